This is an optimization exercise on Yosys and OpenROAD, whose aim is small area, a short achievable clock period and few clock cycles per item, not a production implementation.
Only simulation tests tie the RTL to the original design; equivalence was not proved.
Order is by start time. A run may have started before the one above it ended, and the first run may already hold edits.
The series may have gaps, and a smaller design here may also do less where the tests do not look.

`flow/run.sh`:
```
#!/bin/bash
# synth_recipe.tcl (not shown) runs the flow's synth.tcl, then flattens the netlist and writes it again
# the make line also repeats each setting of config.mk as NAME=value (left out here)
make -C /OpenROAD-flow-scripts/flow DESIGN_CONFIG=/design/flow/config.mk WORK_HOME=/design/flow/orfs CLKGATE_MAP_FILE= SYNTH_SCRIPT=/design/flow/synth_recipe.tcl finish
```
`flow/config.mk`:
```
export PLATFORM = sky130hd
export DESIGN_NAME = dct2d
export DESIGN_NICKNAME = dct2d
export VERILOG_FILES = /design/flow/design.v
export SDC_FILE = /design/flow/constraint.sdc
export NUM_CORES = 4
export LEC_CHECK = 0
export CAP_MARGIN = 20
export CORE_MARGIN = 2
export CORE_UTILIZATION = 45
export PLACE_DENSITY = 0.6
export SLEW_MARGIN = 20
```
`flow/constraint.sdc`:
```
create_clock -name core_clock -period 9.0 [get_ports {clk}]
set_input_delay 1.8000 -clock core_clock [delete_from_list [all_inputs] [get_ports {clk}]]
set_output_delay 1.8000 -clock core_clock [all_outputs]
set_load 0.01 [all_outputs]
```
`flow/design.v`:
```
`default_nettype none
package dctPkg;
   typedef logic signed [31:0] sampleT;    
   typedef logic [33:0] colAccT;           
   localparam int BlockDim = 8;            
   localparam int BlockSize = 64;          
   localparam int NumMags = 7;             
   localparam int RowWidth = 32;           
   localparam int ColWidth = 42;           
   localparam logic [5:0] RowAccPhase = 6'd2;      
   localparam logic [5:0] ColAccPhase = 6'd11;     
   localparam logic [5:0] DonePhase = 6'd10;       
endpackage
`default_nettype wire
`default_nettype none
module cosineRom
(
   input logic [2:0] freq,
   input logic [2:0] index,
   output logic neg,
   output logic [2:0] mag
);
   always_comb
   begin
      case ({freq, index})
         6'd0: begin neg = 1'b0; mag = 3'd0; end    
         6'd1: begin neg = 1'b0; mag = 3'd0; end    
         6'd2: begin neg = 1'b0; mag = 3'd0; end    
         6'd3: begin neg = 1'b0; mag = 3'd0; end    
         6'd4: begin neg = 1'b0; mag = 3'd0; end    
         6'd5: begin neg = 1'b0; mag = 3'd0; end    
         6'd6: begin neg = 1'b0; mag = 3'd0; end    
         6'd7: begin neg = 1'b0; mag = 3'd0; end    
         6'd8: begin neg = 1'b0; mag = 3'd1; end    
         6'd9: begin neg = 1'b0; mag = 3'd3; end    
         6'd10: begin neg = 1'b0; mag = 3'd4; end    
         6'd11: begin neg = 1'b0; mag = 3'd6; end    
         6'd12: begin neg = 1'b1; mag = 3'd6; end    
         6'd13: begin neg = 1'b1; mag = 3'd4; end    
         6'd14: begin neg = 1'b1; mag = 3'd3; end    
         6'd15: begin neg = 1'b1; mag = 3'd1; end    
         6'd16: begin neg = 1'b0; mag = 3'd2; end    
         6'd17: begin neg = 1'b0; mag = 3'd5; end    
         6'd18: begin neg = 1'b1; mag = 3'd5; end    
         6'd19: begin neg = 1'b1; mag = 3'd2; end    
         6'd20: begin neg = 1'b1; mag = 3'd2; end    
         6'd21: begin neg = 1'b1; mag = 3'd5; end    
         6'd22: begin neg = 1'b0; mag = 3'd5; end    
         6'd23: begin neg = 1'b0; mag = 3'd2; end    
         6'd24: begin neg = 1'b0; mag = 3'd3; end    
         6'd25: begin neg = 1'b1; mag = 3'd6; end    
         6'd26: begin neg = 1'b1; mag = 3'd1; end    
         6'd27: begin neg = 1'b1; mag = 3'd4; end    
         6'd28: begin neg = 1'b0; mag = 3'd4; end    
         6'd29: begin neg = 1'b0; mag = 3'd1; end    
         6'd30: begin neg = 1'b0; mag = 3'd6; end    
         6'd31: begin neg = 1'b1; mag = 3'd3; end    
         6'd32: begin neg = 1'b0; mag = 3'd0; end    
         6'd33: begin neg = 1'b1; mag = 3'd0; end    
         6'd34: begin neg = 1'b1; mag = 3'd0; end    
         6'd35: begin neg = 1'b0; mag = 3'd0; end    
         6'd36: begin neg = 1'b0; mag = 3'd0; end    
         6'd37: begin neg = 1'b1; mag = 3'd0; end    
         6'd38: begin neg = 1'b1; mag = 3'd0; end    
         6'd39: begin neg = 1'b0; mag = 3'd0; end    
         6'd40: begin neg = 1'b0; mag = 3'd4; end    
         6'd41: begin neg = 1'b1; mag = 3'd1; end    
         6'd42: begin neg = 1'b0; mag = 3'd6; end    
         6'd43: begin neg = 1'b0; mag = 3'd3; end    
         6'd44: begin neg = 1'b1; mag = 3'd3; end    
         6'd45: begin neg = 1'b1; mag = 3'd6; end    
         6'd46: begin neg = 1'b0; mag = 3'd1; end    
         6'd47: begin neg = 1'b1; mag = 3'd4; end    
         6'd48: begin neg = 1'b0; mag = 3'd5; end    
         6'd49: begin neg = 1'b1; mag = 3'd2; end    
         6'd50: begin neg = 1'b0; mag = 3'd2; end    
         6'd51: begin neg = 1'b1; mag = 3'd5; end    
         6'd52: begin neg = 1'b1; mag = 3'd5; end    
         6'd53: begin neg = 1'b0; mag = 3'd2; end    
         6'd54: begin neg = 1'b1; mag = 3'd2; end    
         6'd55: begin neg = 1'b0; mag = 3'd5; end    
         6'd56: begin neg = 1'b0; mag = 3'd6; end    
         6'd57: begin neg = 1'b1; mag = 3'd4; end    
         6'd58: begin neg = 1'b0; mag = 3'd3; end    
         6'd59: begin neg = 1'b1; mag = 3'd1; end    
         6'd60: begin neg = 1'b0; mag = 3'd1; end    
         6'd61: begin neg = 1'b1; mag = 3'd3; end    
         6'd62: begin neg = 1'b0; mag = 3'd4; end    
         6'd63: begin neg = 1'b1; mag = 3'd6; end    
         default: begin neg = 1'b0; mag = 3'd0; end
      endcase
   end
endmodule
`default_nettype wire
`default_nettype none
module blockBuffer
(
   input logic clk,
   input logic fill,
   input logic [8*32-1:0] fillData,
   input logic [2:0] readRow,
   output dctPkg::sampleT readData
);
   logic [64*32-1:0] mem;         
   genvar v;
   generate
      for (v = 0; v < 8; v++)
      begin : gRow
         always_ff @(posedge clk)
         begin
            mem[(8*v)*32 +: 7*32] <= mem[(8*v+1)*32 +: 7*32];
            mem[(8*v+7)*32 +: 32] <= fill ? fillData[v*32 +: 32] : mem[(8*v)*32 +: 32];
         end
      end
   endgenerate
   always_comb
   begin
      case (readRow)
         3'd0: readData = mem[(8*0)*32 +: 32];
         3'd1: readData = mem[(8*1)*32 +: 32];
         3'd2: readData = mem[(8*2)*32 +: 32];
         3'd3: readData = mem[(8*3)*32 +: 32];
         3'd4: readData = mem[(8*4)*32 +: 32];
         3'd5: readData = mem[(8*5)*32 +: 32];
         3'd6: readData = mem[(8*6)*32 +: 32];
         default: readData = mem[(8*7)*32 +: 32];
      endcase
   end
endmodule
`default_nettype wire
`default_nettype none
module macEngine
#(
   parameter int Width = 32
)
(
   input logic [Width-1:0] x,
   output logic [7*Width-1:0] prod
);
   logic [Width-1:0] x3;
   logic [Width-1:0] x5;
   logic [Width-1:0] x7;
   logic [Width-1:0] x9;
   assign x3 = x + (x << 1);
   assign x5 = x + (x << 2);
   assign x7 = (x << 3) - x;
   assign x9 = x + (x << 3);
   assign prod[0*Width +: Width] = (x << 1) + (x5 << 7) - (x5 << 11) + (x << 15);
   assign prod[1*Width +: Width] = (x5 << 1) - (x5 << 7) + (x << 15);
   assign prod[2*Width +: Width] = (x << 1) + (x << 6) - (x5 << 9) + (x << 15);
   assign prod[3*Width +: Width] = (x5 << 7) - (x9 << 1) - (x3 << 11) + (x << 15);
   assign prod[4*Width +: Width] = (x9 << 11) - x3 - (x7 << 5);
   assign prod[5*Width +: Width] = (x << 8) - (x << 2) + (x3 << 12);
   assign prod[6*Width +: Width] = (x << 13) - x7 - (x7 << 8);
endmodule
`default_nettype wire
`default_nettype none
module dctControl
(
   input logic clk,
   input logic reset,
   input logic start,
   output logic reading,
   output logic done,
   output logic [5:0] phase
);
   logic loadFrame;       
   logic prev1;           
   logic prev2;           
   logic busy;
   assign busy = loadFrame || prev1 || prev2;
   always_ff @(posedge clk or posedge reset)
   begin
      if (reset)
      begin
         phase <= '0;
         loadFrame <= 1'b0;
         prev1 <= 1'b0;
         prev2 <= 1'b0;
         reading <= 1'b0;
         done <= 1'b0;
      end
      else
      begin
         done <= prev1 && (phase == dctPkg::DonePhase);
         if (!busy)
         begin
            reading <= start;
            loadFrame <= start;
         end
         else
         begin
            phase <= phase + 6'd1;
            if (phase == 6'd63)
            begin
               reading <= start;
               loadFrame <= start;
               prev1 <= loadFrame;
               prev2 <= prev1;
            end
         end
      end
   end
endmodule
`default_nettype wire
`default_nettype none
module dct2d
(
   input logic clk,
   input logic reset,
   input logic start,
   input logic [31:0] din,
   output logic reading,
   output logic done,
   output logic [31:0] dout
);
   localparam int RW = dctPkg::RowWidth;
   localparam int CW = dctPkg::ColWidth;
   logic [5:0] phase;
   dctControl control
   (
      .clk(clk),
      .reset(reset),
      .start(start),
      .reading(reading),
      .done(done),
      .phase(phase)
   );
   logic [RW-1:0] sampleQ;                 
   logic [7*RW-1:0] rowProd;
   logic [7*RW-1:0] rowProdQ;
   logic [2:0] rowIdx;                     
   logic [8*RW-1:0] rowAcc;                
   logic [8*RW-1:0] rowSum;
   logic [8*RW-1:0] rowOut;                
   always_ff @(posedge clk)
   begin
      sampleQ <= din;
      rowProdQ <= rowProd;
   end
   macEngine #(.Width(RW)) rowMcm
   (
      .x(sampleQ),
      .prod(rowProd)
   );
   logic [5:0] rowPos;
   assign rowPos = phase - dctPkg::RowAccPhase;
   assign rowIdx = rowPos[2:0];
   genvar u;
   generate
      for (u = 0; u < 8; u++)
      begin : gRow
         logic neg;
         logic [2:0] mag;
         logic [RW-1:0] term;
         logic [RW-1:0] base;
         cosineRom rom
         (
            .freq(3'(u)),
            .index(rowIdx),
            .neg(neg),
            .mag(mag)
         );
         always_comb
         begin
            case (mag)
               3'd0: term = rowProdQ[0*RW +: RW];
               3'd1: term = rowProdQ[1*RW +: RW];
               3'd2: term = rowProdQ[2*RW +: RW];
               3'd3: term = rowProdQ[3*RW +: RW];
               3'd4: term = rowProdQ[4*RW +: RW];
               3'd5: term = rowProdQ[5*RW +: RW];
               default: term = rowProdQ[6*RW +: RW];
            endcase
         end
         assign base = (rowIdx == 3'd0) ? '0 : rowAcc[u*RW +: RW];
         assign rowSum[u*RW +: RW] = base + (term ^ {RW{neg}}) + RW'(neg);
         always_ff @(posedge clk)
         begin
            rowAcc[u*RW +: RW] <= rowSum[u*RW +: RW];
            if (rowIdx == 3'd7)
            begin
               rowOut[u*RW +: RW] <= rowSum[u*RW +: RW];
            end
            else if (u < 7)
            begin
               rowOut[u*RW +: RW] <= rowOut[(u+1)*RW +: RW];
            end
         end
      end
   endgenerate
   logic [CW-1:0] colIn;
   logic [7*CW-1:0] colProd;
   logic [7*32-1:0] colProdQ;              
   logic [6:0] colLowZero;                 
   assign colIn = {{(CW-RW){rowOut[RW-1]}}, rowOut[0 +: RW]};
   macEngine #(.Width(CW)) colMcm
   (
      .x(colIn),
      .prod(colProd)
   );
   genvar m;
   generate
      for (m = 0; m < 7; m++)
      begin : gColProd
         always_ff @(posedge clk)
         begin
            colProdQ[m*32 +: 32] <= colProd[m*CW + 10 +: 32];
            colLowZero[m] <= (colProd[m*CW +: 10] == 10'd0);
         end
      end
   endgenerate
   logic [5:0] colPos;
   logic [2:0] colRow;
   assign colPos = phase - dctPkg::ColAccPhase;
   assign colRow = colPos[5:3];
   logic [8*32-1:0] fillData;
   logic fill;
   assign fill = (colRow == 3'd7);
   genvar v;
   generate
      for (v = 0; v < 8; v++)
      begin : gCol
         logic neg;
         logic [2:0] mag;
         logic [31:0] prodHi;
         logic lowZero;
         logic [31:0] term;
         logic [33:0] base;
         logic [33:0] sum;
         logic [8*34-1:0] acc;            
         cosineRom rom
         (
            .freq(3'(v)),
            .index(colRow),
            .neg(neg),
            .mag(mag)
         );
         always_comb
         begin
            case (mag)
               3'd0: begin prodHi = colProdQ[0*32 +: 32]; lowZero = colLowZero[0]; end
               3'd1: begin prodHi = colProdQ[1*32 +: 32]; lowZero = colLowZero[1]; end
               3'd2: begin prodHi = colProdQ[2*32 +: 32]; lowZero = colLowZero[2]; end
               3'd3: begin prodHi = colProdQ[3*32 +: 32]; lowZero = colLowZero[3]; end
               3'd4: begin prodHi = colProdQ[4*32 +: 32]; lowZero = colLowZero[4]; end
               3'd5: begin prodHi = colProdQ[5*32 +: 32]; lowZero = colLowZero[5]; end
               default: begin prodHi = colProdQ[6*32 +: 32]; lowZero = colLowZero[6]; end
            endcase
         end
         assign term = prodHi ^ {32{neg}};
         assign base = (colRow == 3'd0) ? '0 : acc[0 +: 34];
         assign sum = base + {{2{term[31]}}, term} + 34'(neg && lowZero);
         always_ff @(posedge clk)
         begin
            acc[0 +: 7*34] <= acc[34 +: 7*34];
            acc[7*34 +: 34] <= sum;
         end
         assign fillData[v*32 +: 32] = sum[33:2];
      end
   endgenerate
   logic [5:0] outPos;
   dctPkg::sampleT outWord;
   assign outPos = phase - (dctPkg::DonePhase + 6'd1);
   blockBuffer buffer
   (
      .clk(clk),
      .fill(fill),
      .fillData(fillData),
      .readRow(outPos[5:3]),
      .readData(outWord)
   );
   always_ff @(posedge clk)
   begin
      dout <= outWord;
   end
endmodule
`default_nettype wire
```
==> run notes, run 1 <==
- DR vias/cell: 5.200
- Fill count: 39772
- FMAX: 0.1311 GHz
- CTS Buf Count: 521
- Worst setup EP type: flop
- Area share of the largest cell type after synthesis: 0.5194
- Port bufs: 68
- Max Slew Vio Count: 0
- Die Y: 671.6 um
- Flop and latch count out of synthesis: 5246
- First-pass GRT wire length: 849200 um
- Most common cell after layout, fill and taps aside: dfxtp_1
- Worst-Margin Slew: 1461 ps
- Clock latency on the worst-skew pair: 1060 ps
- Kind of cell adding the most delay to the critical path: compound AO/OA/AOI/OAI gates
- Most frequent CP cell: a21oi_1
- Total grt overflow: 0
- Hold endpoint: buffer.mem[1063]
- Post-synthesis cell count: 18761
- Worst R2R Start: control.phase[2]
- Hold Path Class: reg2reg
- # Max-Cap Violations: 0
- Post-route ant nets: 0
- Crit path arrival time: 8530 ps
- I/O Pins: 69
- Most frequent cells in the layout: dfxtp_1 (5204), nand2_1 (1902), ha_1 (1384)
- CTS tree: built
- CP Cell Sequence: inv_1 > buf_4 > ha_2 > nand2_1 > a21boi_1 > nor2_4 > inv_2 > ha_4 > buf_12 > mux2i_1 > nor2_1 > fa_1 > a21o_1 > a21oi_1 > o21bai_1 > a21oi_1 > o21ai_0 > a21oi_2 > nand2_1 > a21oi_1 > nor3b_1 > o21ai_0 > xor3_1 > mux2_2
- Worst R2R Setup Slack: 1370 ps
- Fin util: 0.5127
- Min cycle time layout: 7625 ps
- Initial core utilization: 0.4512
- Number of DRC markers in iteration 0: 10041
- Leading post-synthesis cells by cell area: dfxtp_1 (52%), ha_1 (8.7%), xnor2_1 (5.1%)
- Root Buffer: clkbuf_16
- Clock Path Buffers: 4
- Worst Clk Skew: 74.72 ps
- Run status: no timing/DRC/antenna violations
- Initial antenna violation count: 37
- Vias in the first global route: 131278
- Min-Delay Path Depth: 0
- Die area: 451000 um^2
- DP Area: 209700 um^2
- RePlAce Congestion: 0.9794
- CP Buf/Inv Count: 4
- Layout cell share with drive strength beyond 1: 0.07405
- Post-synth EDFFs: 32
- Slowest CP cell: a21oi_2
- Core region area: 444500 um^2
- Yosys Warn Count: 4
- Final wirelength: 583000 um
- Final instance area: 227900 um^2
- Die X: 671.6 um
- Type of origin of the critical path: flop
- Worst endpoint required time: 9910 ps
- Routed len/inst: 22.75 um
- Layout net count: 21058
- Seq/Total Area, Yosys: 0.5255
- Post-CTS Resized: 0
- Largest net degree at the start of global routing: 132
- Unique masters post-synth: 98
- Worst R2R End: buffer.mem[767]
- Clock sink count: 5246
- Post-CTS Setup Bufs: 0
- Setup TNS Final: 0 ps
- Syn_area_per_cell: 10.69 um^2
- Synth area leader: dfxtp_1
- Crit Path Class: reg2reg
- Final setup viols: 0
- Mapped Area: 200600 um^2
- DRT Pass-1 Iters: 13
- HPWL after DPL: 447300 um
- Reg clk slew, reported paths: 80 ps
- Area growth, synth to finish: 13.62%
- Final worst path period share: 0.8473
- Slew headroom: 0.02315
- GR Util All Layers: 0.2516
- Top_reg_cell synth: dfxtp_1
- FP Rows: 245
- Crit-path max FO: 101
- Final Hold Fails: 0
- # hold bufs at CTS: 0
- DR DRC count: 0
- Vias: 133284
- RSZ-0062 raised after global routing: false
- Reg2Reg Depth: 24
- Worst Min Path Start: buffer.mem[1095]
- CTS HTree Levels: 6
- Asr flop ratio synth: 0.001906
- Max incr delay on CP: 840 ps
[how the worst max path moves through the flow]
stage,end,cells after the start,slack (ps),start
after floorplan,buffer.mem[1278],30,1930,control.phase[2]
after global placement,buffer.mem[767],24,1400,control.phase[2]
after detailed placement,buffer.mem[767],24,1420,control.phase[2]
after CTS,buffer.mem[767],24,1340,control.phase[2]
after global routing,colProdQ[63],26,1010,rowOut[3]
final,buffer.mem[767],24,1370,control.phase[2]
[worst register-to-register path, cell delays in order, from the launching register on]
cell,delay (ps)
dfrtp_1,390
inv_1,60
buf_4,170
ha_2,240
nand2_1,170
a21boi_1,350
nor2_4,80
inv_2,420
ha_4,360
buf_12,400
mux2i_1,560
nor2_1,80
fa_1,500
a21o_1,190
a21oi_1,220
o21bai_1,100
a21oi_1,300
o21ai_0,270
a21oi_2,840
nand2_1,260
a21oi_1,420
nor3b_1,170
o21ai_0,200
xor3_1,450
mux2_2,270
[stage by stage]
step	worst slack, ps	cells	hold slack (ps)
3_5_place_dp	1419	24601	312.1
5_1_grt	1014	25619	275.8
6_report	1375	25631	278.4
4_1_cts	1336	25536	272.0
2_1_floorplan	1927	18761	309.6
3_3_place_gp	1397	24601	309.5
[layout make-up]
| cell class | count | area (um^2) | share of cell area |
|---|---|---|---|
| flip-flops and latches | 5246 | 105400 | 0.4625 |
| clock buffers | 718 | 14800 | 0.06496 |
| inverters | 1047 | 3943 | 0.01730 |
| multi-input cells | 11994 | 89730 | 0.3938 |
| well taps | 5928 | 7417 | 0.03255 |
| clock inverters | 217 | 3172 | 0.01392 |
| repair buffers | 386 | 3181 | 0.01396 |
| diodes | 95 | 237.7 | 0.001043 |
[registers in the layout (all words and copies together) (netlist names), 6 cells and up]
signal	cells
gCol.acc	2176
buffer.mem	2048
rowAcc	256
rowOut	256
colProdQ	224
rowProdQ	205
dout	32
sampleQ	32
colLowZero	7
control.phase	6
[logic make-up (layout without fill, tap and decap cells)]
group	after synthesis	count (layout)	share of synthesized area
DFF	5246	5246	0.5255
and+or+nand+nor	4341	4341	0.09949
AOI/OAI and AO/OA	3866	3866	0.1240
adders and majority gates	1827	1827	0.1304
xor gates and xnor gates	1660	1660	0.07264
buffers and inverters	1521	2368	0.02857
muxes	300	300	0.01948
other	0	95	0
[cells in the mapped netlist (58+ instances only)]
| cell type | n |
|---|---|
| dfxtp_1 | 5204 |
| nand2_1 | 1905 |
| ha_1 | 1389 |
| a21oi_1 | 1249 |
| xnor2_1 | 1168 |
| inv_1 | 1036 |
| nor2_1 | 851 |
| o21ai_0 | 577 |
| and2_1 | 543 |
| a21o_1 | 541 |
| xor2_1 | 489 |
| fa_1 | 438 |
| clkbuf_1 | 399 |
| o21bai_1 | 201 |
| nand3_1 | 187 |
| nand2b_1 | 167 |
| nor3_1 | 167 |
| o21a_1 | 157 |
| mux2i_1 | 135 |
| a31oi_1 | 134 |
| nor2b_1 | 132 |
| a22oi_1 | 130 |
| mux2_2 | 103 |
| and3_1 | 101 |
| a211oi_1 | 88 |
| nand4_1 | 83 |
| o21ai_1 | 79 |
| or3_1 | 68 |
| o22ai_1 | 67 |
| mux4_2 | 62 |
| buf_1 | 58 |
[routing by layer]
metal	up-vias	routed length (um)	track usage
li1	64670	-	-
met3	1018	26730	0.02987
met1	64016	252100	0.3214
met5	-	13	0
met2	3578	274400	0.4253
met4	2	29790	0.1174
Testbench counts, summed over its fixed seeds: cycles 3,688, blocks 48.
Power of run 1 is not shown: default switching activity piles up to over one toggle a cycle in this logic, so the estimate is an artifact.
==> run 2: changes to the inputs <==
--- a/flow/design.v
+++ b/flow/design.v
@@ -1,15 +1,15 @@
 `default_nettype none
 package dctPkg;
    typedef logic signed [31:0] sampleT;    
-   typedef logic [33:0] colAccT;           
    localparam int BlockDim = 8;            
    localparam int BlockSize = 64;          
    localparam int NumMags = 7;             
    localparam int RowWidth = 32;           
+   localparam int ColBasisWidth = 36;      
    localparam int ColWidth = 42;           
-   localparam logic [5:0] RowAccPhase = 6'd2;      
-   localparam logic [5:0] ColAccPhase = 6'd11;     
-   localparam logic [5:0] DonePhase = 6'd10;       
+   localparam logic [5:0] RowAccPhase = 6'd3;      
+   localparam logic [5:0] ColAccPhase = 6'd14;     
+   localparam logic [5:0] OutPhase = 6'd15;        
 endpackage
 `default_nettype wire
 `default_nettype none
@@ -129,22 +129,65 @@
 endmodule
 `default_nettype wire
 `default_nettype none
+module mcmBasis
+#(
+   parameter int InWidth = 32,
+   parameter int BasisWidth = 36
+)
+(
+   input logic [InWidth-1:0] x,
+   output logic [5*BasisWidth-1:0] basis
+);
+   logic [BasisWidth-1:0] xe;
+   generate
+      if (BasisWidth > InWidth)
+      begin : gExt
+         assign xe = {{(BasisWidth-InWidth){x[InWidth-1]}}, x};
+      end
+      else
+      begin : gSame
+         assign xe = x[BasisWidth-1:0];
+      end
+   endgenerate
+   assign basis[0*BasisWidth +: BasisWidth] = xe;
+   assign basis[1*BasisWidth +: BasisWidth] = xe + (xe << 1);
+   assign basis[2*BasisWidth +: BasisWidth] = xe + (xe << 2);
+   assign basis[3*BasisWidth +: BasisWidth] = (xe << 3) - xe;
+   assign basis[4*BasisWidth +: BasisWidth] = xe + (xe << 3);
+endmodule
 module macEngine
 #(
-   parameter int Width = 32
+   parameter int BasisWidth = 36,
+   parameter int Width = 42
 )
 (
-   input logic [Width-1:0] x,
+   input logic [5*BasisWidth-1:0] basis,
    output logic [7*Width-1:0] prod
 );
+   logic [Width-1:0] x;
    logic [Width-1:0] x3;
    logic [Width-1:0] x5;
    logic [Width-1:0] x7;
    logic [Width-1:0] x9;
-   assign x3 = x + (x << 1);
-   assign x5 = x + (x << 2);
-   assign x7 = (x << 3) - x;
-   assign x9 = x + (x << 3);
+   generate
+      if (Width > BasisWidth)
+      begin : gExt
+         localparam int E = Width - BasisWidth;
+         assign x = {{E{basis[1*BasisWidth-1]}}, basis[0*BasisWidth +: BasisWidth]};
+         assign x3 = {{E{basis[2*BasisWidth-1]}}, basis[1*BasisWidth +: BasisWidth]};
+         assign x5 = {{E{basis[3*BasisWidth-1]}}, basis[2*BasisWidth +: BasisWidth]};
+         assign x7 = {{E{basis[4*BasisWidth-1]}}, basis[3*BasisWidth +: BasisWidth]};
+         assign x9 = {{E{basis[5*BasisWidth-1]}}, basis[4*BasisWidth +: BasisWidth]};
+      end
+      else
+      begin : gTrunc
+         assign x = basis[0*BasisWidth +: Width];
+         assign x3 = basis[1*BasisWidth +: Width];
+         assign x5 = basis[2*BasisWidth +: Width];
+         assign x7 = basis[3*BasisWidth +: Width];
+         assign x9 = basis[4*BasisWidth +: Width];
+      end
+   endgenerate
    assign prod[0*Width +: Width] = (x << 1) + (x5 << 7) - (x5 << 11) + (x << 15);
    assign prod[1*Width +: Width] = (x5 << 1) - (x5 << 7) + (x << 15);
    assign prod[2*Width +: Width] = (x << 1) + (x << 6) - (x5 << 9) + (x << 15);
@@ -182,7 +225,7 @@
       end
       else
       begin
-         done <= prev1 && (phase == dctPkg::DonePhase);
+         done <= prev1 && (phase == dctPkg::OutPhase - 6'd1);
          if (!busy)
          begin
             reading <= start;
@@ -215,6 +258,7 @@
    output logic [31:0] dout
 );
    localparam int RW = dctPkg::RowWidth;
+   localparam int CBW = dctPkg::ColBasisWidth;
    localparam int CW = dctPkg::ColWidth;
    logic [5:0] phase;
    dctControl control
@@ -227,60 +271,79 @@
       .phase(phase)
    );
    logic [RW-1:0] sampleQ;                 
+   logic [5*RW-1:0] rowBasis;
+   logic [5*RW-1:0] rowBasisQ;
    logic [7*RW-1:0] rowProd;
    logic [7*RW-1:0] rowProdQ;
-   logic [2:0] rowIdx;                     
    logic [8*RW-1:0] rowAcc;                
-   logic [8*RW-1:0] rowSum;
    logic [8*RW-1:0] rowOut;                
    always_ff @(posedge clk)
    begin
       sampleQ <= din;
+      rowBasisQ <= rowBasis;
       rowProdQ <= rowProd;
    end
-   macEngine #(.Width(RW)) rowMcm
+   mcmBasis #(.InWidth(RW), .BasisWidth(RW)) rowMcmBasis
    (
       .x(sampleQ),
+      .basis(rowBasis)
+   );
+   macEngine #(.BasisWidth(RW), .Width(RW)) rowMcm
+   (
+      .basis(rowBasisQ),
       .prod(rowProd)
    );
-   logic [5:0] rowPos;
-   assign rowPos = phase - dctPkg::RowAccPhase;
-   assign rowIdx = rowPos[2:0];
+   logic [5:0] rowPosNext;
+   logic [2:0] rowIdxNext;
+   logic rowFirstQ;                        
+   logic rowLoadQ;                         
+   assign rowPosNext = phase - (dctPkg::RowAccPhase - 6'd1);
+   assign rowIdxNext = rowPosNext[2:0];
+   always_ff @(posedge clk)
+   begin
+      rowFirstQ <= (rowIdxNext == 3'd0);
+      rowLoadQ <= (rowIdxNext == 3'd0);
+   end
    genvar u;
    generate
       for (u = 0; u < 8; u++)
       begin : gRow
          logic neg;
          logic [2:0] mag;
+         logic [6:0] selQ;
+         logic negQ;
          logic [RW-1:0] term;
          logic [RW-1:0] base;
          cosineRom rom
          (
             .freq(3'(u)),
-            .index(rowIdx),
+            .index(rowIdxNext),
             .neg(neg),
             .mag(mag)
          );
+         always_ff @(posedge clk)
+         begin
+            for (int i = 0; i < 7; i++)
+            begin
+               selQ[i] <= (mag == 3'(i));
+            end
+            negQ <= neg;
+         end
          always_comb
          begin
-            case (mag)
-               3'd0: term = rowProdQ[0*RW +: RW];
-               3'd1: term = rowProdQ[1*RW +: RW];
-               3'd2: term = rowProdQ[2*RW +: RW];
-               3'd3: term = rowProdQ[3*RW +: RW];
-               3'd4: term = rowProdQ[4*RW +: RW];
-               3'd5: term = rowProdQ[5*RW +: RW];
-               default: term = rowProdQ[6*RW +: RW];
-            endcase
+            term = '0;
+            for (int i = 0; i < 7; i++)
+            begin
+               term = term | (rowProdQ[i*RW +: RW] & {RW{selQ[i]}});
+            end
          end
-         assign base = (rowIdx == 3'd0) ? '0 : rowAcc[u*RW +: RW];
-         assign rowSum[u*RW +: RW] = base + (term ^ {RW{neg}}) + RW'(neg);
+         assign base = rowFirstQ ? '0 : rowAcc[u*RW +: RW];
          always_ff @(posedge clk)
          begin
-            rowAcc[u*RW +: RW] <= rowSum[u*RW +: RW];
-            if (rowIdx == 3'd7)
+            rowAcc[u*RW +: RW] <= base + (term ^ {RW{negQ}}) + RW'(negQ);
+            if (rowLoadQ)
             begin
-               rowOut[u*RW +: RW] <= rowSum[u*RW +: RW];
+               rowOut[u*RW +: RW] <= rowAcc[u*RW +: RW];
             end
             else if (u < 7)
             begin
@@ -289,14 +352,23 @@
          end
       end
    endgenerate
-   logic [CW-1:0] colIn;
+   logic [5*CBW-1:0] colBasis;
+   logic [5*CBW-1:0] colBasisQ;
    logic [7*CW-1:0] colProd;
    logic [7*32-1:0] colProdQ;              
    logic [6:0] colLowZero;                 
-   assign colIn = {{(CW-RW){rowOut[RW-1]}}, rowOut[0 +: RW]};
-   macEngine #(.Width(CW)) colMcm
+   mcmBasis #(.InWidth(RW), .BasisWidth(CBW)) colMcmBasis
    (
-      .x(colIn),
+      .x(rowOut[0 +: RW]),
+      .basis(colBasis)
+   );
+   always_ff @(posedge clk)
+   begin
+      colBasisQ <= colBasis;
+   end
+   macEngine #(.BasisWidth(CBW), .Width(CW)) colMcm
+   (
+      .basis(colBasisQ),
       .prod(colProd)
    );
    genvar m;
@@ -310,64 +382,82 @@
          end
       end
    endgenerate
-   logic [5:0] colPos;
-   logic [2:0] colRow;
-   assign colPos = phase - dctPkg::ColAccPhase;
-   assign colRow = colPos[5:3];
+   logic [5:0] colPosNext;
+   logic [2:0] colRowNext;
+   logic colFirstQ;                        
+   logic [5:0] fillPosNext;
+   logic fillQ;                            
+   assign colPosNext = phase - (dctPkg::ColAccPhase - 6'd1);
+   assign colRowNext = colPosNext[5:3];
+   assign fillPosNext = phase - dctPkg::ColAccPhase;
+   always_ff @(posedge clk)
+   begin
+      colFirstQ <= (colRowNext == 3'd0);
+      fillQ <= (fillPosNext[5:3] == 3'd7);
+   end
    logic [8*32-1:0] fillData;
-   logic fill;
-   assign fill = (colRow == 3'd7);
    genvar v;
    generate
       for (v = 0; v < 8; v++)
       begin : gCol
          logic neg;
          logic [2:0] mag;
+         logic [6:0] selQ;
+         logic negQ;
          logic [31:0] prodHi;
          logic lowZero;
          logic [31:0] term;
          logic [33:0] base;
-         logic [33:0] sum;
          logic [8*34-1:0] acc;            
          cosineRom rom
          (
             .freq(3'(v)),
-            .index(colRow),
+            .index(colRowNext),
             .neg(neg),
             .mag(mag)
          );
+         always_ff @(posedge clk)
+         begin
+            for (int i = 0; i < 7; i++)
+            begin
+               selQ[i] <= (mag == 3'(i));
+            end
+            negQ <= neg;
+         end
          always_comb
          begin
-            case (mag)
-               3'd0: begin prodHi = colProdQ[0*32 +: 32]; lowZero = colLowZero[0]; end
-               3'd1: begin prodHi = colProdQ[1*32 +: 32]; lowZero = colLowZero[1]; end
-               3'd2: begin prodHi = colProdQ[2*32 +: 32]; lowZero = colLowZero[2]; end
-               3'd3: begin prodHi = colProdQ[3*32 +: 32]; lowZero = colLowZero[3]; end
-               3'd4: begin prodHi = colProdQ[4*32 +: 32]; lowZero = colLowZero[4]; end
-               3'd5: begin prodHi = colProdQ[5*32 +: 32]; lowZero = colLowZero[5]; end
-               default: begin prodHi = colProdQ[6*32 +: 32]; lowZero = colLowZero[6]; end
-            endcase
+            prodHi = '0;
+            lowZero = 1'b0;
+            for (int i = 0; i < 7; i++)
+            begin
+               prodHi = prodHi | (colProdQ[i*32 +: 32] & {32{selQ[i]}});
+               lowZero = lowZero | (colLowZero[i] & selQ[i]);
+            end
          end
-         assign term = prodHi ^ {32{neg}};
-         assign base = (colRow == 3'd0) ? '0 : acc[0 +: 34];
-         assign sum = base + {{2{term[31]}}, term} + 34'(neg && lowZero);
+         assign term = prodHi ^ {32{negQ}};
+         assign base = colFirstQ ? '0 : acc[0 +: 34];
          always_ff @(posedge clk)
          begin
             acc[0 +: 7*34] <= acc[34 +: 7*34];
-            acc[7*34 +: 34] <= sum;
+            acc[7*34 +: 34] <= base + {{2{term[31]}}, term} + 34'(negQ && lowZero);
          end
-         assign fillData[v*32 +: 32] = sum[33:2];
+         assign fillData[v*32 +: 32] = acc[7*34 + 2 +: 32];
       end
    endgenerate
-   logic [5:0] outPos;
+   logic [5:0] outPosNext;
+   logic [2:0] readRowQ;
    dctPkg::sampleT outWord;
-   assign outPos = phase - (dctPkg::DonePhase + 6'd1);
+   assign outPosNext = phase - (dctPkg::OutPhase - 6'd1);
+   always_ff @(posedge clk)
+   begin
+      readRowQ <= outPosNext[5:3];
+   end
    blockBuffer buffer
    (
       .clk(clk),
-      .fill(fill),
+      .fill(fillQ),
       .fillData(fillData),
-      .readRow(outPos[5:3]),
+      .readRow(readRowQ),
       .readData(outWord)
    );
    always_ff @(posedge clk)
==> run 2 against run 1 <==
  * Still clean on timing, DRC and antenna
  * Clock skew grew 12 ps
  * Via count up 4.2%
  * Hold slack got worse by 3.8 ps
  * Non-clock buffer count fell by 139
  * Sequential share of layout area is 1.3 points higher
  * Core utilization decreased by 0.28 points
  * Routed wire length rose by 11%
  * Final cell count shrank 0.43%
  * Fmax up 19%
  * Global-route usage rose by 1.6 points
  * Cell area grew 4.5%
  * Worst setup slack gained 1200 ps
==> run notes, run 2 <==
- Number of DRC markers in iteration 0: 14314 (+43%)
- Hold Path Class: reg2reg
- Area growth, synth to finish: 12.89%
- Port bufs: 68 (unchanged)
- First-pass GRT wire length: 930000 um (+9.5%)
- Vias in the first global route: 135329 (+3.1%)
- Slowest CP cell: o311ai_1
- Post-route ant nets: 0 (unchanged)
- Setup ws final: 2612 ps (+1238 ps)
- DRT Pass-1 Iters: 17 (+4)
- Max Slew Vio Count: 0 (unchanged)
- FP Rows: 251 (+2.4%)
- Total grt overflow: 0 (unchanged)
- Worst setup EP type: flop
- Die Y: 688.6 um (+2.5%)
- Synth area leader: dfxtp_1
- Fill count: 41321 (+3.9%)
- Post-CTS Setup Bufs: 0 (unchanged)
- Clock latency on the worst-skew pair: 1070 ps (about the same)
- Layout cell share with drive strength beyond 1: 0.09246 (+0.01841)
- CP Cell Sequence: buf_4 > a222oi_1 > nand2b_1 > fa_1 > fa_1 > nor2b_1 > o31a_1 > o21ai_0 > o311ai_1 > a32oi_1 > buf_4 > a21oi_1 > a41oi_1 > o311ai_1 > a21o_1 > a21oi_1 > xnor2_1
- Final Hold Fails: 0 (unchanged)
- Most common cell after layout, fill and taps aside: dfxtp_1
- Initial core utilization: 0.4516 (about the same)
- RSZ-0062 raised after global routing: false
- Leading post-synthesis cells by cell area: dfxtp_1 (53%), ha_1 (8.1%), xnor2_1 (4.7%)
- Post-synthesis cell count: 18560 (-1.1%)
- Die X: 688.6 um (+2.5%)
- Layout net count: 20684 (-1.8%)
- Setup TNS Final: 0 ps (unchanged)
- Vias: 138868 (+4.2%)
- Min cycle time layout: 6388 ps (-1238 ps)
- Worst endpoint required time: 9910 ps (about the same)
- Slew headroom: 0.1627 (+0.1395)
- Worst-Margin Slew: 1247 ps (-213.6 ps)
- HPWL after DPL: 496800 um (+11%)
- FMAX: 0.1566 GHz (+19%)
- Unique masters post-synth: 99 (+1.0%)
- Clock sink count: 5637 (+7.5%)
- I/O Pins: 69 (unchanged)
- Post-synth EDFFs: 32 (unchanged)
- Crit path arrival time: 7300 ps (-1230 ps)
- Final setup viols: 0 (unchanged)
- Pre-CTS setup slack: 2836 ps (+1417 ps)
- Asr flop ratio synth: 0.001774 (-0.0001322)
- CTS HTree Levels: 6 (unchanged)
- Initial antenna violation count: 67 (+81%)
- Cell with the most instances after synthesis: dfxtp_1
- Synth cell count leaders: dfxtp_1 (5595), ha_1 (1366), xnor2_1 (1128)
- Seq/Total Area, Yosys: 0.5368 (+0.01136)
- Worst Clk Skew: 86.29 ps (+11.57 ps)
- Core region area: 467000 um^2 (+5.1%)
- Crit-path max FO: 66 (-35%)
- DR DRC count: 0 (unchanged)
- Most frequent cells in the layout: dfxtp_1 (5550), ha_1 (1366), xnor2_1 (1121)
- Reg clk slew, reported paths: 60 ps (-20 ps)
- Max incr delay on CP: 870 ps (+30 ps)
- Run status: no timing/DRC/antenna violations
- # Max-Cap Violations: 0 (unchanged)
- Final worst path period share: 0.7097 (-0.1375)
- Largest Register: gCol.acc
- Largest net degree at the start of global routing: 146 (+11%)
- Yosys Warn Count: 4 (unchanged)
- # hold bufs at CTS: 0 (unchanged)
- CTS tree: built
- Top_reg_cell synth: dfxtp_1
- Largest registers: gCol.acc: 2176 flops, buffer.mem: 2048 flops
- Post-CTS Resized: 0 (unchanged)
- Mapped Area: 210900 um^2 (+5.2%)
- Crit Path Class: reg2reg
- Multi-input gate area: 91500 um^2 (+2.0%)
- Final wirelength: 649600 um (+11%)
- Register area: 113300 um^2 (+7.5%)
- Syn_area_per_cell: 11.36 um^2 (+6.3%)
- WHS: 274.6 ps (-3.829 ps)
- Routed len/inst: 25.45 um (+12%)
- CTS Buf Count: 558 (+7.1%)
- Flop and latch count out of synthesis: 5637 (+7.5%)
- DR vias/cell: 5.442 (+4.6%)
- Clock Path Buffers: 4 (unchanged)
- Number of flip-flops under the largest register name: 2176 (unchanged)
- RePlAce Congestion: 0.9682 (-1.1%)
- Root Buffer: clkbuf_16
- GR Util All Layers: 0.2675 (+0.01580)
- Die area: 474100 um^2 (+5.1%)
- Type of origin of the critical path: flop
- Area share of the largest cell type after synthesis: 0.5311 (+0.01166)
## run 2: cell types whose count changed after synthesis, moves of 379 or more
cell     before   now
nand2_1    1905   476
nor2b_1     132   687
and2_1      543    58
mux2_2      103   514
dfxtp_1    5204  5595
a22oi_1     130   509
## run 2: cell type report
type | instances | share of cell area
flip-flops and latches | 5637 | 0.4759
multi-input cells | 11228 | 0.3843
clock buffers | 776 | 0.06743
well taps | 6198 | 0.03257
inverters | 1124 | 0.01772
clock inverters | 228 | 0.01253
repair buffers | 247 | 0.008676
diodes | 82 | 0.0008618
## run 2: logic make-up (layout without fill, tap and decap cells)
| logic type | after synthesis | in the layout | synth area share |
|---|---|---|---|
| flops | 5637 | 5637 | 0.5368 |
| buf+inv | 1720 | 2375 | 0.03064 |
| compound gates | 4083 | 4083 | 0.1335 |
| simple gates | 3124 | 3124 | 0.07572 |
| xor+xnor | 1602 | 1602 | 0.06653 |
| other cells | 1 | 108 | 0.00001778 |
| mux | 540 | 540 | 0.02951 |
| fa+ha+maj | 1853 | 1853 | 0.1273 |
## run 2: metrics by stage
stage          std cells  area (um^2)  utilization
3_3_place_gp       24433       218800       0.4685
6_report           25520       238100       0.5098
2_1_floorplan      18585       211000            -
4_1_cts            25438       237900       0.5093
5_1_grt            25498       238000       0.5097
3_5_place_dp       24434       218800       0.4686
## run 2: final timing paths
check | startpoint | to | slack (ps) | cells past startpoint
min in group asynchronous | reset | control.prev2 | 1270 | 2
max in group asynchronous | reset | control.done | 7420 | 2
hold reg to reg | buffer.mem[152] | buffer.mem[120] | 270 | 0
setup / recovery | gCol[6].selQ[0] | gCol[6].acc[270] | 2610 | 17
hold / removal | buffer.mem[152] | buffer.mem[120] | 270 | 0
setup reg to reg | gCol[6].selQ[0] | gCol[6].acc[270] | 2610 | 17
## run 2: layer usage
metal / vias up / global-route usage / share of wire
li1: 65256 / - / -
met4: 16 / 0.1402 / 0.062
met2: 5091 / 0.4315 / 0.45
met3: 1502 / 0.04269 / 0.063
met1: 67003 / 0.3455 / 0.42
met5: - / 0 / 0.00016
## run 2: worst max-delay path: cells and delay by family, from the launching register on
| kind | cells | cell delay, ps |
|---|---|---|
| flops | 1 | 320 |
| compound gates | 10 | 3620 |
| xor+xnor | 1 | 130 |
| fa+ha+maj | 2 | 970 |
| simple gates | 2 | 410 |
| buf+inv | 2 | 750 |
Testbench counts for the RTL of run 2, summed over its fixed seeds: cycles 3,720, blocks 48.
Power of run 2 is left out for the same reason.
==> run 3: changes to the inputs <==
--- a/flow/design.v
+++ b/flow/design.v
@@ -5,11 +5,10 @@
    localparam int BlockSize = 64;          
    localparam int NumMags = 7;             
    localparam int RowWidth = 32;           
-   localparam int ColBasisWidth = 36;      
    localparam int ColWidth = 42;           
-   localparam logic [5:0] RowAccPhase = 6'd3;      
-   localparam logic [5:0] ColAccPhase = 6'd14;     
-   localparam logic [5:0] OutPhase = 6'd15;        
+   localparam logic [5:0] RowAccPhase = 6'd2;      
+   localparam logic [5:0] ColAccPhase = 6'd13;     
+   localparam logic [5:0] OutPhase = 6'd6;         
 endpackage
 `default_nettype wire
 `default_nettype none
@@ -101,29 +100,29 @@
    input logic [2:0] readRow,
    output dctPkg::sampleT readData
 );
-   logic [64*32-1:0] mem;         
+   logic [56*32-1:0] mem;         
    genvar v;
    generate
-      for (v = 0; v < 8; v++)
+      for (v = 1; v < 8; v++)
       begin : gRow
          always_ff @(posedge clk)
          begin
-            mem[(8*v)*32 +: 7*32] <= mem[(8*v+1)*32 +: 7*32];
-            mem[(8*v+7)*32 +: 32] <= fill ? fillData[v*32 +: 32] : mem[(8*v)*32 +: 32];
+            mem[(8*v-8)*32 +: 7*32] <= mem[(8*v-7)*32 +: 7*32];
+            mem[(8*v-1)*32 +: 32] <= fill ? fillData[v*32 +: 32] : mem[(8*v-8)*32 +: 32];
          end
       end
    endgenerate
    always_comb
    begin
       case (readRow)
-         3'd0: readData = mem[(8*0)*32 +: 32];
-         3'd1: readData = mem[(8*1)*32 +: 32];
-         3'd2: readData = mem[(8*2)*32 +: 32];
-         3'd3: readData = mem[(8*3)*32 +: 32];
-         3'd4: readData = mem[(8*4)*32 +: 32];
-         3'd5: readData = mem[(8*5)*32 +: 32];
-         3'd6: readData = mem[(8*6)*32 +: 32];
-         default: readData = mem[(8*7)*32 +: 32];
+         3'd0: readData = fillData[0 +: 32];
+         3'd1: readData = mem[(8*0)*32 +: 32];
+         3'd2: readData = mem[(8*1)*32 +: 32];
+         3'd3: readData = mem[(8*2)*32 +: 32];
+         3'd4: readData = mem[(8*3)*32 +: 32];
+         3'd5: readData = mem[(8*4)*32 +: 32];
+         3'd6: readData = mem[(8*5)*32 +: 32];
+         default: readData = mem[(8*6)*32 +: 32];
       endcase
    end
 endmodule
@@ -132,69 +131,173 @@
 module mcmBasis
 #(
    parameter int InWidth = 32,
-   parameter int BasisWidth = 36
+   parameter int Width = 42,
+   parameter int BasisWidth = 7 * 42
 )
 (
    input logic [InWidth-1:0] x,
-   output logic [5*BasisWidth-1:0] basis
+   output logic [BasisWidth-1:0] basis
 );
-   logic [BasisWidth-1:0] xe;
+   localparam int W1 = (InWidth < Width) ? InWidth : Width;
+   localparam int W3 = (InWidth + 2 < Width) ? InWidth + 2 : Width;
+   localparam int W5 = (InWidth + 3 < Width) ? InWidth + 3 : Width;
+   localparam int W9 = (InWidth + 4 < Width) ? InWidth + 4 : Width;
+   localparam int O3 = W1;
+   localparam int O5 = O3 + W3;
+   localparam int O7 = O5 + W5;
+   localparam int O9 = O7 + W5;
+   localparam int O13 = O9 + W9;
+   localparam int O16385 = O13 + W9;
+   logic [Width-1:0] xe;
+   logic [Width-1:0] x3;
+   logic [Width-1:0] x5;
+   logic [Width-1:0] x7;
+   logic [Width-1:0] x9;
+   logic [Width-1:0] x13;
+   logic [Width-1:0] x16385;
    generate
-      if (BasisWidth > InWidth)
+      if (Width > InWidth)
       begin : gExt
-         assign xe = {{(BasisWidth-InWidth){x[InWidth-1]}}, x};
+         assign xe = {{(Width-InWidth){x[InWidth-1]}}, x};
       end
       else
       begin : gSame
-         assign xe = x[BasisWidth-1:0];
+         assign xe = x[Width-1:0];
       end
    endgenerate
-   assign basis[0*BasisWidth +: BasisWidth] = xe;
-   assign basis[1*BasisWidth +: BasisWidth] = xe + (xe << 1);
-   assign basis[2*BasisWidth +: BasisWidth] = xe + (xe << 2);
-   assign basis[3*BasisWidth +: BasisWidth] = (xe << 3) - xe;
-   assign basis[4*BasisWidth +: BasisWidth] = xe + (xe << 3);
+   assign x3 = xe + (xe << 1);
+   assign x5 = xe + (xe << 2);
+   assign x7 = (xe << 3) - xe;
+   assign x9 = xe + (xe << 3);
+   add3 #(.Width(Width)) sum13
+   (
+      .a(xe),
+      .b(xe << 2),
+      .c(xe << 3),
+      .inc(2'd0),
+      .sum(x13)
+   );
+   assign x16385 = xe + (xe << 14);
+   assign basis[0 +: W1] = xe[W1-1:0];
+   assign basis[O3 +: W3] = x3[W3-1:0];
+   assign basis[O5 +: W5] = x5[W5-1:0];
+   assign basis[O7 +: W5] = x7[W5-1:0];
+   assign basis[O9 +: W9] = x9[W9-1:0];
+   assign basis[O13 +: W9] = x13[W9-1:0];
+   assign basis[O16385 +: Width] = x16385;
 endmodule
 module macEngine
 #(
-   parameter int BasisWidth = 36,
-   parameter int Width = 42
+   parameter int InWidth = 32,
+   parameter int Width = 42,
+   parameter int BasisWidth = 7 * 42
 )
 (
-   input logic [5*BasisWidth-1:0] basis,
+   input logic [BasisWidth-1:0] basis,
    output logic [7*Width-1:0] prod
 );
+   localparam int W1 = (InWidth < Width) ? InWidth : Width;
+   localparam int W3 = (InWidth + 2 < Width) ? InWidth + 2 : Width;
+   localparam int W5 = (InWidth + 3 < Width) ? InWidth + 3 : Width;
+   localparam int W9 = (InWidth + 4 < Width) ? InWidth + 4 : Width;
+   localparam int O3 = W1;
+   localparam int O5 = O3 + W3;
+   localparam int O7 = O5 + W5;
+   localparam int O9 = O7 + W5;
+   localparam int O13 = O9 + W9;
+   localparam int O16385 = O13 + W9;
    logic [Width-1:0] x;
    logic [Width-1:0] x3;
    logic [Width-1:0] x5;
    logic [Width-1:0] x7;
    logic [Width-1:0] x9;
+   logic [Width-1:0] x13;
+   logic [Width-1:0] x16385;
    generate
-      if (Width > BasisWidth)
-      begin : gExt
-         localparam int E = Width - BasisWidth;
-         assign x = {{E{basis[1*BasisWidth-1]}}, basis[0*BasisWidth +: BasisWidth]};
-         assign x3 = {{E{basis[2*BasisWidth-1]}}, basis[1*BasisWidth +: BasisWidth]};
-         assign x5 = {{E{basis[3*BasisWidth-1]}}, basis[2*BasisWidth +: BasisWidth]};
-         assign x7 = {{E{basis[4*BasisWidth-1]}}, basis[3*BasisWidth +: BasisWidth]};
-         assign x9 = {{E{basis[5*BasisWidth-1]}}, basis[4*BasisWidth +: BasisWidth]};
+      if (Width > W1)
+      begin : gExt1
+         assign x = {{(Width-W1){basis[W1-1]}}, basis[0 +: W1]};
+      end
+      else
+      begin : gSame1
+         assign x = basis[0 +: W1];
+      end
+      if (Width > W3)
+      begin : gExt3
+         assign x3 = {{(Width-W3){basis[O3+W3-1]}}, basis[O3 +: W3]};
+      end
+      else
+      begin : gSame3
+         assign x3 = basis[O3 +: W3];
+      end
+      if (Width > W5)
+      begin : gExt5
+         assign x5 = {{(Width-W5){basis[O5+W5-1]}}, basis[O5 +: W5]};
+         assign x7 = {{(Width-W5){basis[O7+W5-1]}}, basis[O7 +: W5]};
+      end
+      else
+      begin : gSame5
+         assign x5 = basis[O5 +: W5];
+         assign x7 = basis[O7 +: W5];
+      end
+      if (Width > W9)
+      begin : gExt9
+         assign x9 = {{(Width-W9){basis[O9+W9-1]}}, basis[O9 +: W9]};
+         assign x13 = {{(Width-W9){basis[O13+W9-1]}}, basis[O13 +: W9]};
       end
       else
-      begin : gTrunc
-         assign x = basis[0*BasisWidth +: Width];
-         assign x3 = basis[1*BasisWidth +: Width];
-         assign x5 = basis[2*BasisWidth +: Width];
-         assign x7 = basis[3*BasisWidth +: Width];
-         assign x9 = basis[4*BasisWidth +: Width];
+      begin : gSame9
+         assign x9 = basis[O9 +: W9];
+         assign x13 = basis[O13 +: W9];
+      end
+   endgenerate
+   assign x16385 = basis[O16385 +: Width];
+   logic [Width-1:0] opA [7];
+   logic [Width-1:0] opB [7];
+   logic [Width-1:0] opC [7];
+   logic [1:0] inc [7];
+   assign opA[0] = x16385 << 1;  assign opB[0] = x5 << 7;   assign opC[0] = ~(x5 << 11);  assign inc[0] = 2'b01;
+   assign opA[1] = x5 << 1;      assign opB[1] = ~(x5 << 7); assign opC[1] = x << 15;      assign inc[1] = 2'b01;
+   assign opA[2] = x16385 << 1;  assign opB[2] = x << 6;    assign opC[2] = ~(x5 << 9);   assign inc[2] = 2'b01;
+   assign opA[3] = x13 << 11;    assign opB[3] = x5 << 7;   assign opC[3] = ~(x9 << 1);   assign inc[3] = 2'b01;
+   assign opA[4] = x9 << 11;     assign opB[4] = ~x3;       assign opC[4] = ~(x7 << 5);   assign inc[4] = 2'b11;
+   assign opA[5] = x << 8;       assign opB[5] = ~(x << 2); assign opC[5] = x3 << 12;     assign inc[5] = 2'b01;
+   assign opA[6] = x << 13;      assign opB[6] = ~x7;       assign opC[6] = ~(x7 << 8);   assign inc[6] = 2'b11;
+   genvar m;
+   generate
+      for (m = 0; m < 7; m++)
+      begin : gProd
+         add3 #(.Width(Width)) sum
+         (
+            .a(opA[m]),
+            .b(opB[m]),
+            .c(opC[m]),
+            .inc(inc[m]),
+            .sum(prod[m*Width +: Width])
+         );
       end
    endgenerate
-   assign prod[0*Width +: Width] = (x << 1) + (x5 << 7) - (x5 << 11) + (x << 15);
-   assign prod[1*Width +: Width] = (x5 << 1) - (x5 << 7) + (x << 15);
-   assign prod[2*Width +: Width] = (x << 1) + (x << 6) - (x5 << 9) + (x << 15);
-   assign prod[3*Width +: Width] = (x5 << 7) - (x9 << 1) - (x3 << 11) + (x << 15);
-   assign prod[4*Width +: Width] = (x9 << 11) - x3 - (x7 << 5);
-   assign prod[5*Width +: Width] = (x << 8) - (x << 2) + (x3 << 12);
-   assign prod[6*Width +: Width] = (x << 13) - x7 - (x7 << 8);
+endmodule
+`default_nettype wire
+`default_nettype none
+module add3
+#(
+   parameter int Width = 42
+)
+(
+   input logic [Width-1:0] a,
+   input logic [Width-1:0] b,
+   input logic [Width-1:0] c,
+   input logic [1:0] inc,
+   output logic [Width-1:0] sum
+);
+   logic [Width-1:0] s;
+   logic [Width-1:0] cy;
+   logic [Width:0] t;
+   assign s = a ^ b ^ c;
+   assign cy = (a & b) | (a & c) | (b & c);
+   assign t = {s, inc[0]} + {cy[Width-2:0], inc[1], inc[0]};
+   assign sum = t[Width:1];
 endmodule
 `default_nettype wire
 `default_nettype none
@@ -258,7 +361,6 @@
    output logic [31:0] dout
 );
    localparam int RW = dctPkg::RowWidth;
-   localparam int CBW = dctPkg::ColBasisWidth;
    localparam int CW = dctPkg::ColWidth;
    logic [5:0] phase;
    dctControl control
@@ -270,25 +372,24 @@
       .done(done),
       .phase(phase)
    );
-   logic [RW-1:0] sampleQ;                 
-   logic [5*RW-1:0] rowBasis;
-   logic [5*RW-1:0] rowBasisQ;
+   localparam int RBW = 7 * RW;
+   logic [RBW-1:0] rowBasis;
+   logic [RBW-1:0] rowBasisQ;
    logic [7*RW-1:0] rowProd;
    logic [7*RW-1:0] rowProdQ;
    logic [8*RW-1:0] rowAcc;                
    logic [8*RW-1:0] rowOut;                
    always_ff @(posedge clk)
    begin
-      sampleQ <= din;
       rowBasisQ <= rowBasis;
       rowProdQ <= rowProd;
    end
-   mcmBasis #(.InWidth(RW), .BasisWidth(RW)) rowMcmBasis
+   mcmBasis #(.InWidth(RW), .Width(RW), .BasisWidth(RBW)) rowMcmBasis
    (
-      .x(sampleQ),
+      .x(din),
       .basis(rowBasis)
    );
-   macEngine #(.BasisWidth(RW), .Width(RW)) rowMcm
+   macEngine #(.InWidth(RW), .Width(RW), .BasisWidth(RBW)) rowMcm
    (
       .basis(rowBasisQ),
       .prod(rowProd)
@@ -338,9 +439,11 @@
             end
          end
          assign base = rowFirstQ ? '0 : rowAcc[u*RW +: RW];
+         logic [RW:0] sum;
+         assign sum = {base, 1'b1} + {term ^ {RW{negQ}}, negQ};
          always_ff @(posedge clk)
          begin
-            rowAcc[u*RW +: RW] <= base + (term ^ {RW{negQ}}) + RW'(negQ);
+            rowAcc[u*RW +: RW] <= sum[RW:1];
             if (rowLoadQ)
             begin
                rowOut[u*RW +: RW] <= rowAcc[u*RW +: RW];
@@ -352,12 +455,13 @@
          end
       end
    endgenerate
-   logic [5*CBW-1:0] colBasis;
-   logic [5*CBW-1:0] colBasisQ;
+   localparam int CBW = 32 + 34 + 2 * 35 + 2 * 36 + CW;    
+   logic [CBW-1:0] colBasis;
+   logic [CBW-1:0] colBasisQ;
    logic [7*CW-1:0] colProd;
    logic [7*32-1:0] colProdQ;              
    logic [6:0] colLowZero;                 
-   mcmBasis #(.InWidth(RW), .BasisWidth(CBW)) colMcmBasis
+   mcmBasis #(.InWidth(RW), .Width(CW), .BasisWidth(CBW)) colMcmBasis
    (
       .x(rowOut[0 +: RW]),
       .basis(colBasis)
@@ -366,7 +470,7 @@
    begin
       colBasisQ <= colBasis;
    end
-   macEngine #(.BasisWidth(CBW), .Width(CW)) colMcm
+   macEngine #(.InWidth(RW), .Width(CW), .BasisWidth(CBW)) colMcm
    (
       .basis(colBasisQ),
       .prod(colProd)
@@ -436,10 +540,12 @@
          end
          assign term = prodHi ^ {32{negQ}};
          assign base = colFirstQ ? '0 : acc[0 +: 34];
+         logic [34:0] sum;
+         assign sum = {base, 1'b1} + {{2{term[31]}}, term, negQ && lowZero};
          always_ff @(posedge clk)
          begin
             acc[0 +: 7*34] <= acc[34 +: 7*34];
-            acc[7*34 +: 34] <= base + {{2{term[31]}}, term} + 34'(negQ && lowZero);
+            acc[7*34 +: 34] <= sum[34:1];
          end
          assign fillData[v*32 +: 32] = acc[7*34 + 2 +: 32];
       end
--- a/flow/config.mk
+++ b/flow/config.mk
@@ -7,6 +7,9 @@
 export LEC_CHECK = 0
 export CAP_MARGIN = 20
 export CORE_MARGIN = 2
-export CORE_UTILIZATION = 45
-export PLACE_DENSITY = 0.6
+export CORE_UTILIZATION = 35
+export CTS_CLUSTER_DIAMETER = 100
+export CTS_CLUSTER_SIZE = 30
+export PLACE_DENSITY = 0.5
+export SETUP_SLACK_MARGIN = 5.0
 export SLEW_MARGIN = 20
==> run 3 against run 2 <==
  * Routed wire length grew 4.7%
  * Synthesized area fell by 1.4%
  * Via count up 1.3%
  * Non-clock buffer count rose by 734
  * Critical endpoint is now rowAcc[127]
  * Sequential share of layout area fell by 2.0 points
  * Final cell count rose by 7.1%
  * Still clean
  * Synthesized cell count rose by 0.99%
  * Highest routed layer unchanged
  * Hold slack got worse by 57 ps
==> run notes, run 3 <==
- Run status: no timing/DRC/antenna violations
- WHS: 217.6 ps (-57.00 ps)
- Worst R2R Start: gRow[3].selQ[1]
- Clock Path Buffers: 4 (unchanged)
- Die area: 600100 um^2 (+27%)
- Worst Setup SP: gRow[3].selQ[1]
- Final setup viols: 0 (unchanged)
- # hold bufs at CTS: 0 (unchanged)
- DR DRC count: 0 (unchanged)
- Initial antenna violation count: 63 (-6.0%)
- GR Util met1: 0.2931 (-0.05244)
- Root Buffer: clkbuf_16
- RSZ-0062 raised after global routing: true
- Worst Clk Skew: 144.7 ps (+58.40 ps)
- Max Slew Vio Count: 0 (unchanged)
- Post-synth EDFFs: 32 (unchanged)
- Synth cell count leaders: dfxtp_1 (5395), ha_1 (1366), inv_1 (1258)
- Total grt overflow: 0 (unchanged)
- Crit Path Class: reg2reg
- FMAX: 0.2310 GHz (+48%)
- Largest registers: gCol.acc: 2176 flops, buffer.mem: 1792 flops, rowOut: 256 flops
- CTS tree: built
- CTS HTree Levels: 4 (-2)
- I/O Pins: 69 (unchanged)
- Vias in the first global route: 135398 (+0.051%)
- Clock sink count: 5437 (-3.5%)
- CTS Buf Count: 232 (-58%)
- Final worst path period share: 0.4809 (-0.2288)
- Mapped Area: 207900 um^2 (-1.4%)
- Final Hold Fails: 0 (unchanged)
- HPWL after DPL: 506700 um (+2.0%)
- Unique masters post-synth: 102 (+3.0%)
- Routed len/inst: 24.88 um (-2.2%)
- Crit-path max FO: 5 (-92%)
- Number of DRC markers in iteration 0: 13810 (-3.5%)
- Most common cell after layout, fill and taps aside: dfxtp_1
- Post-route ant nets: 0 (unchanged)
- Yosys Warn Count: 22 (+18)
- Clock latency on the worst-skew pair: 1060 ps (about the same)
- Reg clk slew, reported paths: 120 ps (+60 ps)
- Min cycle time layout: 4328 ps (-2059 ps)
- RePlAce Congestion: 0.9177 (-5.2%)
- Top_reg_cell synth: dfxtp_1
- Cell with the most instances after synthesis: dfxtp_1
- DR vias/cell: 5.148 (-5.4%)
- Port bufs: 68 (unchanged)
- Hold Path Class: reg2reg
- Max incr delay on CP: 410 ps (-460 ps)
- First-pass GRT wire length: 956600 um (+2.9%)
- # Max-Cap Violations: 0 (unchanged)
- Vias: 140688 (+1.3%)
- DRT Pass-1 Iters: 17 (unchanged)
- Worst setup EP type: flop
- Largest Register: gCol.acc
- Final wirelength: 680000 um (+4.7%)
- Area share of the largest cell type after synthesis: 0.5196 (-0.01149)
- Largest net degree at the start of global routing: 118 (-19%)
- Type of origin of the critical path: flop
- Setup TNS Final: 0 ps (unchanged)
- Met3 GRT Util: 0.02461 (-0.01808)
- Number of flip-flops under the largest register name: 2176 (unchanged)
- Worst R2R Setup Slack: 4670 ps (+2060 ps)
- Leading post-synthesis cells by cell area: dfxtp_1 (52%), ha_1 (8.2%), xnor2_1 (4.8%)
- Seq/Total Area, Yosys: 0.5254 (-0.01141)
- Slowest CP cell: a2111o_1
- Layout net count: 21192 (+2.5%)
- Top Usage Layer GRT: met2
- Core region area: 592700 um^2 (+27%)
- Worst Min Path Start: buffer.mem[1431]
- Asr flop ratio synth: 0.001839 (+0.00006526)
- Worst endpoint required time: 9900 ps (about the same)
- Crit path arrival time: 5230 ps (-2070 ps)
- Worst-Margin Slew: 1126 ps (-121.5 ps)
- Post-synthesis cell count: 18743 (+0.99%)
- Die Y: 774.6 um (+12%)
- GR Util All Layers: 0.2153 (-0.05214)
- Area growth, synth to finish: 15.60%
- Syn_area_per_cell: 11.09 um^2 (-2.4%)
- Met2 GRT Util: 0.3498 (-0.08168)
- Layout cell share with drive strength beyond 1: 0.1512 (+0.05869)
- Initial core utilization: 0.3507 (-0.1009)
- Most frequent cells in the layout: dfxtp_1 (5234), ha_1 (1227), inv_1 (1170)
- Flop and latch count out of synthesis: 5437 (-3.5%)
- Slew headroom: 0.2496 (+0.08699)
- CP Cell Sequence: buf_12 > a222oi_1 > nand3_1 > xor2_1 > ha_1 > a2111o_1 > buf_6 > o21ai_4 > nor4_4 > buf_4 > o41a_1 > buf_6 > a211o_1 > a21oi_4 > o21ai_2 > a221o_1 > xnor2_1
- Die X: 774.6 um (+12%)
- Synth area leader: dfxtp_1
- Most frequent CP cell: buf_6
- FP Rows: 283 (+13%)
run 3: final timing paths:
path | cells after the start | endpoint
max in group asynchronous | 2 | control.done
hold reg to reg | 0 | buffer.mem[1399]
setup reg to reg | 17 | rowAcc[127]
setup / recovery | 17 | rowAcc[127]
hold / removal | 0 | buffer.mem[1399]
min in group asynchronous | 2 | control.phase[5]
run 3: layer usage:
metal | up-vias | part of all wire
li1 | 66297 | -
met1 | 68562 | 0.44
met2 | 4488 | 0.45
met3 | 1331 | 0.056
met4 | 10 | 0.053
met5 | - | 0.000078
run 3: layout make-up:
class,instances,area (um^2)
fill,56899,352500
timing repair buffer,981,10190
clock inverter,73,1216
antenna,22,55.05
clock buffer,245,5917
multi-input combinational,11473,98460
tap,7837,9806
inverter,1261,5001
sequential,5437,109600
run 3: timing repair:
| action | CTS | global route |
|---|---|---|
| setup buffers | 384 | 274 |
| gates resized for setup | 1136 | 677 |
| endpoints found under the setup margin | 614 | 245 |
| gates cloned | 20 | 24 |
| pin swaps | 381 | 534 |
run 3: metrics by stage:
stage / util / setup WS [ps] / cells / area [um^2]
6_report: 0.4054 / 4672 / 27329 / 240300
5_1_grt: 0.4053 / 4641 / 27310 / 240200
4_1_cts: 0.3953 / 4814 / 27009 / 234300
3_5_place_dp: 0.3684 / 2795 / 26287 / 218400
3_3_place_gp: 0.3683 / 2773 / 26285 / 218300
2_1_floorplan: - / 4586 / 18768 / 208400
run 3: cells by family (layout without fill, tap and decap cells):
| kind of cell | Yosys count | in the layout | share of synthesized area |
|---|---|---|---|
| multiplexers | 505 | 505 | 0.02780 |
| AO/OA/AOI/OAI | 4287 | 4287 | 0.1420 |
| flip-flops | 5437 | 5437 | 0.5254 |
| XOR/XNOR | 1693 | 1693 | 0.07134 |
| AND/OR/NAND/NOR | 3191 | 3191 | 0.07854 |
| other | 1 | 48 | 0.00001804 |
| buffers and inverters | 1858 | 2560 | 0.03361 |
| adder cells (fa/ha/maj) | 1771 | 1771 | 0.1212 |
run 3: critical path, delay by kind of cell, from the launching register on:
family	cells	cell delay [ps]
AOI/OAI and AO/OA	8	2290
buffers and inverters	4	610
DFF	1	390
xor gates and xnor gates	2	340
adders and majority gates	1	320
and+or+nand+nor	2	300
Testbench counts for the RTL of run 3, summed over its fixed seeds: cycles 3,648, blocks 48.
Power of run 3 is left out for the same reason.
==> run 4: changes to the inputs <==
--- a/flow/design.v
+++ b/flow/design.v
@@ -7,8 +7,8 @@
    localparam int RowWidth = 32;           
    localparam int ColWidth = 42;           
    localparam logic [5:0] RowAccPhase = 6'd2;      
-   localparam logic [5:0] ColAccPhase = 6'd13;     
-   localparam logic [5:0] OutPhase = 6'd6;         
+   localparam logic [5:0] ColAccPhase = 6'd14;     
+   localparam logic [5:0] OutPhase = 6'd8;         
 endpackage
 `default_nettype wire
 `default_nettype none
@@ -93,36 +93,39 @@
 `default_nettype wire
 `default_nettype none
 module blockBuffer
+#(
+   parameter int Width = 32
+)
 (
    input logic clk,
    input logic fill,
-   input logic [8*32-1:0] fillData,
+   input logic [8*Width-1:0] fillData,
    input logic [2:0] readRow,
-   output dctPkg::sampleT readData
+   output logic [Width-1:0] readData
 );
-   logic [56*32-1:0] mem;         
+   logic [56*Width-1:0] mem;         
    genvar v;
    generate
       for (v = 1; v < 8; v++)
       begin : gRow
          always_ff @(posedge clk)
          begin
-            mem[(8*v-8)*32 +: 7*32] <= mem[(8*v-7)*32 +: 7*32];
-            mem[(8*v-1)*32 +: 32] <= fill ? fillData[v*32 +: 32] : mem[(8*v-8)*32 +: 32];
+            mem[(8*v-8)*Width +: 7*Width] <= mem[(8*v-7)*Width +: 7*Width];
+            mem[(8*v-1)*Width +: Width] <= fill ? fillData[v*Width +: Width] : mem[(8*v-8)*Width +: Width];
          end
       end
    endgenerate
    always_comb
    begin
       case (readRow)
-         3'd0: readData = fillData[0 +: 32];
-         3'd1: readData = mem[(8*0)*32 +: 32];
-         3'd2: readData = mem[(8*1)*32 +: 32];
-         3'd3: readData = mem[(8*2)*32 +: 32];
-         3'd4: readData = mem[(8*3)*32 +: 32];
-         3'd5: readData = mem[(8*4)*32 +: 32];
-         3'd6: readData = mem[(8*5)*32 +: 32];
-         default: readData = mem[(8*6)*32 +: 32];
+         3'd0: readData = fillData[0 +: Width];
+         3'd1: readData = mem[(8*0)*Width +: Width];
+         3'd2: readData = mem[(8*1)*Width +: Width];
+         3'd3: readData = mem[(8*2)*Width +: Width];
+         3'd4: readData = mem[(8*3)*Width +: Width];
+         3'd5: readData = mem[(8*4)*Width +: Width];
+         3'd6: readData = mem[(8*5)*Width +: Width];
+         default: readData = mem[(8*6)*Width +: Width];
       endcase
    end
 endmodule
@@ -377,8 +380,11 @@
    logic [RBW-1:0] rowBasisQ;
    logic [7*RW-1:0] rowProd;
    logic [7*RW-1:0] rowProdQ;
-   logic [8*RW-1:0] rowAcc;                
-   logic [8*RW-1:0] rowOut;                
+   logic [8*16-1:0] rowAccL;               
+   logic [8*16-1:0] rowAccH;               
+   logic [8*16-1:0] rowOutL;               
+   logic [8*16-1:0] rowOutH;               
+   logic [15:0] rowOutLowQ;                
    always_ff @(posedge clk)
    begin
       rowBasisQ <= rowBasis;
@@ -398,12 +404,17 @@
    logic [2:0] rowIdxNext;
    logic rowFirstQ;                        
    logic rowLoadQ;                         
+   logic rowFirstHiQ;                      
+   logic rowLoadHiQ;
    assign rowPosNext = phase - (dctPkg::RowAccPhase - 6'd1);
    assign rowIdxNext = rowPosNext[2:0];
    always_ff @(posedge clk)
    begin
       rowFirstQ <= (rowIdxNext == 3'd0);
       rowLoadQ <= (rowIdxNext == 3'd0);
+      rowFirstHiQ <= rowFirstQ;
+      rowLoadHiQ <= rowLoadQ;
+      rowOutLowQ <= rowOutL[0 +: 16];
    end
    genvar u;
    generate
@@ -438,19 +449,39 @@
                term = term | (rowProdQ[i*RW +: RW] & {RW{selQ[i]}});
             end
          end
-         assign base = rowFirstQ ? '0 : rowAcc[u*RW +: RW];
-         logic [RW:0] sum;
-         assign sum = {base, 1'b1} + {term ^ {RW{negQ}}, negQ};
+         logic [RW-1:0] termX;
+         logic [15:0] baseL;
+         logic [15:0] baseH;
+         logic [17:0] sumL;
+         logic [16:0] sumH;
+         logic carryQ;
+         logic [15:0] termHQ;
+         assign termX = term ^ {RW{negQ}};
+         assign baseL = rowFirstQ ? '0 : rowAccL[u*16 +: 16];
+         assign sumL = {1'b0, baseL, 1'b1} + {1'b0, termX[15:0], negQ};
+         assign baseH = rowFirstHiQ ? '0 : rowAccH[u*16 +: 16];
+         assign sumH = {baseH, 1'b1} + {termHQ, carryQ};
          always_ff @(posedge clk)
          begin
-            rowAcc[u*RW +: RW] <= sum[RW:1];
+            rowAccL[u*16 +: 16] <= sumL[16:1];
+            carryQ <= sumL[17];
+            termHQ <= termX[31:16];
+            rowAccH[u*16 +: 16] <= sumH[16:1];
             if (rowLoadQ)
             begin
-               rowOut[u*RW +: RW] <= rowAcc[u*RW +: RW];
+               rowOutL[u*16 +: 16] <= rowAccL[u*16 +: 16];
+            end
+            else if (u < 7)
+            begin
+               rowOutL[u*16 +: 16] <= rowOutL[(u+1)*16 +: 16];
+            end
+            if (rowLoadHiQ)
+            begin
+               rowOutH[u*16 +: 16] <= rowAccH[u*16 +: 16];
             end
             else if (u < 7)
             begin
-               rowOut[u*RW +: RW] <= rowOut[(u+1)*RW +: RW];
+               rowOutH[u*16 +: 16] <= rowOutH[(u+1)*16 +: 16];
             end
          end
       end
@@ -463,7 +494,7 @@
    logic [6:0] colLowZero;                 
    mcmBasis #(.InWidth(RW), .Width(CW), .BasisWidth(CBW)) colMcmBasis
    (
-      .x(rowOut[0 +: RW]),
+      .x({rowOutH[0 +: 16], rowOutLowQ}),
       .basis(colBasis)
    );
    always_ff @(posedge clk)
@@ -489,17 +520,22 @@
    logic [5:0] colPosNext;
    logic [2:0] colRowNext;
    logic colFirstQ;                        
+   logic colFirstHiQ;                      
    logic [5:0] fillPosNext;
    logic fillQ;                            
+   logic fillHiQ;                          
    assign colPosNext = phase - (dctPkg::ColAccPhase - 6'd1);
    assign colRowNext = colPosNext[5:3];
    assign fillPosNext = phase - dctPkg::ColAccPhase;
    always_ff @(posedge clk)
    begin
       colFirstQ <= (colRowNext == 3'd0);
+      colFirstHiQ <= colFirstQ;
       fillQ <= (fillPosNext[5:3] == 3'd7);
+      fillHiQ <= fillQ;
    end
-   logic [8*32-1:0] fillData;
+   logic [8*15-1:0] fillLow;
+   logic [8*17-1:0] fillHigh;
    genvar v;
    generate
       for (v = 0; v < 8; v++)
@@ -511,8 +547,14 @@
          logic [31:0] prodHi;
          logic lowZero;
          logic [31:0] term;
-         logic [33:0] base;
-         logic [8*34-1:0] acc;            
+         logic [16:0] baseL;
+         logic [16:0] baseH;
+         logic [18:0] sumL;
+         logic [17:0] sumH;
+         logic carryQ;
+         logic [16:0] termHQ;
+         logic [8*17-1:0] accL;           
+         logic [8*17-1:0] accH;           
          cosineRom rom
          (
             .freq(3'(v)),
@@ -539,36 +581,55 @@
             end
          end
          assign term = prodHi ^ {32{negQ}};
-         assign base = colFirstQ ? '0 : acc[0 +: 34];
-         logic [34:0] sum;
-         assign sum = {base, 1'b1} + {{2{term[31]}}, term, negQ && lowZero};
+         assign baseL = colFirstQ ? '0 : accL[0 +: 17];
+         assign sumL = {1'b0, baseL, 1'b1} + {1'b0, term[16:0], negQ && lowZero};
+         assign baseH = colFirstHiQ ? '0 : accH[0 +: 17];
+         assign sumH = {baseH, 1'b1} + {termHQ, carryQ};
          always_ff @(posedge clk)
          begin
-            acc[0 +: 7*34] <= acc[34 +: 7*34];
-            acc[7*34 +: 34] <= sum[34:1];
+            accL[0 +: 7*17] <= accL[17 +: 7*17];
+            accL[7*17 +: 17] <= sumL[17:1];
+            carryQ <= sumL[18];
+            termHQ <= {{2{term[31]}}, term[31:17]};
+            accH[0 +: 7*17] <= accH[17 +: 7*17];
+            accH[7*17 +: 17] <= sumH[17:1];
          end
-         assign fillData[v*32 +: 32] = acc[7*34 + 2 +: 32];
+         assign fillLow[v*15 +: 15] = accL[7*17 + 2 +: 15];
+         assign fillHigh[v*17 +: 17] = accH[7*17 +: 17];
       end
    endgenerate
    logic [5:0] outPosNext;
-   logic [2:0] readRowQ;
-   dctPkg::sampleT outWord;
-   assign outPosNext = phase - (dctPkg::OutPhase - 6'd1);
+   logic [2:0] readRowLowQ;
+   logic [2:0] readRowHighQ;
+   logic [14:0] outLow;
+   logic [16:0] outHigh;
+   logic [14:0] lowQ;
+   assign outPosNext = phase - (dctPkg::OutPhase - 6'd2);
    always_ff @(posedge clk)
    begin
-      readRowQ <= outPosNext[5:3];
+      readRowLowQ <= outPosNext[5:3];
+      readRowHighQ <= readRowLowQ;
    end
-   blockBuffer buffer
+   blockBuffer #(.Width(15)) bufferLow
    (
       .clk(clk),
       .fill(fillQ),
-      .fillData(fillData),
-      .readRow(readRowQ),
-      .readData(outWord)
+      .fillData(fillLow),
+      .readRow(readRowLowQ),
+      .readData(outLow)
+   );
+   blockBuffer #(.Width(17)) bufferHigh
+   (
+      .clk(clk),
+      .fill(fillHiQ),
+      .fillData(fillHigh),
+      .readRow(readRowHighQ),
+      .readData(outHigh)
    );
    always_ff @(posedge clk)
    begin
-      dout <= outWord;
+      lowQ <= outLow;
+      dout <= {outHigh, lowQ};
    end
 endmodule
 `default_nettype wire
--- a/flow/config.mk
+++ b/flow/config.mk
@@ -8,8 +8,8 @@
 export CAP_MARGIN = 20
 export CORE_MARGIN = 2
 export CORE_UTILIZATION = 35
-export CTS_CLUSTER_DIAMETER = 100
-export CTS_CLUSTER_SIZE = 30
+export CTS_CLUSTER_DIAMETER = 80
+export CTS_CLUSTER_SIZE = 24
 export PLACE_DENSITY = 0.5
 export SETUP_SLACK_MARGIN = 5.0
 export SLEW_MARGIN = 20
==> run 4 against run 3 <==
  * Flip-flop and latch count grew 301
  * Hold slack improved by 12 ps
  * Clock skew fell by 34 ps
  * Routed wire length shrank 12%
  * Sequential share of layout area up 2.8 points
  * Fmax rose by 5.4%
  * Critical path depth up 2
  * Register-to-register slack improved by 220 ps
  * Synthesized area grew 1.0%
  * Worst setup slack gained 220 ps
  * Non-clock buffer count decreased by 316
  * Core utilization shrank 0.62 points
==> run notes, run 4 <==
- Run status: no timing/DRC/antenna violations
- Worst-Margin Slew: 1226 ps (+100.7 ps)
- Number of DRC markers in iteration 0: 12021 (-13%)
- Fin util: 0.3991 (-0.006236)
- Clock Path Buffers: 4 (unchanged)
- Max incr delay on CP: 510 ps (+100 ps)
- RePlAce Congestion: 0.9187 (+0.11%)
- Mapped Area: 210000 um^2 (+1.0%)
- Post-synthesis cell count: 18474 (-1.4%)
- Worst Clk Skew: 110.6 ps (-34.13 ps)
- Initial core utilization: 0.3512 (+0.0004931)
- CP Cell Sequence: clkinvlp_4 > buf_6 > fa_1 > inv_2 > ha_4 > a21o_1 > a21o_1 > a21oi_4 > a211o_1 > a21oi_4 > o41ai_2 > buf_4 > a21oi_2 > or4_4 > buf_12 > a31oi_4 > o21ai_2 > a31oi_1 > xnor2_1
- Kind of cell adding the most delay to the critical path: compound AO/OA/AOI/OAI gates
- DRT Pass-1 Iters: 13 (-4)
- WHS: 229.1 ps (+11.53 ps)
- FP Rows: 284 (+0.35%)
- Unique masters post-synth: 93 (-8.8%)
- Asr flop ratio synth: 0.001743 (-0.00009648)
- Core region area: 598000 um^2 (+0.89%)
- CP Buf/Inv Count: 5 (+1)
- Yosys Warn Count: 23 (+4.5%)
- Crit-path max FO: 4 (-1)
- Routed len/inst: 22.11 um (-11%)
- Largest net degree at the start of global routing: 96 (-19%)
- Max Slew Vio Count: 0 (unchanged)
- Layout cell share with drive strength beyond 1: 0.1242 (-0.02694)
- Worst endpoint required time: 9920 ps (+20 ps)
- DR vias/cell: 4.922 (-4.4%)
- Area growth, synth to finish: 13.66%
- Vias in the first global route: 129918 (-4.0%)
- Initial antenna violation count: 32 (-49%)
- Layout net count: 20732 (-2.2%)
- DR DRC count: 0 (unchanged)
- Seq/Total Area, Yosys: 0.5488 (+0.02331)
- CTS HTree Levels: 5 (+1)
- Final setup viols: 0 (unchanged)
- Root Buffer: clkbuf_16
- Min cycle time layout: 4107 ps (-221.6 ps)
- Total grt overflow: 0 (unchanged)
- Setup ws final: 4893 ps (+221.6 ps)
- Pre-CTS setup slack: 2743 ps (-52.18 ps)
- Final worst path period share: 0.4563 (-0.02462)
- Top_reg_cell synth: dfxtp_1
- Area share of the largest cell type after synthesis: 0.5430 (+0.02337)
- I/O Pins: 69 (unchanged)
- Post-route ant nets: 0 (unchanged)
- Die Y: 778.6 um (+0.51%)
- Port bufs: 68 (unchanged)
- Synth cell count leaders: dfxtp_1 (5696), ha_1 (1365), inv_1 (1364)
- Vias: 133251 (-5.3%)
- Cell with the most instances after synthesis: dfxtp_1
- RSZ-0062 raised after global routing: true
- Crit path arrival time: 5020 ps (-210 ps)
- Most common cell after layout, fill and taps aside: dfxtp_1
- Most frequent cells in the layout: dfxtp_1 (5551), inv_1 (1293), ha_1 (1275)
- Final Hold Fails: 0 (unchanged)
- Flop and latch count out of synthesis: 5738 (+5.5%)
- Worst setup EP type: flop
- Hold Path Class: reg2reg
- Post-synth EDFFs: 32 (unchanged)
- Final wirelength: 598700 um (-12%)
- Die X: 778.6 um (+0.51%)
- Slew headroom: 0.1750 (-0.07468)
- Die area: 606200 um^2 (+1.0%)
- Clock sink count: 5738 (+5.5%)
- Largest registers: gCol.accH: 1088 flops, gCol.accL: 1088 flops, bufferHigh.mem: 952 flops
- # Max-Cap Violations: 0 (unchanged)
- CTS Buf Count: 326 (+41%)
- Clock latency on the worst-skew pair: 1080 ps (+20 ps)
- Crit Path Class: reg2reg
- First-pass GRT wire length: 865500 um (-9.5%)
- CTS tree: built
- GR Util All Layers: 0.1895 (-0.02586)
- HPWL after DPL: 447200 um (-12%)
- # hold bufs at CTS: 0 (unchanged)
- Reg clk slew, reported paths: 90 ps (-30 ps)
- Setup TNS Final: 0 ps (unchanged)
- Synth area leader: dfxtp_1
- Syn_area_per_cell: 11.37 um^2 (+2.5%)
- Leading post-synthesis cells by cell area: dfxtp_1 (54%), ha_1 (8.1%), xnor2_1 (4.9%)
- Type of origin of the critical path: flop
- FMAX: 0.2435 GHz (+5.4%)
- Slowest CP cell: fa_1
run 4: timing repair:
action                                  4_1_cts  5_1_grt
endpoints found under the setup margin      499      198
setup buffers                               252      175
gates cloned                                  2        9
pin swaps                                   191      270
resized for setup                           673      440
run 4: cell families (layout without fill, tap and decap cells):
kind of cell,Yosys count,after routing,share of synthesized area
compound gates,3760,3760,0.1235
xor+xnor,1678,1678,0.06998
fa+ha+maj,1786,1786,0.1215
buf+inv,1948,2505,0.03485
flops,5738,5738,0.5488
mux,504,504,0.02773
other cells,1,37,0.00001786
simple gates,3059,3059,0.07374
run 4: metrics by stage:
stage | instances | cell area (um^2)
2_1_floorplan | 18499 | 210400
3_3_place_gp | 26152 | 220200
3_5_place_dp | 26153 | 220200
4_1_cts | 26880 | 235300
5_1_grt | 27065 | 238700
6_report | 27075 | 238700
run 4: layout make-up:
type	count	area, um^2
fillers	57549	359300
flip-flops and latches	5738	115600
multi-input cells	10813	91270
well taps	8008	10020
clock buffers	347	8288
repair buffers	665	6186
inverters	1367	5323
clock inverters	126	1977
diodes	11	27.53
run 4: path summary, 6_finish.rpt:
kind / startpoint / to / slack, ps / cells after the start
setup / recovery: colBasisQ[102] / colProdQ[190] / 4890 / 19
hold / removal: gCol[1].accH[96] / gCol[1].accH[79] / 230 / 0
setup reg to reg: colBasisQ[102] / colProdQ[190] / 4890 / 19
hold reg to reg: gCol[1].accH[96] / gCol[1].accH[79] / 230 / 0
max in group asynchronous: reset / control.prev2 / 7540 / 2
min in group asynchronous: reset / control.done / 1180 / 2
run 4: routing by layer:
layer	part of all wire	vias to the layer above	global-route usage	routed length, um
met5	0	-	0	0
met4	0.043	0	0.06581	25580
met3	0.042	1205	0.01963	25380
met2	0.46	3603	0.3150	275500
met1	0.45	64307	0.2567	272200
li1	-	64136	-	-
run 4: worst register-to-register path, delay by kind of cell, from the launching register on:
kind                       cells  cell delay [ps]
AOI/OAI and AO/OA             10             1600
adders and majority gates      2              750
buffers and inverters          5              660
and+or+nand+nor                1              510
DFF                            1              360
xor gates and xnor gates       1              140
Testbench counts for the RTL of run 4, summed over its fixed seeds: cycles 3,664, blocks 48.
Power of run 4 is left out for the same reason.
==> run 5: changes to the inputs <==
--- a/flow/config.mk
+++ b/flow/config.mk
@@ -11,5 +11,5 @@
 export CTS_CLUSTER_DIAMETER = 80
 export CTS_CLUSTER_SIZE = 24
 export PLACE_DENSITY = 0.5
-export SETUP_SLACK_MARGIN = 5.0
+export SETUP_SLACK_MARGIN = 4.8
 export SLEW_MARGIN = 20
==> run 5 against run 4 <==
  * Still clean on timing, DRC and antenna
  * Clock-buffer cell count grew 6
  * Synthesized area is the same
  * Fmax shrank 1.5%
  * Cell area shrank 1.3%
  * Sequential share of layout area grew 0.58 points
  * Critical path depth shrank 4
  * Register-to-register slack lost 60 ps
  * Routed wire length shrank 0.78%
  * Highest routed layer unchanged
==> run notes, run 5 <==
- Run status: no timing/DRC/antenna violations
- FP Rows: 284 (unchanged)
- Hold Path Class: reg2reg
- Port bufs: 68 (unchanged)
- Leading post-synthesis cells by cell area: dfxtp_1 (54%), ha_1 (8.1%), xnor2_1 (4.9%)
- Type of origin of the critical path: flop
- Crit Path Class: reg2reg
- # Max-Cap Violations: 0 (unchanged)
- Total grt overflow: 0 (unchanged)
- Post-synthesis cell count: 18474 (unchanged)
- Met3 Wirelength: 26150 um (+3.0%)
- Yosys Warn Count: 23 (unchanged)
- CTS HTree Levels: 5 (unchanged)
- Synth area leader: dfxtp_1
- RePlAce Congestion: 0.9304 (+1.3%)
- Unique masters post-synth: 93 (unchanged)
- Met2 wire length: 272800 um (-0.99%)
- Fill count: 57619 (+0.12%)
- HPWL after DPL: 448700 um (+0.32%)
- Root Buffer: clkbuf_16
- Asr flop ratio synth: 0.001743 (unchanged)
- Slew headroom: 0.2573 (+0.08237)
- Seq/Total Area, Yosys: 0.5488 (unchanged)
- Min cycle time layout: 4171 ps (+64.11 ps)
- DR DRC count: 0 (unchanged)
- Syn_area_per_cell: 11.37 um^2 (unchanged)
- Cell with the most instances after synthesis: dfxtp_1
- CTS Buf Count: 331 (+1.5%)
- Vias: 132336 (-0.69%)
- DR vias/cell: 4.918 (about the same)
- Final setup viols: 0 (unchanged)
- Area share of the largest cell type after synthesis: 0.5430 (unchanged)
- Initial core utilization: 0.3512 (unchanged)
- First-pass GRT wire length: 861600 um (-0.45%)
- Worst Clk Skew: 86.86 ps (-23.70 ps)
- CTS tree: built
- Worst setup EP type: flop
- Max Used Layer: met4
- Top_reg_cell synth: dfxtp_1
- Die X: 778.6 um (unchanged)
- Clock Path Buffers: 4 (unchanged)
- Die area: 606200 um^2 (unchanged)
- Clock latency on the worst-skew pair: 1030 ps (-50 ps)
- Initial antenna violation count: 45 (+41%)
- I/O Pins: 69 (unchanged)
- Max Slew Vio Count: 0 (unchanged)
- Layout cell share with drive strength beyond 1: 0.1036 (-0.02066)
- Final wirelength: 594000 um (-0.78%)
- Crit-path max FO: 5 (+1)
- Pre-CTS setup slack: 2710 ps (-33.10 ps)
- # hold bufs at CTS: 0 (unchanged)
- Most common cell after layout, fill and taps aside: dfxtp_1
- Worst-Margin Slew: 1114 ps (-112.2 ps)
- Post-route ant nets: 0 (unchanged)
- Vias in the first global route: 129791 (-0.098%)
- Reg clk slew, reported paths: 90 ps (about the same)
- Layout net count: 20561 (-0.82%)
- Synth cell count leaders: dfxtp_1 (5696), ha_1 (1365), inv_1 (1364)
- Setup TNS Final: 0 ps (unchanged)
- Largest net degree at the start of global routing: 81 (-16%)
- M1 WL: 269500 um (-0.98%)
- RSZ-0062 raised after global routing: true
- Largest registers: gCol.accH: 1088 flops, gCol.accL: 1088 flops, bufferHigh.mem: 952 flops
- Mapped Area: 210000 um^2 (unchanged)
- Core region area: 598000 um^2 (unchanged)
- Routed len/inst: 22.08 um (-0.16%)
- Area growth, synth to finish: 12.22%
- Most frequent cells in the layout: dfxtp_1 (5582), ha_1 (1328), inv_1 (1316)
- Post-synth EDFFs: 32 (unchanged)
- DRT Pass-1 Iters: 14 (+1)
- FMAX: 0.2398 GHz (-1.5%)
- Setup ws final: 4829 ps (-64.11 ps)
- Die Y: 778.6 um (unchanged)
- Fin util: 0.3941 (-0.005049)
- GR Util All Layers: 0.1887 (-0.0008013)
- Worst endpoint required time: 9900 ps (-20 ps)
- Clock sink count: 5738 (unchanged)
- Final Hold Fails: 0 (unchanged)
- Final worst path period share: 0.4634 (+0.007123)
- Crit path arrival time: 5070 ps (+50 ps)
- Flop and latch count out of synthesis: 5738 (unchanged)
- Number of DRC markers in iteration 0: 11692 (-2.7%)
-- run 5: cell types whose count changed in the layout (fill, tap and decap cells not counted), moves of 17 or more --
cell,previous run,this run
buf_4,502,354
ha_1,1275,1328
a21oi_1,772,805
dfxtp_1,5551,5582
ha_2,45,14
o21ai_0,474,504
a21oi_2,93,70
dfxtp_4,73,50
inv_1,1293,1316
ha_4,45,23
buf_12,43,26
-- run 5: area by class of cell --
class / count / area (um^2) / share of cell area
inverter: 1367 / 5274 / 0.02238
timing repair buffer: 489 / 4436 / 0.01882
tap: 8008 / 10020 / 0.04252
clock inverter: 128 / 2019 / 0.008569
antenna: 11 / 27.53 / 0.0001168
clock buffer: 353 / 8491 / 0.03603
multi-input combinational: 10813 / 89900 / 0.3814
sequential: 5738 / 115500 / 0.4901
-- run 5: path summary, 6_finish.rpt --
check	slack, ps	start	cells after the start	to
worst min register to register	240	bufferHigh.mem[97]	0	bufferHigh.mem[80]
worst max-delay path	4830	colBasisQ[43]	15	colProdQ[158]
worst max register to register	4830	colBasisQ[43]	15	colProdQ[158]
min in group asynchronous	1180	reset	2	control.phase[4]
max in group asynchronous	7500	reset	2	control.prev2
worst min-delay path	240	bufferHigh.mem[97]	0	bufferHigh.mem[80]
-- run 5: cell families after synthesis --
group	synth area share
flip-flops	0.5488
AO/OA/AOI/OAI	0.1235
AND/OR/NAND/NOR	0.07374
buffers and inverters	0.03485
adder cells (fa/ha/maj)	0.1215
XOR/XNOR	0.06998
multiplexers	0.02773
other	0.00001786
-- run 5: through the flow --
step | cells | hold WS [ps] | cell area [um^2]
finish | 26907 | 244.6 | 235700
global placement | 26158 | 309.5 | 220100
global route | 26898 | 236.7 | 235600
detailed placement | 26158 | 312.1 | 220100
floorplan | 18499 | 309.6 | 210300
CTS | 26792 | 220.1 | 233500
-- run 5: repair_timing --
item / 4_1_cts / 5_1_grt
setup endpoints to repair: 416 / 162
resized for setup: 439 / 296
setup buffers: 152 / 102
endpoints found under the hold margin: 0 / 0
pin swaps: 87 / 151
gates cloned: 1 / 2
-- run 5: per-layer routing --
layer,GRT usage,vias to the layer above
met1,0.2528,63719
met2,0.3148,3641
li1,-,63771
met4,0.06707,0
met5,0,-
met3,0.02156,1205
-- run 5: worst max-delay path, stage by stage (launching register included) --
cell,delay [ps]
dfxtp_1,360
clkinvlp_4,200
fa_1,570
ha_2,310
a211oi_2,210
nand2_1,120
a211oi_2,230
nor3_2,100
a31o_1,280
a211o_1,370
a31oi_4,300
o21ai_2,130
a21oi_2,230
o31ai_2,120
a221oi_2,320
xnor2_1,210
Power of run 5 is left out for the same reason.
==> run 6: changes to the inputs <==
--- a/flow/config.mk
+++ b/flow/config.mk
@@ -7,9 +7,9 @@
 export LEC_CHECK = 0
 export CAP_MARGIN = 20
 export CORE_MARGIN = 2
-export CORE_UTILIZATION = 35
+export CORE_UTILIZATION = 40
 export CTS_CLUSTER_DIAMETER = 80
 export CTS_CLUSTER_SIZE = 24
-export PLACE_DENSITY = 0.5
-export SETUP_SLACK_MARGIN = 4.8
+export PLACE_DENSITY = 0.55
+export SETUP_SLACK_MARGIN = 5.0
 export SLEW_MARGIN = 20
==> run 6 against run 5 <==
  * Still clean
  * First-iteration DRC count increased by 9.3%
  * Global-route usage increased by 2.4 points
  * Routed wire length decreased by 1.3%
  * Non-clock buffer count increased by 132
  * Die area decreased by 12%
  * Critical path depth increased by 5
  * Critical path type unchanged
  * Critical endpoint is now colProdQ[89]
==> run notes, run 6 <==
- Die area: 530800 um^2 (-12%)
- RePlAce Congestion: 0.9579 (+3.0%)
- FMAX: 0.2414 GHz (+0.70%)
- Cell with the most instances after synthesis: dfxtp_1
- CTS tree: built
- Initial core utilization: 0.4009 (+0.04973)
- Max Slew Vio Count: 0 (unchanged)
- DR vias/cell: 5.152 (+4.8%)
- Crit Path Class: reg2reg
- Port bufs: 68 (unchanged)
- CP Cell Sequence: clkinvlp_4 > buf_12 > buf_4 > buf_6 > fa_1 > inv_2 > ha_4 > or3_4 > o21ai_4 > o21ai_2 > a21oi_2 > o21ai_2 > o211ai_1 > nand2_1 > o31a_1 > a221o_1 > a21oi_4 > buf_12 > o31ai_2 > xor2_1
- Layout Cells excl Fill: 25983 (-3.4%)
- # hold bufs at CTS: 0 (unchanged)
- Final wirelength: 586100 um (-1.3%)
- Vias in the first global route: 130695 (+0.70%)
- Synth cell count leaders: dfxtp_1 (5696), ha_1 (1365), inv_1 (1364)
- Core region area: 523900 um^2 (-12%)
- Number of DRC markers in iteration 0: 12776 (+9.3%)
- Max incr delay on CP: 550 ps (-20 ps)
- Setup TNS Final: 0 ps (unchanged)
- Initial antenna violation count: 58 (+29%)
- CTS Buf Count: 321 (-3.0%)
- Largest registers: gCol.accH: 1088 flops, gCol.accL: 1088 flops, bufferHigh.mem: 952 flops
- Synth area leader: dfxtp_1
- Layout net count: 20683 (+0.59%)
- CTS HTree Levels: 5 (unchanged)
- Clock sink count: 5738 (unchanged)
- Clock Path Buffers: 4 (unchanged)
- Seq/Total Area, Yosys: 0.5488 (unchanged)
- Mapped Area: 210000 um^2 (unchanged)
- Most common cell after layout, fill and taps aside: dfxtp_1
- Most frequent cells in the layout: dfxtp_1 (5555), inv_1 (1299), ha_1 (1287)
- Number of cells after detailed placement: 25103 (-4.0%)
- Syn_area_per_cell: 11.37 um^2 (unchanged)
- Root Buffer: clkbuf_16
- Clock latency on the worst-skew pair: 1070 ps (+40 ps)
- Area growth, synth to finish: 12.70%
- # Max-Cap Violations: 0 (unchanged)
- Layout cell share with drive strength beyond 1: 0.1202 (+0.01666)
- Worst-Margin Slew: 1187 ps (+73.43 ps)
- WHS: 273.9 ps (+29.28 ps)
- Flop and latch count out of synthesis: 5738 (unchanged)
- Final Hold Fails: 0 (unchanged)
- Crit path arrival time: 5080 ps (about the same)
- I/O Pins: 69 (unchanged)
- FP Rows: 266 (-6.3%)
- DRT Pass-1 Iters: 14 (unchanged)
- Worst endpoint required time: 9940 ps (+40 ps)
- RSZ-0062 raised after global routing: true
- Worst Clk Skew: 78.33 ps (-8.529 ps)
- Die Y: 728.6 um (-6.4%)
- GR Util All Layers: 0.2124 (+0.02374)
- Post-synth EDFFs: 32 (unchanged)
- Type of origin of the critical path: flop
- Unique masters post-synth: 93 (unchanged)
- First-pass GRT wire length: 852400 um (-1.1%)
- DR DRC count: 0 (unchanged)
- Total grt overflow: 0 (unchanged)
- Top_reg_cell synth: dfxtp_1
- Asr flop ratio synth: 0.001743 (unchanged)
- Routed len/inst: 22.56 um (+2.2%)
- Final setup viols: 0 (unchanged)
- Crit-path max FO: 3 (-2)
- Min cycle time layout: 4142 ps (-28.92 ps)
- Slew headroom: 0.2000 (-0.05732)
- Largest net degree at the start of global routing: 83 (+2.5%)
- Post-route ant nets: 0 (unchanged)
- Area share of the largest cell type after synthesis: 0.5430 (unchanged)
- Post-synthesis cell count: 18474 (unchanged)
- Fill count: 48624 (-16%)
- Hold Path Class: reg2reg
- Die X: 728.6 um (-6.4%)
- Run status: no timing/DRC/antenna violations
- Yosys Warn Count: 23 (unchanged)
- Vias: 133877 (+1.2%)
- Slowest CP cell: fa_1
- Final worst path period share: 0.4602 (-0.003213)
- HPWL after DPL: 438000 um (-2.4%)
- Leading post-synthesis cells by cell area: dfxtp_1 (54%), ha_1 (8.1%), xnor2_1 (4.9%)
- Worst setup EP type: flop
- Reg clk slew, reported paths: 90 ps (about the same)
==> run 6: what timing repair did <==
item,in CTS,in global routing
pin swaps,145,245
setup endpoints to repair,489,202
gates resized for setup,649,459
setup buffers,209,184
gates cloned,3,8
==> run 6: per-layer routing <==
| metal | track usage | part of all wire |
|---|---|---|
| met1 | 0.2840 | 0.45 |
| met2 | 0.3526 | 0.46 |
| met3 | 0.02389 | 0.049 |
| met4 | 0.08123 | 0.046 |
| met5 | 0 | 0.000092 |
==> run 6: worst max-delay path: cells and delay by family, from the launching register on <==
kind / cells / cell delay [ps]
compound gates: 9 / 1630
fa+ha+maj: 2 / 760
simple gates: 2 / 480
buf+inv: 6 / 660
flops: 1 / 360
xor+xnor: 1 / 160
==> run 6: layout make-up <==
type	count	area, um^2	area share
timing repair buffer	621	5817	0.02458
antenna	16	40.04	0.0001692
multi-input combinational	10813	91250	0.3855
clock inverter	112	1664	0.007031
inverter	1367	5308	0.02243
sequential	5738	115600	0.4885
clock buffer	348	8277	0.03497
tap	6968	8718	0.03684
==> run 6: logic make-up after synthesis <==
family                   count (synthesis)  share of synthesized area
AO/OA/AOI/OAI                         3760                     0.1235
XOR/XNOR                              1678                    0.06998
adder cells (fa/ha/maj)               1786                     0.1215
buffers and inverters                 1948                    0.03485
flip-flops                            5738                     0.5488
multiplexers                           504                    0.02773
other                                    1                 0.00001786
AND/OR/NAND/NOR                       3059                    0.07374
==> run 6: final timing paths <==
| check | slack (ps) | startpoint | end | depth (start not counted) |
|---|---|---|---|---|
| worst max register to register | 4860 | colBasisQ[215] | colProdQ[89] | 20 |
| min in group asynchronous | 1130 | reset | control.reading | 2 |
| worst min-delay path | 270 | gCol[3].accH[55] | gCol[3].accH[38] | 0 |
| worst max-delay path | 4860 | colBasisQ[215] | colProdQ[89] | 20 |
| worst min register to register | 270 | gCol[3].accH[55] | gCol[3].accH[38] | 0 |
| max in group asynchronous | 7590 | reset | control.phase[2] | 2 |
==> run 6: stage by stage <==
step	instance area (um^2)	setup slack [ps]	utilization
2_1_floorplan	210400	4671	-
3_3_place_gp	218900	2758	0.4178
3_5_place_dp	218900	2794	0.4178
4_1_cts	233000	4836	0.4448
5_1_grt	236600	4763	0.4517
6_report	236700	4858	0.4518
Power of run 6 is left out for the same reason.
==> run 7: changes to the inputs <==
--- a/flow/config.mk
+++ b/flow/config.mk
@@ -7,9 +7,9 @@
 export LEC_CHECK = 0
 export CAP_MARGIN = 20
 export CORE_MARGIN = 2
-export CORE_UTILIZATION = 40
+export CORE_UTILIZATION = 45
 export CTS_CLUSTER_DIAMETER = 80
 export CTS_CLUSTER_SIZE = 24
-export PLACE_DENSITY = 0.55
+export PLACE_DENSITY = 0.6
 export SETUP_SLACK_MARGIN = 5.0
 export SLEW_MARGIN = 20
==> run 7 against run 6 <==
  * Synthesized area did not move
  * Register-to-register slack improved by 30 ps
  * Non-clock buffer count fell by 32
  * Critical path type unchanged
  * Largest cell class unchanged
==> run notes, run 7 <==
- Crit-path max FO: 5 (+2)
- I/O Pins: 69 (unchanged)
- Leading post-synthesis cells by cell area: dfxtp_1 (54%), ha_1 (8.1%), xnor2_1 (4.9%)
- Unique masters post-synth: 93 (unchanged)
- Cell with the most instances after synthesis: dfxtp_1
- Routed len/inst: 22.84 um (+1.3%)
- Worst endpoint required time: 9900 ps (-40 ps)
- Root Buffer: clkbuf_16
- FP Rows: 250 (-6.0%)
- Synth area leader: dfxtp_1
- Synth cell count leaders: dfxtp_1 (5696), ha_1 (1365), inv_1 (1364)
- CTS Buf Count: 308 (-4.0%)
- Post-synth EDFFs: 32 (unchanged)
- CTS tree: built
- HPWL after DPL: 429000 um (-2.1%)
- Most common cell after layout, fill and taps aside: dfxtp_1
- # Max-Cap Violations: 0 (unchanged)
- DR DRC count: 0 (unchanged)
- Slew headroom: 0.2311 (+0.03106)
- Clock sink count: 5738 (unchanged)
- Asr flop ratio synth: 0.001743 (unchanged)
- Top_reg_cell synth: dfxtp_1
- Initial core utilization: 0.4524 (+0.05152)
- Port bufs: 68 (unchanged)
- Syn_area_per_cell: 11.37 um^2 (unchanged)
- First-pass GRT wire length: 841600 um (-1.3%)
- Yosys Warn Count: 23 (unchanged)
- Max Slew Vio Count: 0 (unchanged)
- Final Hold Fails: 0 (unchanged)
- Total grt overflow: 0 (unchanged)
- Largest net degree at the start of global routing: 80 (-3.6%)
- DRT Pass-1 Iters: 14 (unchanged)
- Worst R2R Setup Slack: 4880 ps (+30 ps)
- Type of origin of the critical path: flop
- Largest registers: gCol.accH: 1088 flops, gCol.accL: 1088 flops, bufferHigh.mem: 952 flops
- Layout net count: 20638 (-0.22%)
- Mapped Area: 210000 um^2 (unchanged)
- Min cycle time layout: 4116 ps (-26.21 ps)
- Initial antenna violation count: 43 (-26%)
- Worst setup EP type: flop
- Crit Path Class: reg2reg
- Setup TNS Final: 0 ps (unchanged)
- Kind of cell adding the most delay to the critical path: compound AO/OA/AOI/OAI gates
- Die X: 687.1 um (-5.7%)
- Final worst path period share: 0.4573 (-0.002912)
- FMAX: 0.2430 GHz (+0.64%)
- Seq/Total Area, Yosys: 0.5488 (unchanged)
- DR vias/cell: 5.309 (+3.0%)
- RePlAce Congestion: 0.9639 (+0.63%)
- Final setup viols: 0 (unchanged)
- Flop and latch count out of synthesis: 5738 (unchanged)
- Layout cell share with drive strength beyond 1: 0.1154 (-0.004822)
- Die Y: 687.1 um (-5.7%)
- CTS HTree Levels: 5 (unchanged)
- Worst Clk Skew: 85.22 ps (+6.897 ps)
- Most frequent cells in the layout: dfxtp_1 (5561), inv_1 (1293), ha_1 (1286)
- Area growth, synth to finish: 11.62%
- Post-route ant nets: 0 (unchanged)
- Post-synthesis cell count: 18474 (unchanged)
- Hold Path Class: reg2reg
- Final wirelength: 573900 um (-2.1%)
- Die area: 472200 um^2 (-11%)
- CP Cell Sequence: clkinvlp_4 > buf_4 > buf_4 > ha_4 > inv_2 > ha_4 > nand3b_1 > o21ai_1 > nand4_1 > a211o_1 > a21oi_2 > o41ai_2 > buf_4 > a21oi_2 > or4_4 > buf_6 > nand3_2 > or2_2 > a32oi_2 > xor2_1
- Core region area: 464200 um^2 (-11%)
- Crit path arrival time: 5020 ps (-60 ps)
- Area share of the largest cell type after synthesis: 0.5430 (unchanged)
- GR Util All Layers: 0.2359 (+0.02347)
- RSZ-0062 raised after global routing: true
- Run status: no timing/DRC/antenna violations
- Most frequent CP cell: buf_4
- Worst-Margin Slew: 1143 ps (-44.57 ps)
- Vias: 133386 (-0.37%)
- Reg clk slew, reported paths: 90 ps (about the same)
- Number of DRC markers in iteration 0: 12783 (+0.055%)
- Slowest CP cell: a211o_1
- Vias in the first global route: 130303 (-0.30%)
- CP Buf/Inv Count: 6 (unchanged)
- Clock Path Buffers: 4 (unchanged)
- Max incr delay on CP: 370 ps (-180 ps)
- Clock latency on the worst-skew pair: 990 ps (-80 ps)
run 7: cell count changes in the layout (fill, tap and decap cells not counted), moves of 9 or more:
cell / previous run / this run
dfxtp_4: 76 / 57
buf_4: 451 / 434
clkbuf_16: 331 / 317
dfxtp_2: 65 / 78
a21oi_1: 775 / 786
clkbuf_8: 11 / 2
clkinv_8: 22 / 13
run 7: cells by family after synthesis:
family,synth area share
AO/OA/AOI/OAI,0.1235
XOR/XNOR,0.06998
adder cells (fa/ha/maj),0.1215
buffers and inverters,0.03485
flip-flops,0.5488
multiplexers,0.02773
other,0.00001786
AND/OR/NAND/NOR,0.07374
run 7: layout make-up:
type | count | area, um^2
Fill cell | 41386 | 229800
Sequential cell | 5738 | 115600
Multi-Input combinational cell | 10813 | 90900
Clock buffer | 337 | 7975
Tap cell | 6174 | 7725
Timing Repair Buffer | 589 | 5429
Inverter | 1367 | 5315
Clock inverter | 91 | 1474
Antenna cell | 16 | 40.04
run 7: path summary, 6_finish.rpt:
| kind | start | to | cells past startpoint |
|---|---|---|---|
| worst max-delay path | colBasisQ[215] | colProdQ[188] | 20 |
| worst min-delay path | gCol[1].accH[18] | gCol[1].accH[1] | 0 |
| max in group asynchronous | reset | control.done | 2 |
| worst max register to register | colBasisQ[215] | colProdQ[188] | 20 |
| min in group asynchronous | reset | control.prev1 | 2 |
| worst min register to register | gCol[1].accH[18] | gCol[1].accH[1] | 0 |
run 7: routing by layer:
layer	vias to the layer above	share of wire	track usage
met5	-	0.000040	0
met4	4	0.050	0.09549
met3	1383	0.054	0.03050
met2	4234	0.45	0.3861
met1	63844	0.44	0.3158
li1	63921	-	-
run 7: repair_timing:
item                       CTS  global route
gates cloned                 2             2
pin swaps                  133           213
resized for setup          601           432
hold buffers                 0             0
setup endpoints to repair  456           191
setup buffers              201           158
run 7: metrics by stage:
step	hold slack, ps	utilization	std cells	setup WS, ps	instance area (um^2)
after detailed placement	312.1	0.4695	24318	2775	217900
after global routing	295.5	0.5049	25112	4782	234400
after global placement	309.6	0.4695	24318	2783	217900
final	305.0	0.5050	25125	4884	234400
after floorplan	309.6	-	18499	4671	210400
after CTS	288.8	0.4981	24949	4983	231200
Power of run 7 is left out for the same reason.

==> re-timing with driven ports <==
In the flow no input, the clock included, has a driving cell. The finished layouts below were timed again as built, in two steps. Step 1 assumes that a clkbuf_16 drives the clock port and a buf_2 every other input. Step 2, shift: input delay + t, output delay - t, t = (earliest + latest rising clock arrival at the registers) / 2. This alone moves slack from input paths to output paths. Three values: ideal, step 1, step 2; two values: the first two.
| run | shift t [ns] | setup slack, ns | worst register clock-pin slew, ns | worst slew at a driven data input, ns | cell pins on the clock port's net |
|---|---|---|---|---|---|
| run 1 | 1.151 | 1.375 / 1.375 / 1.375 | 0.08 / 0.08 | 0.07 | 1 |
| run 2 | 1.147 | 2.612 / 2.612 / 2.612 | 0.08 / 0.08 | 0.06 | 1 |
| run 3 | 1.107 | 4.672 / 4.672 / 3.936 | 0.12 / 0.12 | 0.18 | 1 |
| run 4 | 1.128 | 4.893 / 4.893 / 4.047 | 0.10 / 0.10 | 0.04 | 1 |
| run 5 | 1.117 | 4.829 / 4.829 / 3.846 | 0.10 / 0.10 | 0.05 | 1 |
| run 6 | 1.122 | 4.858 / 4.858 / 3.996 | 0.10 / 0.10 | 0.05 | 1 |
| run 7 | 1.067 | 4.884 / 4.884 / 4.079 | 0.10 / 0.10 | 0.06 | 1 |
After both steps every run listed still meets setup and hold. The setup slack of run 5, which loses most, moves by 0.000 ns with the drivers and by -0.983 ns with both steps.
